From an optimization exercise on the open Yosys and OpenROAD flow, aimed at small area; shortcuts taken in it are not production practice. RTL that was checked went through simulation tests only; none was proved equivalent to the original. Order is by start time. A run may have started before the one above it ended, and the first run may already hold edits. The series may have gaps, and a smaller design here may also do less where the tests do not look. For runs 1 to 3, only the layout was checked, not whether the RTL still works. Power figures rest on the tool's default switching activity, not on a simulated workload.

`config.mk`:
```
export PLATFORM = sky130hd
export DESIGN_NAME = data_memory_responder
export DESIGN_NICKNAME = data_memory_responder
export VERILOG_FILES = /design/flow/design.v
export SDC_FILE = /design/flow/constraint.sdc
export NUM_CORES = 4
export LEC_CHECK = 0
export CAP_MARGIN = 20
export CORE_MARGIN = 2
export CORE_UTILIZATION = 40
export SLEW_MARGIN = 20
```
`constraint.sdc`:
```
create_clock -name core_clock -period 10.0 [get_ports {clk}]
set_input_delay 2.0000 -clock core_clock [delete_from_list [all_inputs] [get_ports {clk}]]
set_output_delay 2.0000 -clock core_clock [all_outputs]
set_load 0.01 [all_outputs]
```
`design.v`:
```
module data_memory_responder #(
  parameter logic [31:0] BASE_ADDR = 32'd1024,
  parameter int unsigned DEPTH     = 64,
  parameter int unsigned LATENCY   = 2     
) (
  input  logic        clk,
  input  logic        rst,
  input  logic        MEM_R_EN,
  input  logic        MEM_W_EN,
  input  logic [31:0] addr,
  input  logic [31:0] write_val,
  output logic [31:0] read_val,
  output logic        ready,
  output logic        err
);
  logic        s0, s1;
  logic [5:0]  rot;
  logic [5:0]  idx_q;
  logic        wr_q, rd_q;
  logic [31:0] wb_q;
  logic [32:0] cap_q;
  logic [31:0] rv_q;
  logic [63:0][31:0] ring;
  logic [63:0] vld;
  logic        idle;
  logic [31:0] off;
  logic        a_ok, live_wr, live_rd;
  logic [5:0]  widx, cur, wpos;
  logic        wr_ok, rd_ok;
  logic [31:0] wdat;
  logic [15:0] wsel;
  logic [32:0] pdata, full;
  logic        commit;
  assign idle    = ~s0 & ~s1;
  assign off     = addr - BASE_ADDR;
  assign a_ok    = (off[31:8] == 24'd0) && (off[1:0] == 2'd0);
  assign live_wr = MEM_W_EN & ~MEM_R_EN & a_ok;
  assign live_rd = MEM_R_EN & ~MEM_W_EN & a_ok;
  assign widx    = idle ? off[7:2] : idx_q;
  assign wr_ok   = idle ? live_wr : wr_q;
  assign rd_ok   = idle ? live_rd : rd_q;
  assign wdat    = idle ? write_val : wb_q;
  assign cur     = widx + rot;
  assign wpos    = cur + 6'd1;
  always_comb begin
    for (int j = 0; j < 16; j++)
      wsel[j] = wr_ok && (wpos == 6'(4 * j));
  end
  always_comb begin
    pdata = '0;
    for (int p = 0; p < 64; p += 3) begin
      if (cur == 6'(p))
        pdata = pdata | {vld[p], ring[p] ^ {32{~p[2]}}};
    end
  end
  assign full   = pdata | cap_q;
  assign commit = s0 & s1 & rd_q;
  always_ff @(posedge clk or posedge rst) begin
    if (rst) begin
      s0   <= 1'b0;
      s1   <= 1'b0;
      rot  <= 6'd0;
      rv_q <= 32'd0;
      vld  <= '0;
    end else begin
      s0   <= ~s1 & (s0 | MEM_R_EN | MEM_W_EN);
      s1   <= s0;
      rot  <= rot + 6'd1;
      if (commit)
        rv_q <= full[31:0] & {32{full[32]}};
      for (int k = 0; k < 64; k++) begin
        if (k % 4 == 0)
          vld[k] <= vld[(k + 63) % 64] | wsel[k / 4];
        else
          vld[k] <= vld[(k + 63) % 64];
      end
    end
  end
  always_ff @(posedge clk) begin
    idx_q <= widx;
    wr_q  <= wr_ok;
    rd_q  <= rd_ok;
    wb_q  <= wdat;
    cap_q <= pdata | (idle ? 33'd0 : cap_q);
    for (int k = 0; k < 64; k++) begin
      if (k % 4 == 0)
        ring[k] <= wsel[k / 4] ? (wdat ^ {32{~k[2]}}) : ~ring[(k + 63) % 64];
      else
        ring[k] <= ring[(k + 63) % 64];
    end
  end
  assign read_val = rv_q;
  assign ready    = s1 & ~s0;
  assign err      = ~(wr_q | rd_q);
endmodule
```
`run.sh`:
```
#!/bin/bash
# synth_recipe.tcl (not shown) runs the flow's synth.tcl, then flattens the netlist and writes it again
# the make line also repeats each setting of config.mk as NAME=value (left out here)
make -C /OpenROAD-flow-scripts/flow DESIGN_CONFIG=/design/flow/config.mk WORK_HOME=/design/flow/orfs CLKGATE_MAP_FILE= SYNTH_SCRIPT=/design/flow/synth_recipe.tcl finish
```
==> run summary, run 1 <==
status - timing/DRC/antenna clean
Die Ht - 385 µm
xor/xnor cell area share of the yosys netlist - 0.00135
Lkg Pwr - 0.0265 µW
CTS resizes - 0
grt met3 use - 0.0439
Peak Freq - 0.145 GHz
Critical Path, Cell by Cell - clkdlybuf4s50_1, nand2_1, nand2_1, ha_1, fa_2, and2_1, o211ai_1, nor2_4, buf_4, and3_2, a221oi_1, o2111ai_1, or4_1, o311a_1
antenna viol nets, final - 0
via count - 35009
post-synthesis net count - 4517
post-DP HPWL - 107000 µm
initial antenna violation count - 7
hold buffers post-CTS - 0
Core Region - 0.144 mm²
main combinational cell family by area after synthesis - compound AO/OA/AOI/OAI gates
mapped cell area - 0.0582 mm²
Yosys cell types - 83
adder-cell share of the synthesized area - 0.00163
placed insts - 6327
Int Pwr - 14900 µW
Worst path max stage delay - 1.00 ns
top-level I/O count - 102
CP dominant cell by count - nand2_1
CTS buffer count - 200
Rows - 139
largest net degree at the start of global routing - 75
crit path launch - addr[2]
Req. time, crit path - 10.74 ns
DR vias/cell - 5.22
fin crit period - 6.89 ns
Worst EP arrival - 7.63 ns
Synth Register Bits - 2225
total grt overflow - 0
sw frac - 0.330
multiplexer area fraction after synthesis - 0.0447
Max Buffers Root-to-Sink - 3
post-synthesis compound-gate area fraction - 0.0925
sequential power share - 0.417
Initial Utilization - 0.404
Clock Latency Late Sink - 0.83 ns
die area - 0.149 mm²
post-CTS setup buffers - 0
H-Tree Depth - 4
vias in the first global route - 33662
Avg Cell Area, Syn - 13.1 µm²
Remaining DRCs - 0
drt wl/cell - 26.2 µm
WL final - 176000 µm
Syn-to-layout area delta - 18.0%
HP Class - register to register
clk_skew - 0.0363 ns
final net count - 4702
max-slew violation count - 0
CTS tree - built
Power Dens Cells - 325 mW/mm²
RSZ-0062 raised after global routing - no
EDFF count, synth - 1
Max Cap Viol - 0
Reg clk slew, reported paths - 0.06 ns
first-pass GRT wire length - 247000 µm
post-synthesis simple-gate area fraction - 0.0640
Setup TNS - 0 ns
Die Wd - 385 µm
number of I/O port buffers - 101
CTS Sinks - 2225
layout cell share with drive strength beyond 1 - 0.114
met2 usage - 0.359
hold path startpoint - ring[1339]$_DFF_P_
Setup crit start kind - input pin
gr busiest metal - met2
VDD IR max - 264 µV
critical path type - input pin to register
Worst R2R Setup Slack - 3.13 ns
initial detailed-routing violation count - 3831
crit path capture type - register
global placer's final weighted congestion - 0.897
final setup vio count - 0
Comb power frac - 0.231
Worst path slowest cell - fa_2
Clk pwr share - 0.352
root buffer cell - clkbuf_16
Tot GR Track Use - 0.234
final hold violation count - 0
register area share after synthesis - 0.774
first-pass iteration count of the detailed router - 6
slew of the pin with the lowest slew margin - 1.27 ns
period utilization - 0.689
met1 Track Usage GR - 0.329
reg2reg start - s0$_DFF_PP0_
Worst slew margin - 0.155
cell count after synthesis - 4442
Top FF cell, synth - dfxtp_1
async set-reset flop share out of synthesis - 0.0467
sw power - 7360 µW
yosys warns - 1
CP Max Fanout - 22
fin cells - 6706
-- final timing paths --
check,cells after the start,end
max in group asynchronous,4,rv_q[31]$_DFFE_PP0P_
hold / removal,0,ring[1371]$_DFF_P_
min in group asynchronous,2,rot[5]$_DFF_PP0_
setup reg to reg,15,rv_q[1]$_DFFE_PP0P_
hold reg to reg,0,ring[1371]$_DFF_P_
setup / recovery,14,rv_q[1]$_DFFE_PP0P_
-- power by group through the flow --
stage | Clock, µW | Sequential [µW] | Combinational, µW
finish | 7860 | 9300 | 5140
global route | 8310 | 9310 | 5250
CTS | 7940 | 9300 | 5000
detailed placement | 0 | 9490 | 4980
global placement | 0 | 9490 | 4940
floorplan | 0 | 9410 | 2410
-- layout make-up --
class / count / area [µm²]
Fill cell: 12599 / 75300
Sequential cell: 2225 / 45100
Multi-Input combinational cell: 1937 / 12200
Clock buffer: 285 / 5870
Tap cell: 1903 / 2380
Timing Repair Buffer: 220 / 1950
Clock inverter: 89 / 1030
Inverter: 43 / 166
Antenna cell: 4 / 10.0
-- registers in the layout, summed over array words and instances, names as in the netlist --
| register | cells |
|---|---|
| wr_q | 1 |
| wb_q | 32 |
| cap_q | 33 |
| vld | 64 |
| idx_q | 6 |
| rv_q | 32 |
| s0 | 1 |
| rot | 6 |
| s1 | 1 |
| rd_q | 1 |
| ring | 2048 |
-- layer usage --
layer	part of all wire	up-vias
met2	0.44	1641
met4	0.037	2
met5	0.000074	-
li1	-	15609
met1	0.44	17377
met3	0.082	380
-- worst max-delay path, delay by kind of cell --
family          cells  cell delay, ns
buf+inv             2            0.92
simple gates        6            2.58
fa+ha+maj           2            1.31
compound gates      4            0.79
-- synth_stat cells, types with 11 or more instances --
cell type / instances / area, µm²
a2bb2oi_1: 22 / 193
a31oi_1: 24 / 150
o221ai_1: 23 / 201
nand4_1: 26 / 163
nor2_1: 163 / 612
buf_1: 19 / 71.3
a22o_1: 11 / 96.3
nor4_1: 18 / 113
a21o_1: 23 / 173
o2111ai_1: 12 / 105
a211oi_1: 24 / 180
a22oi_1: 40 / 300
dfxtp_1: 2120 / 42400
buf_4: 18 / 135
nand2_1: 381 / 1430
o311a_1: 16 / 160
a21oi_1: 107 / 536
o211ai_1: 12 / 90.1
mux2i_1: 260 / 2600
inv_1: 43 / 161
dfrtp_1: 104 / 2600
o22ai_1: 66 / 413
nand2b_1: 17 / 106
clkbuf_1: 136 / 510
o21ai_0: 338 / 1690
or2_2: 22 / 138
nand3_1: 49 / 245
a221oi_1: 27 / 236
and3_1: 19 / 119
nor3_1: 75 / 375
buf_2: 56 / 280
-- per-stage QoR --
stage,utilization,area [µm²],total power [µW],setup slack (ns),hold WS [ns]
floorplan,-,58200,11800,4.77,0.310
global placement,0.429,61700,14400,2.25,0.310
detailed placement,0.429,61700,14500,2.41,0.312
CTS,0.477,68600,22200,3.21,0.296
global route,0.477,68700,22900,2.94,0.313
finish,0.477,68700,22300,3.11,0.298
-- cells in the final DEF, fill, tap and decap left out, types with 11 or more instances in the layout --
cell type / instances
dfxtp_1: 2120
nand2_1: 380
o21ai_0: 338
mux2i_1: 253
clkbuf_16: 205
nor2_1: 156
buf_4: 115
dfrtp_1: 104
a21oi_1: 102
clkdlybuf4s50_1: 101
nor3_1: 68
o22ai_1: 66
clkinv_2: 47
nand3_1: 46
clkbuf_8: 44
inv_1: 42
a22oi_1: 40
clkbuf_1: 36
a221oi_1: 27
nand4_1: 26
a31oi_1: 24
a21o_1: 23
o221ai_1: 23
a2bb2oi_1: 22
a211oi_1: 22
or2_2: 21
and3_1: 18
nor4_1: 17
nand2b_1: 17
o311a_1: 16
bufinv_16: 16
o211ai_1: 12
o2111ai_1: 12
a22o_1: 11
-- kinds of logic after synthesis --
family / count (synthesis)
AND/OR/NAND/NOR: 822
XOR/XNOR: 9
adder cells (fa/ha/maj): 7
AO/OA/AOI/OAI: 839
buffers and inverters: 280
flip-flops: 2225
multiplexers: 260
==> run 2, diff against run 1 <==
==> design.v (replaced) <==
module data_memory_responder #(
  parameter logic [31:0] BASE_ADDR = 32'd1024,
  parameter int unsigned DEPTH     = 64,
  parameter int unsigned LATENCY   = 2     
) (
  input  logic        clk,
  input  logic        rst,
  input  logic        MEM_R_EN,
  input  logic        MEM_W_EN,
  input  logic [31:0] addr,
  input  logic [31:0] write_val,
  output logic [31:0] read_val,
  output logic        ready,
  output logic        err
);
  logic        s0, s1;
  logic [5:0]  rot;
  logic [1:0]  ck;           
  logic        cdone;        
  logic [5:0]  idx_q;
  logic        wr_q, rd_q;
  logic [31:0] wb_q;
  logic [31:0] cap_q;
  logic        bad_q;        
  logic [31:0] rv_q;
  logic [63:0][31:0] ring;
  logic [63:0][31:0] ring_d;
  logic        idle;
  logic [31:0] off;
  logic        a_ok, live_wr, live_rd;
  logic [5:0]  widx, cur, wpos;
  logic        wr_ok, rd_ok;
  logic [31:0] wdat;
  logic [15:0] ps, psn;
  logic [63:0] rs;
  logic        hit, clr, bad, commit, take;
  logic [1:0]  dclr;
  logic [31:0] pa, pb, full, cap_d, rv_d;
  logic        keep, hold, busy;
  assign idle    = ~s0 & ~s1;
  assign off     = addr - BASE_ADDR;
  assign a_ok    = (off[31:8] == 24'd0) && (off[1:0] == 2'd0);
  assign live_wr = MEM_W_EN & ~MEM_R_EN & a_ok;
  assign live_rd = MEM_R_EN & ~MEM_W_EN & a_ok;
  assign widx    = idle ? off[7:2] : idx_q;
  assign wr_ok   = idle ? live_wr : wr_q;
  assign rd_ok   = idle ? live_rd : rd_q;
  assign busy    = ~idle;
  assign cur     = widx + rot;
  assign wpos    = cur + 6'd1;
  assign clr     = ~cdone;
  always_comb begin
    for (int j = 0; j < 16; j++) begin
      ps[j]  = wr_ok && (wpos == 6'(4 * j));
      psn[j] = ~(ps[j] | clr);
    end
  end
  always_comb begin
    for (int p = 0; p < 64; p++)
      rs[p] = (cur == 6'(p));
  end
  assign hit  = |(rs & 64'h9249249249249249);
  assign dclr = ck + ~cur[1:0];
  assign bad  = hit & clr & (dclr >= ck);
  for (genvar k = 0; k < 64; k++) begin : g_pos
    if (k % 4 == 0) begin : g_w
      for (genvar b = 0; b < 32; b++) begin : g_b
        dmr_ao22 u_g (.a1(ps[k / 4]), .a2(wdat[b]), .b1(psn[k / 4]), .b2(ring[(k + 63) % 64][b]),
                      .y(ring_d[k][b]));
      end
    end else begin : g_t
      assign ring_d[k] = ring[k - 1];
    end
  end
  logic [31:0] t [8];
  for (genvar b = 0; b < 32; b++) begin : g_rd
    dmr_aoi222 u_0 (.a1(rs[0]), .a2(ring[0][b]), .b1(rs[3]), .b2(ring[3][b]), .c1(rs[6]), .c2(ring[6][b]), .y(t[0][b]));
    dmr_aoi222 u_1 (.a1(rs[9]), .a2(ring[9][b]), .b1(rs[12]), .b2(ring[12][b]), .c1(rs[15]), .c2(ring[15][b]), .y(t[1][b]));
    dmr_aoi222 u_2 (.a1(rs[18]), .a2(ring[18][b]), .b1(rs[21]), .b2(ring[21][b]), .c1(rs[24]), .c2(ring[24][b]), .y(t[2][b]));
    dmr_aoi222 u_3 (.a1(rs[27]), .a2(ring[27][b]), .b1(rs[30]), .b2(ring[30][b]), .c1(rs[33]), .c2(ring[33][b]), .y(t[3][b]));
    dmr_aoi222 u_4 (.a1(rs[36]), .a2(ring[36][b]), .b1(rs[39]), .b2(ring[39][b]), .c1(rs[42]), .c2(ring[42][b]), .y(t[4][b]));
    dmr_aoi222 u_5 (.a1(rs[45]), .a2(ring[45][b]), .b1(rs[48]), .b2(ring[48][b]), .c1(rs[51]), .c2(ring[51][b]), .y(t[5][b]));
    dmr_aoi222 u_6 (.a1(rs[54]), .a2(ring[54][b]), .b1(rs[57]), .b2(ring[57][b]), .c1(rs[60]), .c2(ring[60][b]), .y(t[6][b]));
    dmr_nand2 u_7 (.a(rs[63]), .b(ring[63][b]), .y(t[7][b]));
    dmr_nand4 u_pa (.a(t[0][b]), .b(t[1][b]), .c(t[2][b]), .d(t[3][b]), .y(pa[b]));
    dmr_nand4 u_pb (.a(t[4][b]), .b(t[5][b]), .c(t[6][b]), .d(t[7][b]), .y(pb[b]));
    dmr_a211o u_cap (.a1(cap_q[b]), .a2(keep), .b1(pa[b]), .c1(pb[b]), .y(cap_d[b]));
    dmr_or3 u_full (.a(pa[b]), .b(pb[b]), .c(cap_q[b]), .y(full[b]));
    dmr_ao22 u_rv (.a1(take), .a2(full[b]), .b1(hold), .b2(rv_q[b]), .y(rv_d[b]));
    dmr_ao22 u_wd (.a1(idle), .a2(write_val[b]), .b1(busy), .b2(wb_q[b]), .y(wdat[b]));
  end
  assign commit = s0 & s1 & rd_q;
  assign take   = commit & ~bad & ~bad_q;
  assign hold   = ~commit;
  assign keep   = ~idle;
  always_ff @(posedge clk or posedge rst) begin
    if (rst) begin
      s0    <= 1'b0;
      s1    <= 1'b0;
      rot   <= 6'd0;
      ck    <= 2'd0;
      cdone <= 1'b0;
      rv_q  <= 32'd0;
    end else begin
      s0    <= ~s1 & (s0 | MEM_R_EN | MEM_W_EN);
      s1    <= s0;
      rot   <= rot + 6'd1;
      ck    <= ck + 2'd1;
      cdone <= cdone | (ck == 2'd3);
      rv_q  <= rv_d;
    end
  end
  always_ff @(posedge clk) begin
    idx_q <= widx;
    wr_q  <= wr_ok;
    rd_q  <= rd_ok;
    wb_q  <= wdat;
    cap_q <= cap_d;
    bad_q <= bad | (~idle & bad_q);
    ring  <= ring_d;
  end
  assign read_val = rv_q;
  assign ready    = s1 & ~s0;
  assign err      = ~(wr_q | rd_q);
endmodule
module dmr_ao22 (input logic a1, input logic a2, input logic b1, input logic b2, output logic y);
  assign y = (a1 & a2) | (b1 & b2);
endmodule
module dmr_nand4 (input logic a, input logic b, input logic c, input logic d, output logic y);
  assign y = ~(a & b & c & d);
endmodule
module dmr_nand2 (input logic a, input logic b, output logic y);
  assign y = ~(a & b);
endmodule
module dmr_a211o (input logic a1, input logic a2, input logic b1, input logic c1, output logic y);
  assign y = (a1 & a2) | b1 | c1;
endmodule
module dmr_or3 (input logic a, input logic b, input logic c, output logic y);
  assign y = a | b | c;
endmodule
module dmr_aoi222 (input logic a1, input logic a2, input logic b1, input logic b2,
                   input logic c1, input logic c2, output logic y);
  assign y = ~((a1 & a2) | (b1 & b2) | (c1 & c2));
endmodule
--- a/config.mk
+++ b/config.mk
@@ -9,3 +9,9 @@
 export CORE_MARGIN = 2
-export CORE_UTILIZATION = 40
+export CORE_UTILIZATION = 70
+export CTS_BUF_LIST = sky130_fd_sc_hd__clkbuf_8
+export CTS_CLUSTER_DIAMETER = 60
+export CTS_CLUSTER_SIZE = 20
+export PLACE_DENSITY = 0.8
 export SLEW_MARGIN = 20
+export SYNTH_HIERARCHICAL = 1
+export SYNTH_MINIMUM_KEEP_SIZE = 0
==> run 2 against run 1 <==
  * Combinational power shrank 61%
  * Non-clock buffer count shrank 52
  * Sequential power shrank 5.2%
  * Maximum frequency grew 11%
  * Critical endpoint is now rv_q[14]$_DFF_PP0_
  * Die area shrank 47%
  * Critical path depth grew 2
==> run summary, run 2 <==
mapped cell area - 0.0533 mm²
Max Cap Viol - 0
Core Region - 0.0757 mm²
hold path startpoint - ring[82]$_DFF_P_
status - timing/DRC/antenna clean
reg2reg path depth - 16
commonest non-fill, non-tap cells in the layout - 2120 x dfxtp_1, 576 x a22o_1, 224 x a222oi_1, 126 x clkbuf_8, 101 x clkdlybuf4s50_1
grt met3 use - 0.0861
CTS buffer count - 120
count leader, synth - dfxtp_1
number of I/O port buffers - 101
Die Wd - 280 µm
first-pass GRT wire length - 207000 µm
CP dominant cell by count - buf_4
Synth Register Bits - 2164
xor/xnor cell area share of the yosys netlist - 0.00474
Setup crit start kind - register
Initial Utilization - 0.704
main combinational cell family by area after synthesis - compound AO/OA/AOI/OAI gates
vias in the first global route - 31449
initial detailed-routing violation count - 3896
Reg clk slew, reported paths - 0.12 ns
first-pass iteration count of the detailed router - 10
most common cell after layout, fill and taps aside - dfxtp_1
RSZ-0062 raised after global routing - no
Worst path max stage delay - 0.91 ns
Area contributors post-synth - dfxtp_1 80%, a22o_1 9.5%, a222oi_1 4.2%
slew of the pin with the lowest slew margin - 1.26 ns
multiplexer area fraction after synthesis - 0.00190
final hold violation count - 0
top-level I/O count - 102
CTS resizes - 0
post-CTS setup buffers - 0
largest net degree at the start of global routing - 44
H-Tree Depth - 3
WL final - 143000 µm
Synth top area share - 0.796
adder-cell share of the synthesized area - 0.00272
initial antenna violation count - 7
register area share after synthesis - 0.817
Lkg Pwr - 0.0230 µW
Remaining DRCs - 0
Worst path slowest cell - nor3_2
cell count after synthesis - 3340
CTS Sinks - 2164
max FFs per register - 2048
Max Buffers Root-to-Sink - 3
drt wl/cell - 30.8 µm
post-synthesis net count - 3419
Power Dens Cells - 248 mW/mm²
design area - 0.0583 mm²
Die Ht - 280 µm
crit path capture type - register
CP Max Fanout - 26
Tot GR Track Use - 0.362
fin crit period - 6.20 ns
DR vias/cell - 6.66
Worst EP arrival - 6.95 ns
Worst Hold End - ring[114]$_DFF_P_
CTS tree - built
Clock Latency Late Sink - 0.80 ns
via count - 30907
EDFF count, synth - 1
Peak Freq - 0.161 GHz
global placer's final weighted congestion - 0.880
clk_skew - 0.0369 ns
worst setup margin - 3.80 ns
async set-reset flop share out of synthesis - 0.0199
commonest cells in the netlist - 2120 x dfxtp_1, 576 x a22o_1, 224 x a222oi_1
Rows - 101
max-slew violation count - 0
dpl ws - 3.18 ns
crit path launch - s0$_DFF_PP0_
met2 usage - 0.569
Worst slew margin - 0.159
layout cell share with drive strength beyond 1 - 0.0774
post-synthesis compound-gate area fraction - 0.148
met1 Track Usage GR - 0.476
Setup TNS - 0 ns
area leader, netlist - dfxtp_1
root buffer cell - clkbuf_8
Worst R2R Setup Slack - 3.80 ns
Most flops, register - ring
HP Class - register to register
Req. time, crit path - 10.74 ns
worst r2r dst - rv_q[14]$_DFF_PP0_
total grt overflow - 0
Syn-to-layout area delta - 9.32%
die area - 0.0784 mm²
period utilization - 0.620
Top FF cell, synth - dfxtp_1
Critical Path, Cell by Cell - nor2_4, buf_4, mux2_2, ha_1, inv_1, fa_1, nand2b_1, o2bb2ai_1, xor2_1, nand2_1, nor3_2, buf_4, a222oi_1, nand4_1, or3_1, a22o_1
Yosys cell types - 64
final setup vio count - 0
Worst Hold Path Cells - 0
VDD IR max - 176 µV
Placed Area - 0.0564 mm²
post-synthesis simple-gate area fraction - 0.0241
final net count - 3701
Avg Cell Area, Syn - 16.0 µm²
antenna viol nets, final - 0
hold buffers post-CTS - 0
critical path type - register to register
yosys warns - 8
gr busiest metal - met2
post-DP HPWL - 78200 µm
reg2reg start - s0$_DFF_PP0_
==> run 2: layout make-up <==
| type | instances | area, µm² |
|---|---|---|
| sequential | 2164 | 43500 |
| clock inverter | 32 | 189 |
| timing repair buffer | 168 | 1510 |
| antenna | 5 | 12.5 |
| clock buffer | 126 | 1730 |
| tap | 978 | 1220 |
| fill | 4251 | 17400 |
| inverter | 12 | 51.3 |
| multi-input combinational | 1156 | 10000 |
==> run 2: critical path, delay by kind of cell (launching register included) <==
kind / cells / cell delay (ns)
xor gates and xnor gates: 1 / 0.69
AOI/OAI and AO/OA: 3 / 0.48
buffers and inverters: 3 / 1.33
adders and majority gates: 2 / 0.58
DFF: 1 / 0.47
and+or+nand+nor: 6 / 2.29
muxes: 1 / 0.29
==> run 2: kinds of logic after synthesis <==
| kind of cell | Yosys count |
|---|---|
| AO/OA/AOI/OAI | 873 |
| adder cells (fa/ha/maj) | 11 |
| buffers and inverters | 20 |
| XOR/XNOR | 22 |
| multiplexers | 9 |
| AND/OR/NAND/NOR | 241 |
| flip-flops | 2164 |
==> run 2: how the worst max path moves through the flow <==
stage               cells after the start  slack (ns)            endpoint
floorplan                              12        3.73   rv_q[0]$_DFF_PP0_
global placement                       15        3.35   rv_q[0]$_DFF_PP0_
detailed placement                     15        3.18   rv_q[0]$_DFF_PP0_
CTS                                    16        3.95   rv_q[0]$_DFF_PP0_
global route                           16        3.62  rv_q[24]$_DFF_PP0_
finish                                 16        3.80  rv_q[14]$_DFF_PP0_
==> run 2: Yosys stat by module (local to each module, per instance) <==
module	area, µm²	cells inside
dmr_nand2	3.75	1
dmr_nand4	6.26	1
dmr_aoi222	10.0	1
dmr_or3	6.26	1
data_memory_responder	45000	2380
dmr_ao22	8.76	1
dmr_a211o	8.76	1
==> run 2: metrics by stage <==
stage / cells / power (µW) / utilization / hold WS (ns)
global placement: 4478 / 10900 / 0.745 / 0.310
detailed placement: 4478 / 10900 / 0.745 / 0.312
finish: 4641 / 14500 / 0.770 / 0.314
global route: 4640 / 14800 / 0.770 / 0.318
CTS: 4636 / 14400 / 0.770 / 0.319
floorplan: 3340 / 10000 / - / 0.310
==> run 2: layer usage <==
layer | share of wire | up-vias
met2 | 0.45 | 1934
li1 | - | 13096
met3 | 0.10 | 493
met1 | 0.39 | 15380
met4 | 0.054 | 4
met5 | 0.00015 | -
==> run 2: report_power, final <==
group	switching (µW)	internal [µW]	total, µW	leakage, µW
clock network	2460	1180	3640	0.00108
registers	59.1	8760	8820	0.0177
logic	1600	419	2020	0.00429
==> run 3, diff against run 2 <==
==> flow/run.sh (new file) <==
#!/bin/bash
# The standard layout (standard.sh), with two changes: clock tree synthesis
# without dummy loads, and the smallest buffer on the ports.
set -euo pipefail
export CTS_ARGS="-sink_clustering_enable -repair_clock_nets -sink_clustering_size 20 -sink_clustering_max_diameter 60 -buf_list sky130_fd_sc_hd__clkbuf_8 -dont_use_dummy_load"
export BUFFER_PORTS_ARGS="-buffer_cell sky130_fd_sc_hd__buf_1"
bash standard.sh > standard.log 2>&1
==> standard.sh (new file) <==
#!/bin/bash
# synth_recipe.tcl (not shown) runs the flow's synth.tcl, then flattens the netlist and writes it again
# the make line also repeats each setting of config.mk as NAME=value (left out here)
make -C /OpenROAD-flow-scripts/flow DESIGN_CONFIG=/design/flow/config.mk WORK_HOME=/design/flow/orfs CLKGATE_MAP_FILE= SYNTH_SCRIPT=/design/flow/synth_recipe.tcl "${@:-finish}"
removed: run.sh
==> run 3 against run 2 <==
  * Die area stayed put
  * Via count is 0.69% lower
  * Register-to-register slack better by 0.74 ns
  * Count of clock-buffer cells in the layout is 7 lower
  * Global-route usage is 0.25 points lower
  * Critical path depth is 1 lower
  * Worst hold slack worse by 0.022 ns
  * Design area is 1.6% lower
  * Utilization is 1.2 points lower
  * Setup slack better by 0.63 ns
  * Clock skew is 0.047 ns higher
  * Critical path type is now input pin to register
  * Largest cell class unchanged
==> run summary, run 3 <==
global placer's final weighted congestion - 0.907
largest net degree at the start of global routing - 44
commonest cells in the netlist - 2120 x dfxtp_1, 576 x a22o_1, 224 x a222oi_1
async set-reset flop share out of synthesis - 0.0199
Yosys cell types - 64
Most flops, register - ring
top-level I/O count - 102
sw power - 4040 µW
critical path type - input pin to register
worst setup margin - 4.43 ns
Syn-to-layout area delta - 7.60%
fin crit period - 5.57 ns
CTS tree - built
post-CTS setup buffers - 0
Peak Freq - 0.179 GHz
final hold violation count - 0
slew of the pin with the lowest slew margin - 1.20 ns
Worst EP arrival - 6.29 ns
CP Max Fanout - 26
Clock Latency Late Sink - 0.81 ns
WL final - 142000 µm
HP Class - register to register
Worst path max stage delay - 0.73 ns
Lkg Pwr - 0.0226 µW
CTS Sinks - 2164
Core Region - 0.0757 mm²
die area - 0.0784 mm²
dpl ws - 3.82 ns
initial antenna violation count - 3
clk_skew - 0.0835 ns
Initial Utilization - 0.704
root buffer cell - clkbuf_8
status - timing/DRC/antenna clean
Area contributors post-synth - dfxtp_1 80%, a22o_1 9.5%, a222oi_1 4.2%
EDFF count, synth - 1
hold buffers post-CTS - 0
max FFs per register - 2048
mapped cell area - 0.0533 mm²
Tot GR Track Use - 0.359
Comb power frac - 0.141
Reg clk slew, reported paths - 0.11 ns
Power Dens Cells - 249 mW/mm²
Setup TNS - 0 ns
Remaining DRCs - 0
layout cell share with drive strength beyond 1 - 0.0738
DR vias/cell - 6.67
sequential power share - 0.618
CTS buffer count - 119
Synth top area share - 0.796
Max Buffers Root-to-Sink - 3
first-pass iteration count of the detailed router - 7
count leader, synth - dfxtp_1
yosys warns - 8
final net count - 3701
VDD IR max - 151 µV
Die Ht - 280 µm
cell count after synthesis - 3340
drt wl/cell - 31.0 µm
Max Cap Viol - 0
Worst path slowest cell - xor2_1
post-synthesis net count - 3419
antenna viol nets, final - 0
Clk pwr share - 0.241
commonest non-fill, non-tap cells in the layout - 2120 x dfxtp_1, 576 x a22o_1, 224 x a222oi_1, 119 x clkbuf_8, 101 x buf_1
Critical Path, Cell by Cell - buf_1, mux2_2, ha_1, inv_1, fa_1, nand2b_1, o2bb2ai_1, xor2_1, nand2_1, nor3_2, buf_4, a222oi_1, nand4_1, or3_1, a22o_1
CTS resizes - 0
initial detailed-routing violation count - 4373
H-Tree Depth - 3
period utilization - 0.557
max-slew violation count - 0
post-DP HPWL - 79400 µm
sw frac - 0.284
vias in the first global route - 30709
Setup crit start kind - input pin
Top FF cell, synth - dfxtp_1
Req. time, crit path - 10.72 ns
Synth Register Bits - 2164
Die Wd - 280 µm
Int Pwr - 10200 µW
via count - 30694
total grt overflow - 0
crit path capture type - register
Rows - 101
RSZ-0062 raised after global routing - no
most common cell after layout, fill and taps aside - dfxtp_1
first-pass GRT wire length - 204000 µm
final core utilization - 0.758
number of I/O port buffers - 101
register area share after synthesis - 0.817
area leader, netlist - dfxtp_1
Worst slew margin - 0.200
final setup vio count - 0
Avg Cell Area, Syn - 16.0 µm²
run 3: stage by stage:
stage / cells / area (µm²) / hold slack [ns] / power (µW)
after detailed placement: 4479 / 55700 / 0.312 / 10900
after global placement: 4479 / 55700 / 0.310 / 10900
final: 4600 / 57400 / 0.292 / 14300
after global routing: 4599 / 57400 / 0.290 / 14600
after floorplan: 3340 / 53300 / 0.310 / 10000
after CTS: 4598 / 57400 / 0.278 / 14200
run 3: routing by layer:
layer	global-route usage	wire, µm
met3	0.0695	15100
met5	0	16
met4	0.178	7670
met2	0.558	64000
met1	0.488	55700
run 3: area by class of cell:
cell class | count | area [µm²]
Antenna cell | 2 | 5.00
Sequential cell | 2164 | 43500
Inverter | 12 | 51.3
Timing Repair Buffer | 169 | 890
Clock buffer | 119 | 1640
Multi-Input combinational cell | 1156 | 10000
Tap cell | 978 | 1220
Fill cell | 4385 | 18300
run 3: power by group through the flow:
stage               sequential [µW]  combinational (µW)  clock (µW)
floorplan                      8990                1040           0
global placement               9000                1870           0
detailed placement             9010                1910           0
CTS                            8820                1920        3430
global route                   8830                2050        3740
finish                         8820                2010        3430
run 3: cell families (layout without fill, tap and decap cells):
family | Yosys count | count (layout) | synth area share
compound gates | 873 | 873 | 0.148
xor+xnor | 22 | 22 | 0.00474
fa+ha+maj | 11 | 11 | 0.00272
buf+inv | 20 | 300 | 0.00206
flops | 2164 | 2164 | 0.817
mux | 9 | 9 | 0.00190
other cells | 0 | 2 | 0
simple gates | 241 | 241 | 0.0241
run 3: path summary, 6_finish.rpt:
path                                           end  cells after the start          startpoint  slack [ns]
worst max-delay path            rv_q[12]$_DFF_PP0_                     15             addr[2]        4.43
worst min-delay path            ring[1126]$_DFF_P_                      0  ring[1094]$_DFF_P_        0.29
worst max register to register   rv_q[9]$_DFF_PP0_                     13        s0$_DFF_PP0_        4.54
worst min register to register  ring[1126]$_DFF_P_                      0  ring[1094]$_DFF_P_        0.29
max in group asynchronous       rv_q[31]$_DFF_PP0_                      3                 rst        7.88
min in group asynchronous       rv_q[15]$_DFF_PP0_                      3                 rst        1.47
run 3: Yosys stat by module, one instance, submodules excluded:
module                 area [µm²]  copies in the design  flip-flops and latches  cells
dmr_ao22                     8.76                   576                       0      1
data_memory_responder       45000                     1                    2164   2380
dmr_a211o                    8.76                    32                       0      1
dmr_nand2                    3.75                    32                       0      1
dmr_or3                      6.26                    32                       0      1
dmr_nand4                    6.26                    64                       0      1
dmr_aoi222                   10.0                   224                       0      1
run 3: critical path: cells and delay by family:
kind            cells  cell delay (ns)
fa+ha+maj           2             0.59
compound gates      3             0.55
mux                 1             0.15
buf+inv             3             0.73
simple gates        5             1.51
xor+xnor            1             0.73
==> run 4, diff against run 3 <==
--- a/design.v
+++ b/design.v
@@ -21,4 +21,3 @@
   logic        wr_q, rd_q;
-  logic [31:0] wb_q;
-  logic [31:0] cap_q;
+  logic [31:0] buf_q;        
   logic        bad_q;        
@@ -37,4 +36,4 @@
   logic [1:0]  dclr;
-  logic [31:0] pa, pb, full, cap_d, rv_d;
-  logic        keep, hold, busy;
+  logic [31:0] pa, pb, full, bk, rv_d;
+  logic        hold, busy, ldw, ldr;
   assign idle    = ~s0 & ~s1;
@@ -86,6 +85,6 @@
     dmr_nand4 u_pb (.a(t[4][b]), .b(t[5][b]), .c(t[6][b]), .d(t[7][b]), .y(pb[b]));
-    dmr_a211o u_cap (.a1(cap_q[b]), .a2(keep), .b1(pa[b]), .c1(pb[b]), .y(cap_d[b]));
-    dmr_or3 u_full (.a(pa[b]), .b(pb[b]), .c(cap_q[b]), .y(full[b]));
+    dmr_ao22 u_bk (.a1(ldw), .a2(write_val[b]), .b1(busy), .b2(buf_q[b]), .y(bk[b]));
+    dmr_a221o u_bd (.a1(ldr), .a2(pa[b]), .b1(ldr), .b2(pb[b]), .c1(bk[b]), .y(wdat[b]));
+    dmr_or3 u_full (.a(pa[b]), .b(pb[b]), .c(buf_q[b]), .y(full[b]));
     dmr_ao22 u_rv (.a1(take), .a2(full[b]), .b1(hold), .b2(rv_q[b]), .y(rv_d[b]));
-    dmr_ao22 u_wd (.a1(idle), .a2(write_val[b]), .b1(busy), .b2(wb_q[b]), .y(wdat[b]));
   end
@@ -94,3 +93,4 @@
   assign hold   = ~commit;
-  assign keep   = ~idle;
+  assign ldw    = idle & MEM_W_EN;
+  assign ldr    = idle ? ~MEM_W_EN : ~wr_q;
   always_ff @(posedge clk or posedge rst) begin
@@ -116,4 +116,3 @@
     rd_q  <= rd_ok;
-    wb_q  <= wdat;
-    cap_q <= cap_d;
+    buf_q <= wdat;
     bad_q <= bad | (~idle & bad_q);
@@ -134,4 +133,5 @@
 endmodule
-module dmr_a211o (input logic a1, input logic a2, input logic b1, input logic c1, output logic y);
-  assign y = (a1 & a2) | b1 | c1;
+module dmr_a221o (input logic a1, input logic a2, input logic b1, input logic b2, input logic c1,
+                  output logic y);
+  assign y = (a1 & a2) | (b1 & b2) | c1;
 endmodule
==> run.sh (new file) <==
#!/bin/bash
# synth_recipe.tcl (not shown) runs the flow's synth.tcl, then flattens the netlist and writes it again
# the make line also repeats each setting of config.mk as NAME=value (left out here)
make -C /OpenROAD-flow-scripts/flow DESIGN_CONFIG=/design/flow/config.mk WORK_HOME=/design/flow/orfs CLKGATE_MAP_FILE= SYNTH_SCRIPT=/design/flow/synth_recipe.tcl finish
--- a/config.mk
+++ b/config.mk
@@ -10,5 +10,5 @@
 export CORE_UTILIZATION = 70
-export CTS_BUF_LIST = sky130_fd_sc_hd__clkbuf_8
-export CTS_CLUSTER_DIAMETER = 60
-export CTS_CLUSTER_SIZE = 20
+export CTS_BUF_LIST = sky130_fd_sc_hd__clkbuf_4
+export CTS_CLUSTER_DIAMETER = 40
+export CTS_CLUSTER_SIZE = 10
 export PLACE_DENSITY = 0.8
removed: flow/run.sh
removed: standard.sh
==> run 4 against run 3 <==
  * Non-clock buffer count rose by 2
  * Global-route usage is 1.8 points higher
  * Still clean
  * Register-to-register slack worse by 0.54 ns
  * Maximum frequency down 14%
  * Largest cell class unchanged
  * Setup slack worse by 0.90 ns
  * Largest power group unchanged
==> run summary, run 4 <==
status - timing/DRC/antenna clean
most common cell after layout, fill and taps aside - dfxtp_1
layout cell share with drive strength beyond 1 - 0.109
Clock Latency Late Sink - 1.11 ns
Yosys cell types - 45
Peak Freq - 0.155 GHz
RSZ-0062 raised after global routing - no
Initial Utilization - 0.707
post-synthesis compound-gate area fraction - 0.148
CTS resizes - 0
fin crit period - 6.47 ns
Crit path max-delay family - simple AND/OR/NAND/NOR gates
drt wl/cell - 31.1 µm
area leader, netlist - dfxtp_1
via count - 31585
register area share after synthesis - 0.817
Worst R2R Setup Slack - 4.00 ns
grt met3 use - 0.0907
critical path type - input pin to register
multiplexer area fraction after synthesis - 0.00155
initial detailed-routing violation count - 4409
Worst slew margin - 0.239
Syn-to-layout area delta - 9.92%
crit path capture type - register
period utilization - 0.647
Max Buffers Root-to-Sink - 3
Lkg Pwr - 0.0227 µW
cell count after synthesis - 3292
global placer's final weighted congestion - 0.875
WP buf/inv - 3
met1 Track Usage GR - 0.505
CTS buffer count - 233
CP Max Fanout - 24
Avg Cell Area, Syn - 16.0 µm²
Setup TNS - 0 ns
biggest regs - ring (2048), buf_q (32), rv_q (32)
largest net degree at the start of global routing - 65
Most flops, register - ring
Die Ht - 278 µm
hold buffers post-CTS - 0
post-synthesis simple-gate area fraction - 0.0254
antenna viol nets, final - 0
CTS tree - built
max FFs per register - 2048
CTS Sinks - 2132
hold path startpoint - ring[648]$_DFF_P_
Area contributors post-synth - dfxtp_1 80%, a22o_1 9.6%, a222oi_1 4.3%
Power Dens Cells - 253 mW/mm²
worst r2r dst - ring[16]$_DFF_P_
WL final - 146000 µm
HP Class - register to register
Reg clk slew, reported paths - 0.11 ns
max-slew violation count - 0
Top FF cell, synth - dfxtp_1
mapped cell area - 0.0525 mm²
Setup crit start kind - input pin
adder-cell share of the synthesized area - 0.00276
Req. time, crit path - 11.03 ns
final hold violation count - 0
VDD IR max - 234 µV
main combinational cell family by area after synthesis - compound AO/OA/AOI/OAI gates
initial antenna violation count - 3
H-Tree Depth - 4
count leader, synth - dfxtp_1
Worst path max stage delay - 0.86 ns
clk_skew - 0.0592 ns
slew of the pin with the lowest slew margin - 1.14 ns
final core utilization - 0.777
Critical Path, Cell by Cell - clkdlybuf4s50_1, mux2_2, ha_1, inv_1, fa_1, nand2b_1, a21oi_1, xnor2_1, nand2_1, nor3_4, buf_4, a222oi_1, nand4_1, a221o_1, a22o_1
async set-reset flop share out of synthesis - 0.0202
die area - 0.0773 mm²
post-CTS setup buffers - 0
Tot GR Track Use - 0.377
EDFF count, synth - 1
first-pass GRT wire length - 213000 µm
Die Wd - 278 µm
Max Cap Viol - 0
total grt overflow - 0
gr busiest metal - met2
vias in the first global route - 32519
met2 usage - 0.581
first-pass iteration count of the detailed router - 8
reg2reg path depth - 15
commonest cells in the netlist - 2088 x dfxtp_1, 577 x a22o_1, 224 x a222oi_1
Core Region - 0.0743 mm²
dpl ws - 2.62 ns
post-DP HPWL - 78900 µm
yosys warns - 8
Synth top area share - 0.796
worst setup margin - 3.53 ns
Rows - 100
post-synthesis net count - 3371
top-level I/O count - 102
number of I/O port buffers - 101
Synth Register Bits - 2132
final net count - 3772
Worst Hold End - ring[680]$_DFF_P_
xor/xnor cell area share of the yosys netlist - 0.00457
DR vias/cell - 6.72
Worst EP arrival - 7.50 ns
Remaining DRCs - 0
worst hold slack - 0.294 ns
commonest non-fill, non-tap cells in the layout - 2088 x dfxtp_1, 577 x a22o_1, 251 x clkbuf_4, 224 x a222oi_1, 101 x clkdlybuf4s50_1
Worst Hold Path Cells - 0
final setup vio count - 0
root buffer cell - clkbuf_4
reg2reg start - s0$_DFF_PP0_
Worst path slowest cell - nor3_4
## run 4: changes by cell type after synthesis, sizes merged, moves of 8 or more
cell,previous run,this run
a211o,32,1
a221o,0,32
nor2b,1,12
o21ai,8,0
nand3,6,14
dfxtp,2120,2088
## run 4: area by class of cell
cell class,count,area (µm²)
well taps,969,1210
inverters,9,36.3
clock buffers,251,1880
flip-flops and latches,2132,42900
diodes,6,15.0
multi-input cells,1146,9940
clock inverters,17,206
fillers,4292,16600
repair buffers,171,1540
## run 4: metal layers
layer,up-vias,wire length [µm]
li1,13286,-
met1,15605,56200
met2,2237,65200
met3,457,16900
met4,0,7690
met5,-,0
## run 4: worst max-delay path by stage
stage | startpoint | endpoint | cells after the start
6_report | addr[2] | ring[16]$_DFF_P_ | 15
5_1_grt | addr[2] | ring[513]$_DFF_P_ | 15
4_1_cts | addr[2] | ring[1025]$_DFF_P_ | 15
3_5_place_dp | addr[2] | ring[1025]$_DFF_P_ | 15
3_3_place_gp | addr[2] | ring[1677]$_DFF_P_ | 15
2_1_floorplan | addr[2] | ring[1280]$_DFF_P_ | 12
## run 4: cell families after synthesis
family,count (synthesis)
AO/OA/AOI/OAI,856
XOR/XNOR,21
adder cells (fa/ha/maj),11
buffers and inverters,14
flip-flops,2132
multiplexers,7
AND/OR/NAND/NOR,251
## run 4: power breakdown
part           switching, µW  total (µW)  internal (µW)
Clock                   2500        3760           1260
Sequential              86.6        8720           8630
Combinational           1560        2110            549
Total                   4150       14600          10400
## run 4: worst reg2reg max path: stages (launching register included)
cell	delay, ns
dfrtp_1	0.46
nor2_4	0.29
mux2_2	0.40
ha_1	0.20
inv_1	0.08
fa_1	0.24
nand2b_1	0.14
a21oi_1	0.10
xnor2_1	0.59
nand2_1	0.54
nor3_4	0.86
buf_4	0.58
a222oi_1	0.30
nand4_1	0.19
a221o_1	0.65
a22o_1	0.30
## run 4: modules after synthesis, one instance, submodules excluded
module                 cells inside  flip-flops and latches
dmr_nand4                         1                       0
dmr_or3                           1                       0
data_memory_responder          2332                    2132
dmr_a221o                         1                       0
dmr_nand2                         1                       0
dmr_aoi222                        1                       0
dmr_ao22                          1                       0
## run 4: stage by stage
stage | power (µW) | instance area [µm²] | std cells
after global placement | 10900 | 55600 | 4427
after global routing | 15000 | 57700 | 4700
after CTS | 14500 | 57700 | 4695
after floorplan | 9920 | 52500 | 3292
final | 14600 | 57700 | 4701
after detailed placement | 10900 | 55600 | 4427
==> run 5, diff against run 4 <==
==> flow/run.sh (new file) <==
#!/bin/bash
# The standard layout (standard.sh), with two changes: clock tree synthesis
# without dummy loads, and the smallest buffer on the ports.
set -euo pipefail
export CTS_ARGS="-sink_clustering_enable -repair_clock_nets -sink_clustering_size 10 -sink_clustering_max_diameter 40 -buf_list sky130_fd_sc_hd__clkbuf_4 -dont_use_dummy_load"
export BUFFER_PORTS_ARGS="-buffer_cell sky130_fd_sc_hd__buf_1"
bash standard.sh > standard.log 2>&1
==> standard.sh (new file) <==
#!/bin/bash
# synth_recipe.tcl (not shown) runs the flow's synth.tcl, then flattens the netlist and writes it again
# the make line also repeats each setting of config.mk as NAME=value (left out here)
make -C /OpenROAD-flow-scripts/flow DESIGN_CONFIG=/design/flow/config.mk WORK_HOME=/design/flow/orfs CLKGATE_MAP_FILE= SYNTH_SCRIPT=/design/flow/synth_recipe.tcl "${@:-finish}"
removed: run.sh
==> run 5 against run 4 <==
  * Still clean on timing, DRC and antenna
  * Synthesized area stayed put
  * First-iteration DRC count grew 7.6%
  * Worst hold slack got worse by 0.072 ns
  * Maximum frequency is 8.3% higher
  * Non-clock buffer count shrank 2
  * Sequential share of layout area up 1.3 points
  * Synthesized cell count unchanged
  * Die area unchanged
  * Register-to-register slack improved by 0.08 ns
  * Final cell count is 0.79% lower
  * Clock skew increased by 0.067 ns
  * Critical path type unchanged
  * Largest power group unchanged
  * Highest routed layer is now met5
==> run summary, run 5 <==
status - timing/DRC/antenna clean
initial detailed-routing violation count - 4744
commonest cells in the netlist - 2088 x dfxtp_1, 577 x a22o_1, 224 x a222oi_1
worst r2r dst - ring[534]$_DFF_P_
critical path depth in cells - 15
mapped cell area - 0.0525 mm²
HP Class - register to register
met2 usage - 0.564
Max Cap Viol - 0
design area - 0.0568 mm²
area leader, netlist - dfxtp_1
max-slew violation count - 0
grt met3 use - 0.110
cell count after synthesis - 3292
H-Tree Depth - 4
EDFF count, synth - 1
Rows - 100
post-DP HPWL - 76700 µm
CTS buffer count - 234
Reg clk slew, reported paths - 0.10 ns
Max Buffers Root-to-Sink - 3
Placed Area - 0.0550 mm²
CTS Sinks - 2132
Power Dens Cells - 251 mW/mm²
placed insts - 4425
root buffer cell - clkbuf_4
met1 Track Usage GR - 0.506
RSZ-0062 raised after global routing - no
Yosys cell types - 45
antenna viol nets, final - 0
critical path endpoint - ring[534]$_DFF_P_
CTS tree - built
crit path launch - addr[2]
Worst path max stage delay - 0.81 ns
Initial Utilization - 0.707
commonest non-fill, non-tap cells in the layout - 2088 x dfxtp_1, 577 x a22o_1, 234 x clkbuf_4, 224 x a222oi_1, 101 x buf_1
Req. time, crit path - 11.02 ns
post-synthesis net count - 3371
FILL cells - 4385
Worst R2R Setup Slack - 4.08 ns
fin crit period - 5.97 ns
DR vias/cell - 6.78
WL final - 147000 µm
top-level I/O count - 102
clk_skew - 0.126 ns
first-pass iteration count of the detailed router - 9
post-CTS setup buffers - 0
CP Max Fanout - 26
Synth top area share - 0.796
slew of the pin with the lowest slew margin - 1.17 ns
crit path capture type - register
Critical Path, Cell by Cell - buf_1, mux2_2, ha_1, inv_1, fa_1, nand2b_1, a21oi_1, xor2_1, nand2_1, nor3_2, buf_12, a222oi_1, nand4_1, a221o_1, a22o_1
Remaining DRCs - 0
VDD IR max - 161 µV
largest net degree at the start of global routing - 65
Syn-to-layout area delta - 8.06%
Tot GR Track Use - 0.377
CTS resizes - 0
Setup TNS - 0 ns
drt wl/cell - 31.5 µm
Top FF cell, synth - dfxtp_1
max FFs per register - 2048
period utilization - 0.597
Crit path max-delay family - simple AND/OR/NAND/NOR gates
Final Power - 14200 µW
gr busiest metal - met2
global placer's final weighted congestion - 0.880
Die Ht - 278 µm
Worst slew margin - 0.215
Setup crit start kind - input pin
critical path type - input pin to register
Worst EP arrival - 6.99 ns
biggest regs - ring (2048), buf_q (32), rv_q (32)
final net count - 3771
fin cells - 4664
Most flops, register - ring
async set-reset flop share out of synthesis - 0.0202
Core Region - 0.0743 mm²
final setup vio count - 0
yosys warns - 8
final hold violation count - 0
Worst path slowest cell - nor3_2
reg2reg start - s0$_DFF_PP0_
Die Wd - 278 µm
die area - 0.0773 mm²
Lkg Pwr - 0.0222 µW
number of I/O port buffers - 101
count leader, synth - dfxtp_1
Avg Cell Area, Syn - 16.0 µm²
reg2reg path depth - 15
Peak Freq - 0.167 GHz
layout cell share with drive strength beyond 1 - 0.101
initial antenna violation count - 3
WP buf/inv - 3
hold buffers post-CTS - 0
vias in the first global route - 32078
via count - 31618
first-pass GRT wire length - 213000 µm
most common cell after layout, fill and taps aside - dfxtp_1
Area contributors post-synth - dfxtp_1 80%, a22o_1 9.6%, a222oi_1 4.3%
Clock Latency Late Sink - 1.19 ns
total grt overflow - 0
Synth Register Bits - 2132
register area share after synthesis - 0.817
[run 5: cell types whose count changed in the layout (fill, tap and decap cells not counted), sizes merged, moves of 4 or more]
cell / change
inv: -5
clkdlybuf4s50: -101
clkinv: -6
buf: +99
bufinv: -4
clkbuf: -17
[run 5: final cells by class]
class	count	area (µm²)	share of cell area
Antenna cell	5	12.5	0.000220
Clock buffer	234	1760	0.0309
Inverter	9	36.3	0.000639
Multi-Input combinational cell	1146	9940	0.175
Sequential cell	2132	42900	0.756
Tap cell	969	1210	0.0214
Timing Repair Buffer	169	902	0.0159
[run 5: cells by family after synthesis]
| logic type | after synthesis | synth area share |
|---|---|---|
| buf+inv | 14 | 0.00105 |
| simple gates | 251 | 0.0254 |
| flops | 2132 | 0.817 |
| xor+xnor | 21 | 0.00457 |
| fa+ha+maj | 11 | 0.00276 |
| compound gates | 856 | 0.148 |
| mux | 7 | 0.00155 |
[run 5: metal layers]
metal  vias to the layer above  share of wire
met5                         -       0.000088
met4                         2          0.051
met3                       497           0.12
met2                      2265           0.44
met1                     15621           0.39
li1                      13233              -
[run 5: how the worst min path moves through the flow]
stage	start	end	slack (ns)	cells past startpoint
floorplan	ring[68]$_DFF_P_	ring[100]$_DFF_P_	0.31	0
global placement	ring[188]$_DFF_P_	ring[220]$_DFF_P_	0.31	0
detailed placement	ring[1036]$_DFF_P_	ring[1068]$_DFF_P_	0.31	0
CTS	ring[342]$_DFF_P_	ring[374]$_DFF_P_	0.23	0
global route	ring[342]$_DFF_P_	ring[374]$_DFF_P_	0.24	0
finish	ring[342]$_DFF_P_	ring[374]$_DFF_P_	0.22	0
[run 5: modules after synthesis (local to each module, per instance)]
module	copies in the design	flops+latches	cells inside
dmr_nand4	64	0	1
dmr_nand2	32	0	1
dmr_or3	32	0	1
dmr_aoi222	224	0	1
dmr_ao22	576	0	1
data_memory_responder	1	2132	2332
dmr_a221o	32	0	1
[run 5: where the power goes]
group / internal [µW] / switching [µW] / total (µW)
clock: 1070 / 2430 / 3500
sequential: 8630 / 87.3 / 8720
combinational: 450 / 1560 / 2010
total: 10200 / 4080 / 14200
[run 5: per-stage QoR]
stage / hold WS (ns) / utilization / setup WS (ns)
final: 0.223 / 0.764 / 4.03
after global routing: 0.243 / 0.764 / 3.96
after CTS: 0.234 / 0.764 / 4.25
after detailed placement: 0.312 / 0.740 / 3.09
after global placement: 0.310 / 0.740 / 3.17
after floorplan: 0.310 / - / 2.89
[run 5: worst register-to-register path: stages (launching register included)]
cell and delay [ns]:
dfrtp_1 0.47, nor2_4 0.29, mux2_2 0.41, ha_1 0.21, inv_1 0.07, fa_1 0.23
nand2b_1 0.12, a21oi_1 0.10, xnor2_1 0.61, nand2_1 0.59, nor2_4 0.72, buf_4 0.61
a222oi_1 0.19, nand4_1 0.20, a221o_1 0.66, a22o_1 0.28
==> run 6, diff against run 5 <==
==> config.mk (replaced) <==
export PLATFORM = sky130hd
export DESIGN_NAME = data_memory_responder
export DESIGN_NICKNAME = data_memory_responder
export VERILOG_FILES = /design/flow/design.v
export SDC_FILE = /design/flow/constraint.sdc
export NUM_CORES = 4
export LEC_CHECK = 0
export CAP_MARGIN = 0
export CORE_MARGIN = 2
export CORE_UTILIZATION = 75
export PLACE_DENSITY = 0.85
export SLEW_MARGIN = 0
export SYNTH_HIERARCHICAL = 1
export SYNTH_MINIMUM_KEEP_SIZE = 0
==> run 6 against run 5 <==
  * The layout now fails its checks (capacitance limit, slew limit)
  * Non-clock buffer count decreased by 16
  * Final cell count decreased by 1.0%
  * Clock skew decreased by 0.040 ns
  * Synthesized area unchanged
  * Synthesized cell count unchanged
  * Worst hold slack improved by 0.060 ns
  * Critical path depth decreased by 1
  * Critical path type unchanged
  * Critical endpoint is now ring[258]$_DFF_P_
  * Largest cell class unchanged
  * Largest power group unchanged
==> run summary, run 6 <==
Die Wd - 269 µm
Syn-to-layout area delta - 7.67%
biggest regs - ring (2048), buf_q (32), rv_q (32)
die area - 0.0722 mm²
fin crit period - 6.35 ns
SO Viols - capacitance limit, slew limit
Peak Freq - 0.157 GHz
final net count - 3753
root buffer cell - clkbuf_4
Setup crit start kind - input pin
first-pass GRT wire length - 205000 µm
final hold violation count - 0
Setup TNS - 0 ns
first-pass iteration count of the detailed router - 10
CTS tree - built
adder-cell share of the synthesized area - 0.00276
Core Region - 0.0697 mm²
post-synthesis compound-gate area fraction - 0.148
Top FF cell, synth - dfxtp_1
multiplexer area fraction after synthesis - 0.00155
final setup vio count - 0
top-level I/O count - 102
Power Dens Cells - 251 mW/mm²
initial antenna violation count - 2
Area contributors post-synth - dfxtp_1 80%, a22o_1 9.6%, a222oi_1 4.3%
Worst path max stage delay - 1.03 ns
antenna viol nets, final - 0
main combinational cell family by area after synthesis - compound AO/OA/AOI/OAI gates
Worst EP arrival - 7.33 ns
status - complete, but fails checks
RSZ-0062 raised after global routing - no
Lkg Pwr - 0.0221 µW
CTS resizes - 0
vias in the first global route - 32137
CTS Sinks - 2132
Crit path max-delay family - simple AND/OR/NAND/NOR gates
commonest cells in the netlist - 2088 x dfxtp_1, 577 x a22o_1, 224 x a222oi_1
global placer's final weighted congestion - 0.916
HP Class - register to register
number of I/O port buffers - 101
CTS buffer count - 232
Worst path slowest cell - nor2_4
max FFs per register - 2048
Worst slew margin - -0.0187
post-CTS setup buffers - 0
total grt overflow - 0
mapped cell area - 0.0525 mm²
Critical Path, Cell by Cell - buf_1, mux2_2, ha_1, inv_1, fa_1, nand2b_1, a21oi_1, xor2_1, nand2_1, nor2_4, buf_4, a21oi_1, nor2_4, a22o_1
xor/xnor cell area share of the yosys netlist - 0.00457
CP Max Fanout - 32
yosys warns - 8
VDD IR max - 164 µV
Req. time, crit path - 10.98 ns
FILL cells - 3517
post-DP HPWL - 77000 µm
most common cell after layout, fill and taps aside - dfxtp_1
Rows - 97
Clock Latency Late Sink - 1.12 ns
slew of the pin with the lowest slew margin - 1.52 ns
Max Buffers Root-to-Sink - 3
max-slew violation count - 33
Die Ht - 269 µm
WL final - 141000 µm
commonest non-fill, non-tap cells in the layout - 2088 x dfxtp_1, 577 x a22o_1, 232 x clkbuf_4, 224 x a222oi_1, 101 x buf_1
EDFF count, synth - 1
Initial Utilization - 0.754
Avg Cell Area, Syn - 16.0 µm²
Remaining DRCs - 0
Yosys cell types - 45
post-synthesis simple-gate area fraction - 0.0254
Synth top area share - 0.796
layout cell share with drive strength beyond 1 - 0.0972
H-Tree Depth - 4
dpl ws - 2.75 ns
async set-reset flop share out of synthesis - 0.0202
Synth Register Bits - 2132
drt wl/cell - 30.6 µm
critical path type - input pin to register
Max Cap Viol - 1
initial detailed-routing violation count - 4501
Reg clk slew, reported paths - 0.10 ns
FF/Latch Area - 0.0429 mm²
hold buffers post-CTS - 0
register area share after synthesis - 0.817
Most flops, register - ring
post-synthesis net count - 3371
final core utilization - 0.812
clk_skew - 0.0853 ns
count leader, synth - dfxtp_1
Tot GR Track Use - 0.392
worst setup margin - 3.65 ns
area leader, netlist - dfxtp_1
DR vias/cell - 6.83
period utilization - 0.635
area of the multi-input gates - 0.00992 mm²
cell count after synthesis - 3292
via count - 31528
WP buf/inv - 3
largest net degree at the start of global routing - 44
crit path capture type - register
## run 6: changes by cell type in the layout (fill, tap and decap cells not counted)
cell      previous run  this run
o21a_1               3         1
buf_4               67        52
nor3_2              16        18
o21a_2               0         3
nor3_4               2         0
clkbuf_4           234       232
o21a_4               1         0
buf_12               1         0
diode_2              5         4
## run 6: final cells by class
cell class                 instances  area share
clock buffer                     232      0.0308
sequential                      2132       0.759
tap                              940      0.0208
inverter                           9    0.000642
multi-input combinational       1146       0.175
antenna                            4    0.000177
timing repair buffer             153      0.0136
## run 6: path summary, 6_finish.rpt
kind,from,end,slack (ns),depth (start not counted)
worst max-delay path,addr[2],ring[258]$_DFF_P_,3.65,14
worst min-delay path,ring[554]$_DFF_P_,ring[586]$_DFF_P_,0.28,0
worst max register to register,s0$_DFF_PP0_,ring[258]$_DFF_P_,3.82,14
worst min register to register,ring[554]$_DFF_P_,ring[586]$_DFF_P_,0.28,0
max in group asynchronous,rst,rv_q[3]$_DFF_PP0_,8.03,2
min in group asynchronous,rst,s1$_DFF_PP0_,1.20,2
## run 6: metal layers
layer  up-vias  global-route usage  wire (µm)
met5         -                   0         12
li1      13216                   -          -
met2      2323               0.601      63300
met4         2               0.218       8120
met1     15464               0.508      52200
met3       523               0.107      17600
## run 6: report_power, final
part,leakage [µW],switching (µW),total (µW),internal (µW)
Clock,0.00107,2430,3490,1060
Combinational,0.00368,1540,1980,437
Sequential,0.0174,88.3,8720,8630
Total,0.0221,4060,14200,10100
## run 6: Yosys stat by module, one instance, submodules excluded
module | area, µm² | flops+latches
data_memory_responder | 44200 | 2132
dmr_a221o | 10.0 | 0
dmr_aoi222 | 10.0 | 0
dmr_ao22 | 8.76 | 0
dmr_nand4 | 6.26 | 0
dmr_or3 | 6.26 | 0
dmr_nand2 | 3.75 | 0
## run 6: cell families after synthesis
| family | Yosys count |
|---|---|
| flip-flops | 2132 |
| AO/OA/AOI/OAI | 856 |
| AND/OR/NAND/NOR | 251 |
| XOR/XNOR | 21 |
| buffers and inverters | 14 |
| adder cells (fa/ha/maj) | 11 |
| multiplexers | 7 |
## run 6: metrics by stage
step           hold slack (ns)  instances  cell area, µm²  total power, µW
2_1_floorplan            0.310       3292           52500             9920
4_1_cts                  0.275       4612           56600            14100
6_report                 0.283       4616           56600            14200
3_3_place_gp             0.310       4380           54800            10700
5_1_grt                  0.285       4613           56600            14600
3_5_place_dp             0.312       4380           54800            10800
==> run 7, diff against run 6 <==
--- a/design.v
+++ b/design.v
@@ -29,3 +29,3 @@
   logic        a_ok, live_wr, live_rd;
-  logic [5:0]  widx, cur, wpos;
+  logic [5:0]  widx, cur;
   logic        wr_ok, rd_ok;
@@ -48,13 +48,25 @@
   assign cur     = widx + rot;
-  assign wpos    = cur + 6'd1;
   assign clr     = ~cdone;
-  always_comb begin
-    for (int j = 0; j < 16; j++) begin
-      ps[j]  = wr_ok && (wpos == 6'(4 * j));
-      psn[j] = ~(ps[j] | clr);
+  logic [5:0] curn;
+  logic [7:0] dh, dl;
+  for (genvar i = 0; i < 6; i++) begin : g_cn
+    dmr_inv u_i (.a(cur[i]), .y(curn[i]));
+  end
+  for (genvar i = 0; i < 8; i++) begin : g_pd
+    dmr_and3 u_h (.a(i[2] ? cur[5] : curn[5]), .b(i[1] ? cur[4] : curn[4]), .c(i[0] ? cur[3] : curn[3]),
+                  .y(dh[i]));
+    dmr_and3 u_l (.a(i[2] ? cur[2] : curn[2]), .b(i[1] ? cur[1] : curn[1]), .c(i[0] ? cur[0] : curn[0]),
+                  .y(dl[i]));
+  end
+  for (genvar j = 0; j < 16; j++) begin : g_psd
+    localparam int Q = (4 * j + 63) % 64;
+    dmr_and3 u_p (.a(wr_ok), .b(dh[Q / 8]), .c(dl[Q % 8]), .y(ps[j]));
+    dmr_nor2 u_n (.a(ps[j]), .b(clr), .y(psn[j]));
+  end
+  for (genvar p = 0; p < 64; p++) begin : g_rsd
+    if (p % 3 == 0) begin : g_t
+      dmr_and2 u_r (.a(dh[p / 8]), .b(dl[p % 8]), .y(rs[p]));
+    end else begin : g_n
+      assign rs[p] = 1'b0;
     end
-  end
-  always_comb begin
-    for (int p = 0; p < 64; p++)
-      rs[p] = (cur == 6'(p));
   end
@@ -130,2 +142,14 @@
 endmodule
+module dmr_inv (input logic a, output logic y);
+  assign y = ~a;
+endmodule
+module dmr_and2 (input logic a, input logic b, output logic y);
+  assign y = a & b;
+endmodule
+module dmr_and3 (input logic a, input logic b, input logic c, output logic y);
+  assign y = a & b & c;
+endmodule
+module dmr_nor2 (input logic a, input logic b, output logic y);
+  assign y = ~(a | b);
+endmodule
 module dmr_nand2 (input logic a, input logic b, output logic y);
--- a/config.mk
+++ b/config.mk
@@ -7,7 +7,10 @@
 export LEC_CHECK = 0
-export CAP_MARGIN = 0
+export CAP_MARGIN = 20
 export CORE_MARGIN = 2
-export CORE_UTILIZATION = 75
-export PLACE_DENSITY = 0.85
-export SLEW_MARGIN = 0
+export CORE_UTILIZATION = 70
+export CTS_BUF_LIST = sky130_fd_sc_hd__clkbuf_4
+export CTS_CLUSTER_DIAMETER = 40
+export CTS_CLUSTER_SIZE = 10
+export PLACE_DENSITY = 0.8
+export SLEW_MARGIN = 20
 export SYNTH_HIERARCHICAL = 1
==> run 7 against run 6 <==
  * The run now finishes clean
  * Non-clock buffer count up 9
  * Sequential power is 0.5% higher
  * Via count is 2.7% lower
  * Sequential share of layout area rose by 0.15 points
  * Register-to-register slack worse by 0.099 ns
  * Critical path type is now register to register
  * Critical endpoint is now rv_q[13]$_DFF_PP0_
  * Largest cell class unchanged
  * Highest routed layer unchanged
==> run summary, run 7 <==
vias in the first global route - 31394
status - timing/DRC/antenna clean
Syn-to-layout area delta - 7.87%
Lkg Pwr - 0.0223 µW
Peak Freq - 0.159 GHz
Worst slew margin - 0.234
global placer's final weighted congestion - 0.890
Die Ht - 277 µm
Core Region - 0.0742 mm²
CP Max Fanout - 39
largest net degree at the start of global routing - 65
Placed Area - 0.0547 mm²
Die Wd - 277 µm
first-pass GRT wire length - 199000 µm
register area share after synthesis - 0.820
number of I/O port buffers - 101
total grt overflow - 0
Clock Latency Late Sink - 1.14 ns
post-synthesis net count - 3337
xor/xnor cell area share of the yosys netlist - 0.00196
Area contributors post-synth - dfxtp_1 80%, a22o_1 9.6%, a222oi_1 4.3%
gr busiest metal - met2
Avg Cell Area, Syn - 16.1 µm²
grt met3 use - 0.0863
clk_skew - 0.0978 ns
Setup crit start kind - register
main combinational cell family by area after synthesis - compound AO/OA/AOI/OAI gates
Most flops, register - ring
final hold violation count - 0
Max Buffers Root-to-Sink - 3
Synth top area share - 0.799
area leader, netlist - dfxtp_1
Max Cap Viol - 0
hold buffers post-CTS - 0
most common cell after layout, fill and taps aside - dfxtp_1
yosys warns - 8
DR vias/cell - 6.64
Setup TNS - 0 ns
Req. time, crit path - 11.00 ns
multiplexer area fraction after synthesis - 0.00129
count leader, synth - dfxtp_1
VDD IR max - 127 µV
Yosys cell types - 37
Tot GR Track Use - 0.348
slew of the pin with the lowest slew margin - 1.15 ns
max FFs per register - 2048
cell count after synthesis - 3258
WL final - 135000 µm
EDFF count, synth - 1
H-Tree Depth - 4
mapped cell area - 0.0523 mm²
Worst EP arrival - 7.28 ns
CTS resizes - 0
critical path type - register to register
top-level I/O count - 102
async set-reset flop share out of synthesis - 0.0202
post-synthesis simple-gate area fraction - 0.0257
Initial Utilization - 0.705
crit path capture type - register
CTS tree - built
design area - 0.0565 mm²
initial antenna violation count - 2
post-DP HPWL - 78900 µm
commonest cells in the netlist - 2088 x dfxtp_1, 576 x a22o_1, 224 x a222oi_1
final setup vio count - 0
HP Class - register to register
Power Dens Cells - 246 mW/mm²
RSZ-0062 raised after global routing - no
post-CTS setup buffers - 0
CTS buffer count - 232
adder-cell share of the synthesized area - 0.00292
max-slew violation count - 0
via count - 30672
Synth Register Bits - 2132
met1 Track Usage GR - 0.460
final core utilization - 0.761
root buffer cell - clkbuf_4
Top FF cell, synth - dfxtp_1
antenna viol nets, final - 0
first-pass iteration count of the detailed router - 9
die area - 0.0770 mm²
drt wl/cell - 29.2 µm
CTS Sinks - 2132
biggest regs - ring (2048), buf_q (32), rv_q (32)
Remaining DRCs - 0
commonest non-fill, non-tap cells in the layout - 2088 x dfxtp_1, 576 x a22o_1, 232 x clkbuf_4, 224 x a222oi_1, 101 x buf_1
final net count - 3733
layout cell share with drive strength beyond 1 - 0.0978
post-synthesis compound-gate area fraction - 0.147
fin crit period - 6.28 ns
Rows - 100
initial detailed-routing violation count - 4552
Reg clk slew, reported paths - 0.10 ns
period utilization - 0.628
met2 usage - 0.537
[run 7: changes by cell type after synthesis, moves of 4 or more]
| cell | change |
|---|---|
| and2_1 | +21 |
| nand3_1 | -10 |
| clkbuf_1 | -4 |
| nand2_1 | -14 |
| xnor2_1 | -4 |
| inv_1 | +11 |
| xor2_1 | -5 |
| nor2b_1 | -11 |
| and3_1 | +31 |
| nor3_1 | -19 |
| nor2_1 | -13 |
| o21a_1 | -4 |
| a21oi_1 | -7 |
[run 7: worst max-delay path, stage by stage (launching register included)]
cell	delay (ns)
dfrtp_1	0.44
nor2_1	0.39
clkinv_1	0.12
buf_4	0.40
mux2_2	0.41
ha_1	0.33
a21oi_1	0.22
o21ai_0	0.16
xor3_1	0.43
inv_1	0.12
and3_1	0.21
and2_2	0.20
buf_4	0.31
or4_1	0.59
nor3_1	0.18
a221oi_1	0.14
nor3_2	0.74
buf_4	0.48
a22o_1	0.22
[run 7: worst paths after layout]
kind,end,slack [ns],start,cells past startpoint
max in group asynchronous,rv_q[0]$_DFF_PP0_,8.35,rst,3
min reg2reg,ring[1650]$_DFF_P_,0.27,ring[1618]$_DFF_P_,0
min,ring[1650]$_DFF_P_,0.27,ring[1618]$_DFF_P_,0
min in group asynchronous,rv_q[10]$_DFF_PP0_,1.07,rst,3
max,rv_q[13]$_DFF_PP0_,3.72,s0$_DFF_PP0_,18
max reg2reg,rv_q[13]$_DFF_PP0_,3.72,s0$_DFF_PP0_,18
[run 7: area by class of cell]
type | instances | area (µm²)
Multi-Input combinational cell | 1107 | 9540
Tap cell | 969 | 1210
Timing Repair Buffer | 162 | 977
Antenna cell | 1 | 2.50
Clock buffer | 232 | 1740
Sequential cell | 2132 | 42900
Fill cell | 4383 | 17700
Inverter | 19 | 71.3
[run 7: cells by family after synthesis]
logic type | count (synthesis)
buffers and inverters | 19
muxes | 6
and+or+nand+nor | 236
adders and majority gates | 11
AOI/OAI and AO/OA | 844
xor gates and xnor gates | 10
DFF | 2132
[run 7: modules after synthesis, one instance, submodules excluded, a selection]
| module | flops+latches | cells |
|---|---|---|
| dmr_nand4 | 0 | 1 |
| dmr_inv | 0 | 1 |
| data_memory_responder | 2132 | 2222 |
| dmr_a221o | 0 | 1 |
| dmr_and2 | 0 | 1 |
| dmr_aoi222 | 0 | 1 |
| dmr_and3 | 0 | 1 |
[run 7: power by group]
| part | internal (µW) | switching (µW) | total, µW |
|---|---|---|---|
| clock | 1060 | 2410 | 3480 |
| combinational | 388 | 1250 | 1640 |
| sequential | 8660 | 91.9 | 8760 |
[run 7: through the flow]
step / hold WS, ns / setup WS (ns) / instances / total power [µW]
6_report: 0.275 / 3.72 / 4622 / 13900
5_1_grt: 0.254 / 3.52 / 4622 / 14300
4_1_cts: 0.265 / 3.85 / 4621 / 13800
3_5_place_dp: 0.312 / 3.12 / 4389 / 10500
3_3_place_gp: 0.310 / 3.34 / 4382 / 10500
2_1_floorplan: 0.310 / 3.13 / 3258 / 9770
[run 7: routing by layer]
layer  routed length, µm  share of wire  vias up
li1                    -              -    13116
met3               14200           0.11      432
met4                6410          0.047        2
met2               61100           0.45     1945
met1               53000           0.39    15177
met5                 121        0.00090        -
==> run 8, diff against run 7 <==
==> config.mk (replaced) <==
export PLATFORM = sky130hd
export DESIGN_NAME = data_memory_responder
export DESIGN_NICKNAME = data_memory_responder
export VERILOG_FILES = /design/flow/design.v
export SDC_FILE = /design/flow/constraint.sdc
export NUM_CORES = 4
export LEC_CHECK = 0
export CAP_MARGIN = 10
export CORE_MARGIN = 2
export CORE_UTILIZATION = 75
export PLACE_DENSITY = 0.85
export SLEW_MARGIN = 10
export SYNTH_HIERARCHICAL = 1
export SYNTH_MINIMUM_KEEP_SIZE = 0
==> run 8 against run 7 <==
  * Worst hold slack better by 0.0010 ns
  * Clock skew is 0.015 ns lower
  * Synthesized cell count stayed put
  * Still clean on timing, DRC and antenna
  * Count of clock-buffer cells in the layout stayed put
  * Utilization is 5.6 points higher
  * Global-route usage is 3.9 points higher
  * Maximum frequency is 1.3% lower
  * Sequential share of layout area is 0.32 points higher
  * First-iteration DRC count is 10% higher
  * Non-clock buffer count is 16 lower
  * Die area is 6.6% lower
==> run summary, run 8 <==
Setup TNS - 0 ns
post-CTS setup buffers - 0
global placer's final weighted congestion - 0.887
Placed Area - 0.0544 mm²
total grt overflow - 0
Setup crit start kind - register
Core Region - 0.0688 mm²
mapped cell area - 0.0523 mm²
Max Buffers Root-to-Sink - 3
Lkg Pwr - 0.0222 µW
Worst EP arrival - 7.39 ns
Rows - 96
CTS resizes - 0
Critical Path, Cell by Cell - nor2_1, clkinv_1, buf_4, mux2_2, ha_1, a21oi_1, o21ai_0, xor3_1, inv_1, and3_1, and2_2, buf_4, or4_1, nor3_1, a221oi_1, nor3_2, buf_4, a22o_1
critical path type - register to register
Crit path max-delay family - simple AND/OR/NAND/NOR gates
layout cell share with drive strength beyond 1 - 0.0946
biggest regs - ring (2048), buf_q (32), rv_q (32)
fin crit period - 6.36 ns
first-pass iteration count of the detailed router - 9
initial detailed-routing violation count - 5023
Die Ht - 268 µm
hold buffers post-CTS - 0
largest net degree at the start of global routing - 65
CP Max Fanout - 39
Avg Cell Area, Syn - 16.1 µm²
CTS Sinks - 2132
Max Cap Viol - 0
vias in the first global route - 31978
period utilization - 0.636
commonest cells in the netlist - 2088 x dfxtp_1, 576 x a22o_1, 224 x a222oi_1
root buffer cell - clkbuf_4
reg2reg start - s1$_DFF_PP0_
area leader, netlist - dfxtp_1
number of I/O port buffers - 101
dpl ws - 2.93 ns
worst setup margin - 3.64 ns
Most flops, register - ring
Die Wd - 268 µm
Synth Register Bits - 2132
crit path capture type - register
Clock Latency Late Sink - 1.14 ns
Area contributors post-synth - dfxtp_1 80%, a22o_1 9.6%, a222oi_1 4.3%
WP buf/inv - 5
DR vias/cell - 6.82
Syn-to-layout area delta - 7.42%
CTS tree - built
die area - 0.0719 mm²
antenna viol nets, final - 0
max FFs per register - 2048
Reg clk slew, reported paths - 0.11 ns
register area share after synthesis - 0.820
post-DP HPWL - 80800 µm
status - timing/DRC/antenna clean
H-Tree Depth - 4
worst hold slack - 0.276 ns
Worst path slowest cell - nor3_2
commonest non-fill, non-tap cells in the layout - 2088 x dfxtp_1, 576 x a22o_1, 232 x clkbuf_4, 224 x a222oi_1, 101 x buf_1
CP dominant cell by count - buf_4
yosys warns - 8
final setup vio count - 0
Power Dens Cells - 248 mW/mm²
final hold violation count - 0
clk_skew - 0.0829 ns
Peak Freq - 0.157 GHz
EDFF count, synth - 1
WL final - 139000 µm
Worst path max stage delay - 0.90 ns
drt wl/cell - 30.4 µm
cell count after synthesis - 3258
via count - 31230
design area - 0.0562 mm²
Top FF cell, synth - dfxtp_1
crit path launch - s1$_DFF_PP0_
top-level I/O count - 102
VDD IR max - 143 µV
post-synthesis net count - 3337
most common cell after layout, fill and taps aside - dfxtp_1
async set-reset flop share out of synthesis - 0.0202
count leader, synth - dfxtp_1
Req. time, crit path - 11.03 ns
Initial Utilization - 0.760
CTS buffer count - 232
Worst slew margin - 0.102
initial antenna violation count - 3
Yosys cell types - 37
max-slew violation count - 0
first-pass GRT wire length - 202000 µm
RSZ-0062 raised after global routing - no
slew of the pin with the lowest slew margin - 1.34 ns
Synth top area share - 0.799
Remaining DRCs - 0
HP Class - register to register
hold path startpoint - ring[652]$_DFF_P_
final net count - 3717
Tot GR Track Use - 0.387
[run 8: cells by family (layout without fill, tap and decap cells)]
kind of cell | Yosys count | count (layout) | share of synthesized area
flops | 2132 | 2132 | 0.820
compound gates | 844 | 844 | 0.147
simple gates | 236 | 236 | 0.0257
buf+inv | 19 | 397 | 0.00136
fa+ha+maj | 11 | 11 | 0.00292
xor+xnor | 10 | 10 | 0.00196
mux | 6 | 6 | 0.00129
other cells | 0 | 10 | 0
[run 8: cell type report]
cell class              instances  area, µm²
repair buffers                146        762
diodes                         10       25.0
flip-flops and latches       2132      42900
multi-input cells            1107       9540
fillers                      3435      12600
inverters                      19       71.3
clock buffers                 232       1740
well taps                     931       1160
[run 8: metal layers]
layer  vias to the layer above  track usage  wire length [µm]
li1                      13096            -                 -
met1                     15263        0.511             52600
met2                      2366        0.581             61800
met3                       505        0.106             17000
met4                         0        0.223              7740
met5                         -            0                 0
[run 8: per-module statistics from Yosys, one instance, submodules excluded, excerpt]
module | flip-flops and latches | cells inside | copies in the design | cell area, µm²
dmr_a221o | 0 | 1 | 32 | 10.0
dmr_and2 | 0 | 1 | 22 | 6.26
dmr_aoi222 | 0 | 1 | 224 | 10.0
dmr_inv | 0 | 1 | 6 | 3.75
dmr_nand2 | 0 | 1 | 32 | 3.75
dmr_nand4 | 0 | 1 | 64 | 6.26
dmr_nor2 | 0 | 1 | 16 | 3.75
dmr_or3 | 0 | 1 | 32 | 6.26
[run 8: worst register-to-register path: stages (launching register included)]
cell and delay [ns]:
dfrtp_1 0.43, nor2_1 0.13, clkinv_1 0.06, buf_4 0.63
mux2_2 0.44, ha_1 0.32, a21oi_1 0.20, o21ai_0 0.16
xor3_1 0.43, inv_1 0.11, and3_1 0.21, and2_2 0.19
buf_4 0.31, or4_1 0.58, nor3_1 0.28, a221oi_1 0.18
nor3_2 0.90, buf_4 0.51, a22o_1 0.22
[run 8: power by group]
group | leakage (µW) | internal, µW | total, µW | switching [µW]
Combinational | 0.00375 | 388 | 1660 | 1280
Sequential | 0.0174 | 8660 | 8760 | 92.7
Clock | 0.00107 | 1060 | 3510 | 2450
[run 8: path summary, 6_finish.rpt]
path,endpoint,slack (ns),depth (start not counted)
setup / recovery,rv_q[16]$_DFF_PP0_,3.64,18
hold / removal,ring[684]$_DFF_P_,0.28,0
setup reg to reg,rv_q[16]$_DFF_PP0_,3.64,18
hold reg to reg,ring[684]$_DFF_P_,0.28,0
max in group asynchronous,rv_q[17]$_DFF_PP0_,8.42,3
min in group asynchronous,rv_q[25]$_DFF_PP0_,1.03,3
[run 8: through the flow]
step | power, µW | util | instances
floorplan | 9770 | - | 3258
global route | 14300 | 0.817 | 4576
detailed placement | 10500 | 0.790 | 4333
finish | 13900 | 0.817 | 4577
global placement | 10500 | 0.790 | 4332
CTS | 13800 | 0.816 | 4565
==> run 9, diff against run 8 <==
--- a/design.v
+++ b/design.v
@@ -36,3 +36,3 @@
   logic [1:0]  dclr;
-  logic [31:0] pa, pb, full, bk, rv_d;
+  logic [31:0] pa, pb, rv_d;
   logic        hold, busy, ldw, ldr;
@@ -67,3 +67,3 @@
     if (p % 3 == 0) begin : g_t
-      dmr_and2 u_r (.a(dh[p / 8]), .b(dl[p % 8]), .y(rs[p]));
+      dmr_and3 u_r (.a(dh[p / 8]), .b(dl[p % 8]), .c(ldr), .y(rs[p]));
     end else begin : g_n
@@ -94,9 +94,7 @@
     dmr_aoi222 u_6 (.a1(rs[54]), .a2(ring[54][b]), .b1(rs[57]), .b2(ring[57][b]), .c1(rs[60]), .c2(ring[60][b]), .y(t[6][b]));
-    dmr_nand2 u_7 (.a(rs[63]), .b(ring[63][b]), .y(t[7][b]));
+    dmr_aoi222 u_7 (.a1(rs[63]), .a2(ring[63][b]), .b1(ldw), .b2(write_val[b]), .c1(busy), .c2(buf_q[b]), .y(t[7][b]));
     dmr_nand4 u_pa (.a(t[0][b]), .b(t[1][b]), .c(t[2][b]), .d(t[3][b]), .y(pa[b]));
     dmr_nand4 u_pb (.a(t[4][b]), .b(t[5][b]), .c(t[6][b]), .d(t[7][b]), .y(pb[b]));
-    dmr_ao22 u_bk (.a1(ldw), .a2(write_val[b]), .b1(busy), .b2(buf_q[b]), .y(bk[b]));
-    dmr_a221o u_bd (.a1(ldr), .a2(pa[b]), .b1(ldr), .b2(pb[b]), .c1(bk[b]), .y(wdat[b]));
-    dmr_or3 u_full (.a(pa[b]), .b(pb[b]), .c(buf_q[b]), .y(full[b]));
-    dmr_ao22 u_rv (.a1(take), .a2(full[b]), .b1(hold), .b2(rv_q[b]), .y(rv_d[b]));
+    dmr_or2 u_bd (.a(pa[b]), .b(pb[b]), .y(wdat[b]));
+    dmr_ao22 u_rv (.a1(take), .a2(wdat[b]), .b1(hold), .b2(rv_q[b]), .y(rv_d[b]));
   end
@@ -145,5 +143,2 @@
 endmodule
-module dmr_and2 (input logic a, input logic b, output logic y);
-  assign y = a & b;
-endmodule
 module dmr_and3 (input logic a, input logic b, input logic c, output logic y);
@@ -154,11 +149,4 @@
 endmodule
-module dmr_nand2 (input logic a, input logic b, output logic y);
-  assign y = ~(a & b);
-endmodule
-module dmr_a221o (input logic a1, input logic a2, input logic b1, input logic b2, input logic c1,
-                  output logic y);
-  assign y = (a1 & a2) | (b1 & b2) | c1;
-endmodule
-module dmr_or3 (input logic a, input logic b, input logic c, output logic y);
-  assign y = a | b | c;
+module dmr_or2 (input logic a, input logic b, output logic y);
+  assign y = a | b;
 endmodule
==> run 9 against run 8 <==
  * Still clean
  * Global-route usage is 0.75 points lower
  * Clock skew is 0.0065 ns lower
  * Design area is 0.89% lower
  * Utilization is 0.44 points lower
  * Critical path depth is 3 lower
  * Sequential share of layout area is 0.69 points higher
  * Synthesized area is 0.77% lower
  * Register-to-register slack better by 0.48 ns
  * Clock power hardly changed
  * Critical endpoint is now ring[131]$_DFF_P_
  * Highest routed layer is now met5
==> run summary, run 9 <==
WP buf/inv - 3
post-CTS setup buffers - 0
mapped cell area - 0.0519 mm²
final net count - 3649
antenna viol nets, final - 0
Synth top area share - 0.805
first-pass GRT wire length - 198000 µm
Die Wd - 267 µm
total grt overflow - 0
Core Region - 0.0686 mm²
vias in the first global route - 31402
Top FF cell, synth - dfxtp_1
Power Dens Cells - 250 mW/mm²
Synth Register Bits - 2132
drt wl/cell - 30.1 µm
yosys warns - 8
CTS buffer count - 232
initial antenna violation count - 11
max-slew violation count - 0
register area share after synthesis - 0.826
period utilization - 0.589
Setup TNS - 0 ns
CTS Sinks - 2132
HP Class - register to register
Die Ht - 267 µm
count leader, synth - dfxtp_1
Req. time, crit path - 11.00 ns
commonest cells in the netlist - 2088 x dfxtp_1, 544 x a22o_1, 256 x a222oi_1
root buffer cell - clkbuf_4
CTS resizes - 0
final hold violation count - 0
number of I/O port buffers - 101
Avg Cell Area, Syn - 16.3 µm²
placed insts - 4266
EDFF count, synth - 1
clk_skew - 0.0764 ns
H-Tree Depth - 4
Tot GR Track Use - 0.380
Initial Utilization - 0.757
final setup vio count - 0
fin cells - 4501
Lkg Pwr - 0.0219 µW
fin crit period - 5.89 ns
status - timing/DRC/antenna clean
Max Cap Viol - 0
first-pass iteration count of the detailed router - 9
max FFs per register - 2048
CTS tree - built
most common cell after layout, fill and taps aside - dfxtp_1
Reg clk slew, reported paths - 0.10 ns
Worst EP arrival - 6.90 ns
Setup crit start kind - input pin
DR vias/cell - 6.80
top-level I/O count - 102
Rows - 96
post-DP HPWL - 77400 µm
Worst path max stage delay - 0.91 ns
Most flops, register - ring
global placer's final weighted congestion - 0.897
Critical Path, Cell by Cell - buf_1, mux2_2, ha_1, a21o_1, a21oi_1, o21ai_0, xor3_1, inv_1, and3_1, and3_1, buf_4, a222oi_1, nand4_1, or2_1, a22o_1
Max Buffers Root-to-Sink - 3
critical path type - input pin to register
hold buffers post-CTS - 0
Crit path max-delay family - simple AND/OR/NAND/NOR gates
Clock Latency Late Sink - 1.13 ns
biggest regs - ring (2048), buf_q (32), rv_q (32)
Worst slew margin - 0.0712
Worst path slowest cell - or2_1
die area - 0.0714 mm²
final core utilization - 0.812
crit path capture type - register
WL final - 135000 µm
VDD IR max - 114 µV
Area contributors post-synth - dfxtp_1 80%, a22o_1 9.2%, a222oi_1 4.9%
commonest non-fill, non-tap cells in the layout - 2088 x dfxtp_1, 544 x a22o_1, 256 x a222oi_1, 232 x clkbuf_4, 101 x buf_1
Peak Freq - 0.170 GHz
via count - 30622
initial detailed-routing violation count - 4950
Yosys cell types - 37
Remaining DRCs - 0
area leader, netlist - dfxtp_1
RSZ-0062 raised after global routing - no
cell count after synthesis - 3194
async set-reset flop share out of synthesis - 0.0202
slew of the pin with the lowest slew margin - 1.39 ns
Syn-to-layout area delta - 7.29%
layout cell share with drive strength beyond 1 - 0.0916
CP Max Fanout - 23
CP dominant cell by count - and3_1
largest net degree at the start of global routing - 44
post-synthesis net count - 3273
run 9: cell types whose count changed in the layout (fill, tap and decap cells not counted), sizes merged:
| cell | before | now |
|---|---|---|
| a221o | 32 | 0 |
| a222oi | 224 | 256 |
| a22o | 576 | 544 |
| nand2 | 36 | 4 |
| or2 | 1 | 33 |
| or3 | 33 | 1 |
| and2 | 23 | 1 |
| and3 | 33 | 55 |
| diode | 10 | 2 |
| buf | 146 | 142 |
| clkinv | 1 | 2 |
| inv | 18 | 17 |
run 9: path summary, 6_finish.rpt:
| kind | depth (start not counted) | startpoint | slack, ns | to |
|---|---|---|---|---|
| worst max-delay path | 15 | addr[3] | 4.11 | ring[131]$_DFF_P_ |
| worst max register to register | 15 | s0$_DFF_PP0_ | 4.12 | ring[131]$_DFF_P_ |
| min in group asynchronous | 2 | rst | 1.07 | rv_q[0]$_DFF_PP0_ |
| worst min register to register | 0 | ring[1489]$_DFF_P_ | 0.29 | ring[1521]$_DFF_P_ |
| worst min-delay path | 0 | ring[1489]$_DFF_P_ | 0.29 | ring[1521]$_DFF_P_ |
| max in group asynchronous | 2 | rst | 8.29 | rv_q[30]$_DFF_PP0_ |
run 9: where the power goes:
part           switching [µW]  internal, µW
clock                    2430          1060
combinational            1350           351
sequential               86.4          8660
total                    3860         10100
run 9: per-layer routing:
layer  wire, µm  vias up  global-route usage
li1           -    12822                   -
met5         41        -                   0
met3      17300      417               0.111
met2      60000     2290               0.572
met1      52200    15087               0.516
met4       5610        6               0.169
run 9: modules after synthesis, one instance, submodules excluded:
module	cell area [µm²]	flops+latches	times used
dmr_nand4	6.26	0	64
dmr_or2	6.26	0	32
dmr_aoi222	10.0	0	256
dmr_and3	6.26	0	54
dmr_nor2	3.75	0	16
data_memory_responder	43600	2132	1
dmr_inv	3.75	0	6
dmr_ao22	8.76	0	544
run 9: final cells by class:
type / count / area (µm²)
Fill cell: 3477 / 12900
Antenna cell: 2 / 5.00
Timing Repair Buffer: 142 / 707
Multi-Input combinational cell: 1043 / 9120
Clock buffer: 232 / 1740
Tap cell: 931 / 1160
Inverter: 19 / 72.6
Sequential cell: 2132 / 42900
run 9: metrics by stage:
step / total power, µW / hold slack, ns / setup WS, ns / area [µm²]
global placement: 10500 / 0.310 / 3.32 / 53900
global route: 14300 / 0.270 / 4.00 / 55700
finish: 13900 / 0.286 / 4.11 / 55700
CTS: 13800 / 0.266 / 4.29 / 55700
detailed placement: 10500 / 0.312 / 3.19 / 53900
floorplan: 9720 / 0.310 / 3.11 / 51900
run 9: cells by family (layout without fill, tap and decap cells):
group,Yosys count,count (layout),synth area share
AOI/OAI and AO/OA,812,812,0.143
and+or+nand+nor,204,204,0.0236
buffers and inverters,19,393,0.00137
xor gates and xnor gates,10,10,0.00198
adders and majority gates,11,11,0.00294
muxes,6,6,0.00130
other,0,2,0
DFF,2132,2132,0.826

[separate check: timing with driven ports]
Ports are ideal in the flow. The routed layouts listed here were re-timed in OpenROAD.
Step 1: set_driving_cell puts a clkbuf_16 on clk and a buf_2 on each other input, an assumption about the parent block.
Step 2 also shifts input and output timing later by t, the mid clock arrival at the registers, as if the neighbouring blocks saw the same clock.
Three values: ideal ports, drivers, drivers and shift; two values: the first two.
| run | t (ns) | setup slack, ns | worst setup path at the end |
|---|---|---|---|
| run 1 | 0.895 | 3.110 / 3.130 / 2.275 | input to register |
| run 2 | 0.842 | 3.797 / 3.797 / 3.053 | input to register |
| run 3 | 0.841 | 4.429 / 4.462 / 3.622 | input to register |
| run 4 | 1.147 | 3.529 / 3.562 / 2.416 | input to register |
| run 5 | 1.188 | 4.026 / 4.063 / 2.876 | input to register |
| run 6 | 1.142 | 3.646 / 3.686 / 2.544 | input to register |
| run 7 | 1.148 | 3.721 / 3.721 / 2.980 | input to register |
| run 8 | 1.175 | 3.640 / 3.640 / 2.830 | input to register |
| run 9 | 1.149 | 4.107 / 4.119 / 3.002 | input to register |
For run 5, which loses most, drivers alone change the setup slack by +0.037 ns; drivers and shift together by -1.150 ns.
